This is an optimization exercise on Yosys and OpenROAD, whose aim is small area, not a production implementation. At most, simulation tests tie the RTL to the original design; equivalence was not proved. Order is by start time. A run may have started before the one above it ended, and the first run may already hold edits. The series may have gaps, and a smaller design here may also do less where the tests do not look. Function not checked in runs 6 and 12: the RTL went through the layout flow alone. Power and IR drop assume default switching activity.

## flow/config.mk

```make
export PLATFORM = sky130hd
export DESIGN_NAME = jt900h_dumpctl
export DESIGN_NICKNAME = jt900h_dumpctl
export VERILOG_FILES = /design/flow/design.v
export SDC_FILE = /design/flow/constraint.sdc
export NUM_CORES = 4
export LEC_CHECK = 0
export CAP_MARGIN = 20
export CORE_MARGIN = 2
export CORE_UTILIZATION = 40
export SLEW_MARGIN = 20
```

## flow/constraint.sdc

```tcl
create_clock -name core_clock -period 10.0 [get_ports {clk}]
set_input_delay 2.0000 -clock core_clock [delete_from_list [all_inputs] [get_ports {clk}]]
set_output_delay 2.0000 -clock core_clock [all_outputs]
set_load 0.01 [all_outputs]
```

## flow/design.v

```verilog
package jt900h_dump_pkg;
  typedef enum logic [1:0] {
    RUN  = 2'd0,
    DUMP = 2'd1,
    DONE = 2'd2
  } dump_state_e;
  localparam logic [1:0] CAUSE_NONE = 2'd0;
  localparam logic [1:0] CAUSE_STOP = 2'd1;
  localparam logic [1:0] CAUSE_WDOG = 2'd2;
  localparam logic [1:0] CAUSE_HALT = 2'd3;
  localparam int DUMP_LEN_DEFAULT = 84;
  localparam int XREG_BASE  = 0;
  localparam int INDEX_BASE = 64;
  localparam int SR_OFS     = 80;
  function automatic logic [31:0] sat_inc32(input logic [31:0] v);
    sat_inc32 = (v == 32'hffff_ffff) ? v : v + 32'd1;
  endfunction
endpackage
module jt900h_dump_buf (
  input  logic       clk,
  input  logic       we_i,
  input  logic [7:0] waddr_i,
  input  logic [7:0] wdata_i,
  input  logic [7:0] raddr_i,
  output logic [7:0] rdata_o
);
  logic [7:0] mem_q [256];
  always_ff @(posedge clk) begin
    if (we_i) mem_q[waddr_i] <= wdata_i;
  end
  assign rdata_o = mem_q[raddr_i];
endmodule
import jt900h_dump_pkg::*;
module jt900h_dumpctl #(
  parameter int            AW        = 24,
  parameter logic [AW-1:0] STOP_ADDR = AW'(24'h00ffff),
  parameter int            DUMP_LEN  = jt900h_dump_pkg::DUMP_LEN_DEFAULT,
  parameter int            CEN_DIV   = 1,
  parameter int            TOW       = 20
) (
  input  logic          clk,
  input  logic          rst_n,
  input  logic [AW-1:0] ram_addr,
  input  logic [1:0]    ram_we,
  input  logic          halt_req,
  output logic          cen,
  output logic [7:0]    dmp_addr,
  input  logic [7:0]    dmp_din,
  input  logic [7:0]    rd_addr,
  output logic [7:0]    rd_data,
  output logic          done,
  output logic [1:0]    cause,
  output logic [31:0]   run_cycles
);
  localparam logic [7:0] LAST_ADDR = 8'(DUMP_LEN);
  localparam logic [3:0] PH_LAST   = 4'(CEN_DIV - 1);
  jt900h_dump_pkg::dump_state_e state_q, state_d;
  logic [3:0]      phase_q, phase_d;
  logic [TOW-1:0]  wdog_q, wdog_d;
  logic [31:0]     cycles_q, cycles_d;
  logic [1:0]      cause_q, cause_d;
  logic [7:0]      dmp_addr_q, dmp_addr_d;
  logic            cen_q, cen_d;
  logic            stop_wr, wdog_hit, stop_any;
  logic [1:0]      stop_cause;
  logic            buf_we;
  logic [7:0]      buf_waddr, buf_rdata;
  always_comb begin
    stop_wr  = ram_we[1] && (ram_addr == STOP_ADDR);
    wdog_hit = &wdog_q;
    stop_any = stop_wr || halt_req || wdog_hit;
    if (stop_wr)       stop_cause = CAUSE_STOP;
    else if (halt_req) stop_cause = CAUSE_HALT;
    else if (wdog_hit) stop_cause = CAUSE_WDOG;
    else               stop_cause = CAUSE_NONE;
  end
  always_ff @(posedge clk or negedge rst_n) begin
    if (!rst_n) state_q <= RUN;
    else        state_q <= state_d;
  end
  always_comb begin
    state_d = state_q;
    case (state_q)
      RUN:     if (stop_any) state_d = DUMP;
      DUMP:    if (dmp_addr_q == LAST_ADDR) state_d = DONE;
      DONE:    state_d = DONE;
      default: state_d = RUN;
    endcase
  end
  always_comb begin
    done      = (state_q == DONE);
    buf_we    = (state_q == DUMP) && (dmp_addr_q != 8'd0);
    buf_waddr = dmp_addr_q - 8'd1;
  end
  always_comb begin
    phase_d    = phase_q;
    wdog_d     = wdog_q;
    cycles_d   = cycles_q;
    cause_d    = cause_q;
    dmp_addr_d = dmp_addr_q;
    cen_d      = 1'b0;
    case (state_q)
      RUN: begin
        phase_d = (phase_q == PH_LAST) ? 4'd0 : phase_q + 4'd1;
        if (cen_q) begin
          wdog_d   = wdog_q + TOW'(1);
          cycles_d = (cycles_q == 32'hffff_ffff) ? cycles_q : cycles_q + 32'd1;
        end
        if (stop_any) begin
          cause_d    = stop_cause;
          dmp_addr_d = 8'd0;
        end else begin
          cen_d = (phase_q == 4'd0);
        end
      end
      DUMP: begin
        if (dmp_addr_q != LAST_ADDR) dmp_addr_d = dmp_addr_q + 8'd1;
      end
      default: ;
    endcase
  end
  always_ff @(posedge clk or negedge rst_n) begin
    if (!rst_n) begin
      phase_q    <= 4'd0;
      wdog_q     <= '0;
      cycles_q   <= 32'd0;
      cause_q    <= CAUSE_NONE;
      dmp_addr_q <= 8'd0;
      cen_q      <= 1'b0;
    end else begin
      phase_q    <= phase_d;
      wdog_q     <= wdog_d;
      cycles_q   <= cycles_d;
      cause_q    <= cause_d;
      dmp_addr_q <= dmp_addr_d;
      cen_q      <= cen_d;
    end
  end
  jt900h_dump_buf u_buf (
    .clk     (clk),
    .we_i    (buf_we),
    .waddr_i (buf_waddr),
    .wdata_i (dmp_din),
    .raddr_i (rd_addr),
    .rdata_o (buf_rdata)
  );
  assign rd_data    = (rd_addr < LAST_ADDR) ? buf_rdata : 8'd0;
  assign cen        = cen_q;
  assign dmp_addr   = dmp_addr_q;
  assign cause      = cause_q;
  assign run_cycles = cycles_q;
endmodule
```

## flow/run.sh

```bash
#!/bin/bash
# synth_recipe.tcl (not shown) runs the flow's synth.tcl, then flattens the netlist and writes it again
# the make line also repeats each setting of config.mk as NAME=value (left out here)
make -C /OpenROAD-flow-scripts/flow DESIGN_CONFIG=/design/flow/config.mk WORK_HOME=/design/flow/orfs CLKGATE_MAP_FILE= SYNTH_SCRIPT=/design/flow/synth_recipe.tcl finish
```

==> summary.txt, run 1 <==
worst min-delay path category=flop to flop; clock latency (worst-skew pair)=about 640 ps; total gr overflow=0; Syn Area/Cell=17.8 um2; Area growth syn-to-layout=14.5%; Yosys warnings=2; ys flop type=edfxtp_1; commonest non-fill, non-tap cells in the layout=700 x edfxtp_1, 138 x nor2_1, 127 x mux4_2; initial core utilization=0.402; setup TNS=0 ps; Reg2Reg Depth=7; Tightest Pin Transition=1150 ps; maxcap violations=0; CP Launch Type=primary input; delay-heaviest family, CP=buffers and inverters; final WL=72100 um; I/O pin cnt=97; 1st-iter DRT viols=1364; Yosys cell types=64; CTS Root Cell=clkbuf_16; final core utilization=0.460; Pleak=around 12 nW; CP endpoint=rd_data[7]; Hold Fails Final Rpt=0; post-CTS sizing=0; top cell type's share of synthesized area=0.678; critical path depth in cells=9; total vias in the final route=16300; Rel. slew slack=0.231; Post-Syn Area=31000 um2; worst-path fanout max=13; core region area=77100 um2; Worst Path Buf+Inv=3; Async SR Flop Fraction=0.0897; Worst EP required=around 8000 ps; critical path's slowest cell=clkdlybuf4s50_1; wire per inst=~25 um; CTS sink cnt=between 700 and 800; Reg-to-Reg End=u_buf.mem_q[2][0]$_DFFE_PP_; PD cells=199 nW/um2; critical path capture point type=primary output; Seq cells post-synth=769; post-CTS setup buffers=0; final setup vio count=0; GRT Util Overall=0.183; crit-path most repeated cell=clkdlybuf4s50_1; gate count of the mapped netlist=1743; drc violations=0; DP HPWL=43100 um; clock skew=roughly 27 ps; Seq/Total Area, Yosys=0.734; RSZ-0062 raised after global routing=false; fmax=approximately 0.12 GHz; critical-path cell list=clkdlybuf4s50_1 > or3b_1 > buf_4 > o22ai_1 > a211o_1 > a211oi_1 > or4_1 > a21oi_1 > clkdlybuf4s50_1; Final ANT Viol Nets=0; Final Max Tran Viols=0; H-tree Lvls=3; vias per cell=around 5.5; Die Span X=282 um; total CTS buffers=80; Nets=roughly 1900; reg2reg setup slack=~6000 ps; Max VDD drop=102 uV; CTS tree=done; status=no timing/DRC/antenna violations; Synth area leaders=edfxtp_1 68%, mux4_2 9.2%, dfrtp_1 5.6%; Post-synth EDFFs=700; die height=roughly 280 um; crit path DAT=6000 ps; launch point of the worst path=rd_addr[3]; DR pass1 iterations=5; period utilization=0.800; total power=7.07 mW; initial antenna violation count=0; routability congestion estimate=0.801; post-layout minimum cycle time=8000 ps; port bufs=95; vias in the first global route=16400; Worst-path clk slew=60 ps; first-pass GRT wire length=about 110000 um; share of layout cells above drive strength 1=0.158; area leader, netlist=edfxtp_1; CP max stage delay=between 800 and 900 ps; leading cell type in the layout, fill and taps excluded=edfxtp_1; clk buf depth=3; crit path kind=primary input to primary output; hold-fix buffers at CTS=0; largest net degree at the start of global routing=just under 100; Die ar.=79700 um2; cell row count=roughly 100; worst r2r src=dmp_addr_q[0]$_DFFE_PN0P_
-- metrics by stage --
step                cell area (um2)  cells  worst slack (ps)  hold slack, ps
floorplan                     31000   1743              4000             435
global placement              32900   2797              2130             451
detailed placement            32900   2797              2080             462
CTS                           35500   2942              2090             473
global route                  35500   2942              1980             505
finish                        35500   2943              2000             467
-- worst min-delay path by stage --
stage / from / end / slack [ps] / cells after the start
6_report: wdog_q[17]$_DFFE_PN0P_ / wdog_q[17]$_DFFE_PN0P_ / 470 / 1
5_1_grt: wdog_q[4]$_DFFE_PN0P_ / wdog_q[4]$_DFFE_PN0P_ / 500 / 1
3_5_place_dp: wdog_q[17]$_DFFE_PN0P_ / wdog_q[17]$_DFFE_PN0P_ / 460 / 1
4_1_cts: wdog_q[17]$_DFFE_PN0P_ / wdog_q[17]$_DFFE_PN0P_ / 470 / 1
2_1_floorplan: wdog_q[17]$_DFFE_PN0P_ / wdog_q[17]$_DFFE_PN0P_ / 430 / 1
3_3_place_gp: phase_q[3]$_DFFE_PN0P_ / phase_q[3]$_DFFE_PN0P_ / 450 / 1
-- report_power, final --
| group | switching, mW | internal, mW | leakage [nW] |
|---|---|---|---|
| Clock | 1.24 | 1.65 | 1.25 |
| Sequential | 0.0395 | 3.54 | 7.23 |
| Combinational | 0.386 | 0.212 | 3.06 |
-- state kept, by name (all words and copies together), names as in the netlist --
name         count
phase_q          4
dmp_addr_q       8
u_buf.mem_q    700
cycles_q        32
state_q          2
cause_q          2
wdog_q          20
cen_q            1
-- layer usage --
layer | routed length, um | track usage | part of all wire
met3 | 4740 | 0.0383 | 0.066
met5 | 0 | 0 | 0
met1 | 31400 | 0.256 | 0.44
met2 | 34000 | 0.287 | 0.47
met4 | 2040 | 0.0556 | 0.028
-- cells by family (layout without fill, tap and decap cells) --
| family | count (synthesis) | in the layout | synth area share |
|---|---|---|---|
| AOI/OAI and AO/OA | 191 | 191 | 0.0420 |
| xor gates and xnor gates | 58 | 58 | 0.0164 |
| adders and majority gates | 13 | 13 | 0.00525 |
| buffers and inverters | 121 | 280 | 0.0167 |
| DFF | 769 | 769 | 0.734 |
| muxes | 246 | 246 | 0.131 |
| other | 0 | 1 | 0 |
| and+or+nand+nor | 345 | 345 | 0.0544 |
-- area by class of cell --
| class | count | area, um2 |
|---|---|---|
| Fill cell | 6625 | 41600 |
| Sequential cell | 769 | 22700 |
| Multi-Input combinational cell | 853 | 7730 |
| Clock buffer | 99 | 2170 |
| Tap cell | 1040 | 1300 |
| Timing Repair Buffer | 116 | 1090 |
| Clock inverter | 46 | 374 |
| Inverter | 19 | 71.3 |
| Antenna cell | 1 | 2.50 |
-- synthesized netlist by cell type (all sizes together), types with 2 or more instances --
cell,count
edfxtp,700
nor2,138
mux4,127
mux2i,108
dfrtp,69
clkbuf,59
nand2,55
nand3,46
a21oi,45
buf,43
xnor2,34
o22ai,24
xor2,24
a22oi,21
inv,19
nand4,19
nor2b,17
a211oi,15
nor3,14
o21ai,14
ha,13
o221ai,13
or4,12
a31oi,11
mux2,11
nand2b,9
o31ai,9
a22o,8
a221oi,7
and2,7
and3,7
a2111oi,6
a211o,6
and4,5
a21o,4
nor4,4
or3,3
a31o,2
or3b,2
or4b,2
==> run 2, diff against run 1 <==
==> flow/design.v (replaced) <==
package jt900h_dump_pkg;
  localparam logic [1:0] CAUSE_NONE = 2'd0;
  localparam logic [1:0] CAUSE_STOP = 2'd1;
  localparam logic [1:0] CAUSE_WDOG = 2'd2;
  localparam logic [1:0] CAUSE_HALT = 2'd3;
  localparam int DUMP_LEN = 84;
endpackage
module jt900h_dump_buf (
  input  logic       clk,
  input  logic       we_i,      
  input  logic [6:0] waddr_i,   
  input  logic [7:0] wdata_i,
  input  logic [7:0] raddr_i,
  output logic [7:0] rdata_o
);
  localparam int L = jt900h_dump_pkg::DUMP_LEN;
  logic [7:0] mem_q [L];
  logic [L-1:0] wsel, rsel;
  always_comb begin
    for (int k = 0; k < L; k++) begin
      wsel[k] = we_i && (waddr_i == 7'(k + 1));
      rsel[k] = (raddr_i == 8'(k));
    end
  end
  always_ff @(posedge clk) begin
    for (int k = 0; k < L; k++)
      if (wsel[k]) mem_q[k] <= wdata_i;
  end
  always_comb begin
    rdata_o = 8'd0;
    for (int k = 0; k < L; k++)
      rdata_o = rdata_o | (mem_q[k] & {8{rsel[k]}});
  end
endmodule
import jt900h_dump_pkg::*;
module jt900h_dumpctl (
  input  logic        clk,
  input  logic        rst_n,
  input  logic [23:0] ram_addr,
  input  logic [1:0]  ram_we,
  input  logic        halt_req,
  output logic        cen,
  output logic [7:0]  dmp_addr,
  input  logic [7:0]  dmp_din,
  input  logic [7:0]  rd_addr,
  output logic [7:0]  rd_data,
  output logic        done,
  output logic [1:0]  cause,
  output logic [31:0] run_cycles
);
  logic [20:0] cnt_q;
  logic [1:0]  cause_q;
  logic [6:0]  addr_q;
  logic        flag_q;
  logic run, stop_wr, wdog_hit, stop_any, last;
  always_comb begin
    run      = (cause_q == CAUSE_NONE);
    stop_wr  = ram_we[1] && (ram_addr == 24'h00ffff);
    wdog_hit = &cnt_q[19:0];
    stop_any = stop_wr || halt_req || wdog_hit;
    last     = (addr_q == 7'(DUMP_LEN));
  end
  always_ff @(posedge clk or negedge rst_n) begin
    if (!rst_n) begin
      cnt_q   <= '0;
      cause_q <= CAUSE_NONE;
      addr_q  <= '0;
      flag_q  <= 1'b0;
    end else if (run) begin
      if (flag_q) cnt_q <= {wdog_hit, cnt_q[19:0] + 20'd1};
      if (stop_any) begin
        cause_q <= stop_wr ? CAUSE_STOP : (halt_req ? CAUSE_HALT : CAUSE_WDOG);
        flag_q  <= 1'b0;
      end else begin
        flag_q  <= 1'b1;
      end
    end else if (!flag_q) begin
      if (last) flag_q <= 1'b1;
      else      addr_q <= addr_q + 7'd1;
    end
  end
  jt900h_dump_buf u_buf (
    .clk     (clk),
    .we_i    (!run && !flag_q),
    .waddr_i (addr_q),
    .wdata_i (dmp_din),
    .raddr_i (rd_addr),
    .rdata_o (rd_data)
  );
  assign cen        = run && flag_q;
  assign done       = !run && flag_q;
  assign dmp_addr   = {1'b0, addr_q};
  assign cause      = cause_q;
  assign run_cycles = {11'd0, cnt_q};
endmodule
==> summary.txt, run 2 <==
Worst EP required=8000 ps (about the same); CP max stage delay=1080 ps (+250 ps); first-pass GRT wire length=158000 um (+48%); worst-path fanout max=18 (+5); CP Launch Type=primary input; Multi-input gate area=6990 um2 (-9.6%); routability congestion estimate=1.05 (+31%); hold-fix buffers at CTS=0 (unchanged); period utilization=0.845 (+0.0442); Switch Pwr=1.68 mW (+1.3%); gate count of the mapped netlist=1834 (+5.2%); Int Power=5.07 mW (-6.1%); count leader, synth=edfxtp_1; Yosys warnings=3 (+1); I/O pin cnt=97 (unchanged); total vias in the final route=19700 (+21%); clock network power share=0.402 (-0.007); Area growth syn-to-layout=16.8%; post-layout minimum cycle time=8450 ps (+442 ps); final setup vio count=0 (unchanged); Max VDD drop=102 uV (-0.17%); Yosys cell types=76 (+19%); Post-synth EDFFs=672 (-4.0%); total CTS buffers=74 (-7.5%); Worst-path clk slew=60 ps (about the same); status=no timing/DRC/antenna violations; Final ANT Viol Nets=0 (unchanged); crit path kind=primary input to primary output; vias per cell=6.63 (+20%); commonest non-fill, non-tap cells in the layout=672 x edfxtp_1, 120 x a22oi_1, 116 x buf_4; Synth area leaders=edfxtp_1 71%, a22oi_1 3.2%, dfrtp_1 2.7%; PD cells=204 nW/um2 (+2.4%); Sequential Power Share=0.500 (-0.006); 1st-iter DRT viols=3663 (+170%); flip-flop count of the largest register after layout=672 (-4.0%); initial antenna violation count=3 (+3); cell row count=97 (-4.9%); crit-path most repeated cell=clkdlybuf4s50_1; Seq cells post-synth=703 (-8.6%); Worst Hold Depth=1 (unchanged); Commonest cells post-synth=672 x edfxtp_1, 125 x nor2_1, 120 x a22oi_1; top cell type's share of synthesized area=0.712 (+0.0333); Syn Area/Cell=15.5 um2 (-13%); clock skew=36.5 ps (+9.69 ps); critical path capture point type=primary output; DP HPWL=75700 um (+76%); Rel. slew slack=0.125 (-0.106); Tightest Pin Transition=1310 ps (+162 ps); Nets=2025 (+6.7%); Top Registers=u_buf.mem_q: 672 flops, cnt_q: 21 flops, addr_q: 7 flops; maxcap violations=0 (unchanged); clk buf depth=3 (unchanged); worst slack, placed=1760 ps (-324 ps); H-tree Lvls=3 (unchanged); critical path's slowest cell=clkdlybuf4s50_1; final core utilization=0.472 (+0.0117); clock latency (worst-skew pair)=640 ps (about the same); Comb power frac=0.097 (+0.012); CTS sink cnt=703 (-8.6%); Seq/Total Area, Yosys=0.739 (+0.00493); total gr overflow=0 (unchanged); Async SR Flop Fraction=0.0441 (-0.0456); vias in the first global route=18800 (+14%); area leader, netlist=edfxtp_1; Largest Register=u_buf.mem_q; setup TNS=0 ps (unchanged); Die Span X=270 um (-4.3%); core region area=70100 um2 (-9.0%); GRT Util Overall=0.320 (+0.138); post-CTS setup buffers=0 (unchanged); Reg2Reg Depth=2 (-5); post-CTS sizing=0 (unchanged); Pleak=10.6 nW (-7.8%); final WL=118000 um (+64%); crit path DAT=6450 ps (+450 ps); Die ar.=73000 um2 (-8.4%); port bufs=83 (-13%); drc violations=0 (unchanged); wire per inst=39.8 um (+62%); RSZ-0062 raised after global routing=false; share of layout cells above drive strength 1=0.163 (+0.00513); worst min-delay path category=flop to flop; CTS Root Cell=clkbuf_16; ys flop type=edfxtp_1; CTS tree=done; DR pass1 iterations=6 (+1); Final Max Tran Viols=0 (unchanged); FILL cells=6130 (-7.5%); critical-path cell list=clkdlybuf4s50_1 > nor2_1 > nand2_1 > buf_4 > o22ai_1 > nor4_1 > nand4_1 > or4_1 > clkdlybuf4s50_1; sw frac=0.249 (+0.0140); initial core utilization=0.404 (+0.00223); largest net degree at the start of global routing=85 (-12%); Post-Syn Area=28400 um2 (-8.5%); setup ws final=1550 ps (-442 ps); Reg area=21000 um2 (-7.9%); fmax=0.118 GHz (-5.2%); Hold Fails Final Rpt=0 (unchanged); leading cell type in the layout, fill and taps excluded=edfxtp_1; die height=270 um (-4.3%)
[run 2: kinds of logic after synthesis]
group	share of synthesized area
mux	0.0282
other cells	0.000132
fa+ha+maj	0.00221
buf+inv	0.0260
compound gates	0.106
simple gates	0.0907
xor+xnor	0.00741
flops	0.739
[run 2: metal layers]
metal,vias to the layer above,wire length (um),track usage
li1,7656,-,-
met1,9985,43400,0.427
met2,1732,50100,0.463
met3,342,16700,0.0955
met4,6,7980,0.190
met5,-,40,0
[run 2: layout make-up]
class | instances | area share
diodes | 1 | 0.0000756
clock buffers | 100 | 0.0608
clock inverters | 33 | 0.00960
inverters | 8 | 0.000907
multi-input cells | 996 | 0.211
flip-flops and latches | 703 | 0.633
well taps | 940 | 0.0355
repair buffers | 192 | 0.0492
[run 2: worst max-delay path, delay by kind of cell]
family	cells	cell delay [ps]
and+or+nand+nor	5	2440
buffers and inverters	3	1880
AOI/OAI and AO/OA	1	90
[run 2: final timing paths]
| path | start | endpoint | slack, ps |
|---|---|---|---|
| min in group asynchronous | rst_n | cnt_q[6]$_DFFE_PN0P_ | 1740 |
| min reg2reg | cnt_q[18]$_DFFE_PN0P_ | cnt_q[18]$_DFFE_PN0P_ | 490 |
| max | rd_addr[5] | rd_data[3] | 1550 |
| min | cnt_q[18]$_DFFE_PN0P_ | cnt_q[18]$_DFFE_PN0P_ | 490 |
| max in group asynchronous | rst_n | addr_q[2]$_DFFE_PN0P_ | 7960 |
| max reg2reg | addr_q[4]$_DFFE_PN0P_ | u_buf.mem_q[59][3]$_DFFE_PP_ | 6930 |
[run 2: stage by stage]
stage	total power [mW]	hold slack, ps	std cells	instance area (um2)
3_3_place_gp	4.05	482	2835	30700
6_report	6.75	494	2973	33100
3_5_place_dp	4.07	481	2837	30700
2_1_floorplan	3.71	516	1845	28400
4_1_cts	6.74	500	2970	33100
5_1_grt	6.89	514	2972	33100
[run 2: power by group through the flow]
stage / Sequential [mW] / Clock (mW) / Combinational [mW]
3_3_place_gp: 3.44 / 0 / 0.618
4_1_cts: 3.38 / 2.73 / 0.631
2_1_floorplan: 3.42 / 0 / 0.296
6_report: 3.38 / 2.72 / 0.658
3_5_place_dp: 3.44 / 0 / 0.629
5_1_grt: 3.39 / 2.83 / 0.672
==> run 3, diff against run 2 <==
--- a/flow/design.v
+++ b/flow/design.v
@@ -7,8 +7,8 @@
 endpackage
 module jt900h_dump_buf (
   input  logic       clk,
-  input  logic       we_i,      
-  input  logic [6:0] waddr_i,   
+  input  logic       last_we_i,   
+  input  logic [6:0] waddr_i,     
   input  logic [7:0] wdata_i,
   input  logic [7:0] raddr_i,
   output logic [7:0] rdata_o
@@ -16,12 +16,17 @@
   localparam int L = jt900h_dump_pkg::DUMP_LEN;
   logic [7:0] mem_q [L];
   logic [L-1:0] wsel, rsel;
+  logic [3:0] wp0, wp1;
+  logic [5:0] wp2;
   always_comb begin
-    for (int k = 0; k < L; k++) begin
-      wsel[k] = we_i && (waddr_i == 7'(k + 1));
-      rsel[k] = (raddr_i == 8'(k));
-    end
+    for (int i = 0; i < 4; i++) wp0[i] = (waddr_i[1:0] == 2'(i));
+    for (int i = 0; i < 4; i++) wp1[i] = (waddr_i[3:2] == 2'(i));
+    for (int i = 0; i < 6; i++) wp2[i] = (waddr_i[6:4] == 3'(i));
+    for (int k = 0; k < L; k++) wsel[k] = wp0[(k + 1) % 4] && wp1[((k + 1) / 4) % 4] && wp2[(k + 1) / 16];
+    wsel[L-1] = wsel[L-1] && last_we_i;
   end
+  always_comb
+    for (int k = 0; k < L; k++) rsel[k] = (raddr_i == 8'(k));
   always_ff @(posedge clk) begin
     for (int k = 0; k < L; k++)
       if (wsel[k]) mem_q[k] <= wdata_i;
@@ -80,12 +85,12 @@
     end
   end
   jt900h_dump_buf u_buf (
-    .clk     (clk),
-    .we_i    (!run && !flag_q),
-    .waddr_i (addr_q),
-    .wdata_i (dmp_din),
-    .raddr_i (rd_addr),
-    .rdata_o (rd_data)
+    .clk       (clk),
+    .last_we_i (!flag_q),
+    .waddr_i   (addr_q),
+    .wdata_i   (dmp_din),
+    .raddr_i   (rd_addr),
+    .rdata_o   (rd_data)
   );
   assign cen        = run && flag_q;
   assign done       = !run && flag_q;
==> flow/flow/run.sh (new file) <==
#!/bin/bash
# Own layout flow: the standard ORFS flow, except that
#  - synthesis maps the combinational logic with an area-oriented ABC script
#    (flow/area.abc) instead of ORFS's delay-oriented one; registers, passes and
#    naming are otherwise exactly synth_recipe.tcl's;
#  - port buffers use the smallest buffer cell.
# Every tool's output goes to ORFS's own logs under orfs/logs, and make's
# output to flow_make.log in the work folder.
set -euo pipefail
W=$(pwd)
F=$W/flow

# synthesis script: ORFS synth.tcl with the ABC script swapped
sed -e "s|^source \$::env(SCRIPTS_DIR)/synth_preamble.tcl\$|&\nset abc_args [list -script $F/area.abc {*}\$lib_args {*}\$lib_dont_use_args]|" \
  "$FLOW_HOME/scripts/synth.tcl" > "$W/own_synth_orfs.tcl"
grep -q "area.abc" "$W/own_synth_orfs.tcl"
sed -e "s|\$::env(SCRIPTS_DIR)/synth.tcl|$W/own_synth_orfs.tcl|" "$W/synth_recipe.tcl" > "$W/own_synth.tcl"
grep -q "own_synth_orfs.tcl" "$W/own_synth.tcl"
sed -e "s|$W/synth_recipe.tcl|$W/own_synth.tcl|" "$W/standard.sh" > "$W/own_standard.sh"
grep -q "own_synth.tcl" "$W/own_standard.sh"

export BUFFER_PORTS_ARGS="-buffer_cell sky130_fd_sc_hd__buf_1"
bash "$W/own_standard.sh" finish > "$W/flow_make.log" 2>&1
test -s "$W/out/final.def"
==> flow/flow/area.abc (new file) <==
strash
&get -n
&fraig -x
&put
scorr
dc2
strash
&get -n
&dch -f
&nf -R 1000 -p
&put
==> flow/standard.sh (new file) <==
#!/bin/bash
# synth_recipe.tcl (not shown) runs the flow's synth.tcl, then flattens the netlist and writes it again
# the make line also repeats each setting of config.mk as NAME=value (left out here)
make -C /OpenROAD-flow-scripts/flow DESIGN_CONFIG=/design/flow/config.mk WORK_HOME=/design/flow/orfs CLKGATE_MAP_FILE= SYNTH_SCRIPT=/design/flow/synth_recipe.tcl "${@:-finish}"
--- a/flow/config.mk
+++ b/flow/config.mk
@@ -8,4 +8,7 @@
 export CAP_MARGIN = 20
 export CORE_MARGIN = 2
 export CORE_UTILIZATION = 40
+export CTS_BUF_LIST = sky130_fd_sc_hd__clkbuf_8
+export CTS_CLUSTER_DIAMETER = 60
+export CTS_CLUSTER_SIZE = 18
 export SLEW_MARGIN = 20
removed: flow/run.sh
==> summary.txt, run 3 <==
worst-path fanout max=16 (-2); DR pass1 iterations=9 (+3); port bufs=83 (unchanged); CTS Root Cell=clkbuf_8; count leader, synth=edfxtp_1; clock latency (worst-skew pair)=710 ps (+70 ps); die height=257 um (-5.0%); Die Span X=257 um (-5.0%); initial antenna violation count=5 (+2); I/O pin cnt=97 (unchanged); final core utilization=0.445 (-0.0273); WHS=496 ps (+2.23 ps); initial core utilization=0.405 (about the same); commonest non-fill, non-tap cells in the layout=672 x edfxtp_1, 183 x nor2_1, 140 x a222oi_1; share of layout cells above drive strength 1=0.0716 (-0.0917); Hold Fails Final Rpt=0 (unchanged); wire per inst=32.2 um (-19%); clk buf depth=3 (unchanged); Max VDD drop=122 uV (+20%); Syn Area/Cell=17.8 um2 (+15%); Tightest Pin Transition=1230 ps (-85.7 ps); status=no timing/DRC/antenna violations; area leader, netlist=edfxtp_1; CTS tree=done; leading cell type in the layout, fill and taps excluded=edfxtp_1; crit path DAT=5740 ps (-710 ps); CTS sink cnt=703 (unchanged); 1st-iter DRT viols=2966 (-19%); core region area=63200 um2 (-9.9%); Top Registers=u_buf.mem_q: 672 flops, cnt_q: 21 flops, addr_q: 7 flops; ys flop type=edfxtp_1; post-CTS sizing=0 (unchanged); critical-path cell list=buf_1 > nand3b_1 > nor2_1 > buf_4 > a222oi_1 > nand3_1 > nor4_1 > nand3_1 > buf_1; crit path kind=primary input to primary output; Die ar.=66000 um2 (-9.7%); Final ANT Viol Nets=0 (unchanged); flip-flop count of the largest register after layout=672 (unchanged); routability congestion estimate=0.944 (-10%); DR WL met2=35700 um (-29%); vias in the first global route=14800 (-21%); Final Max Tran Viols=0 (unchanged); Yosys cell types=36 (-53%); period utilization=0.774 (-0.0703); delay-heaviest family, CP=simple AND/OR/NAND/NOR gates; total vias in the final route=15700 (-21%); CP max stage delay=1040 ps (-40 ps); final setup vio count=0 (unchanged); Reg-to-Reg End=u_buf.mem_q[21][4]$_DFFE_PP_; RSZ-0062 raised after global routing=false; critical path's slowest cell=nor4_1; Area growth syn-to-layout=9.90%; Pleak=8.67 nW (-18%); Worst Hold Depth=1 (unchanged); Nets=1664 (-18%); M1 wire length=30100 um (-31%); Seq/Total Area, Yosys=0.819 (+0.0805); PD cells=182 nW/um2 (-11%); hold-fix buffers at CTS=0 (unchanged); Worst-path clk slew=100 ps (+40 ps); post-layout minimum cycle time=7740 ps (-703 ps); gate count of the mapped netlist=1437 (-22%); total CTS buffers=48 (-35%); CP endpoint=rd_data[2]; final WL=79900 um (-32%); Synth area leaders=edfxtp_1 79%, a222oi_1 5.5%, dfrtp_1 3.0%; Yosys warnings=3 (unchanged); clock skew=63.2 ps (+26.7 ps); Largest Register=u_buf.mem_q; drc violations=0 (unchanged); Seq cells post-synth=703 (unchanged); reg2reg setup slack=7250 ps (+320 ps); Rel. slew slack=0.180 (+0.0551); Worst EP required=8000 ps (about the same); Post-synth EDFFs=672 (unchanged); DP HPWL=52000 um (-31%); Reg2Reg Depth=3 (+1); maxcap violations=0 (unchanged); launch point of the worst path=rd_addr[4]; H-tree Lvls=2 (-1); cell row count=92 (-5.2%); Commonest cells post-synth=672 x edfxtp_1, 187 x nor2_1, 140 x a222oi_1; largest net degree at the start of global routing=85 (unchanged); vias per cell=6.31 (-4.8%); GRT Util Overall=0.238 (-0.0819); first-pass GRT wire length=111000 um (-30%); top sig layer=met5; critical path depth in cells=9 (unchanged); Worst Path Buf+Inv=3 (unchanged); Post-Syn Area=25600 um2 (-9.8%); top cell type's share of synthesized area=0.789 (+0.0775); Async SR Flop Fraction=0.0441 (unchanged); met3 routed WL=10300 um (-39%); total gr overflow=0 (unchanged); worst r2r src=addr_q[4]$_DFFE_PN0P_; worst min-delay path category=flop to flop; post-CTS setup buffers=0 (unchanged); fmax=0.129 GHz (+9.1%); critical path capture point type=primary output; CP Launch Type=primary input; setup TNS=0 ps (unchanged)
run 3: worst min path at each step:
stage | startpoint | to | slack (ps)
floorplan | cnt_q[20]$_DFFE_PN0P_ | cnt_q[20]$_DFFE_PN0P_ | 520
global placement | cnt_q[20]$_DFFE_PN0P_ | cnt_q[20]$_DFFE_PN0P_ | 470
detailed placement | cnt_q[20]$_DFFE_PN0P_ | cnt_q[20]$_DFFE_PN0P_ | 480
CTS | cnt_q[20]$_DFFE_PN0P_ | cnt_q[20]$_DFFE_PN0P_ | 500
global route | cnt_q[19]$_DFFE_PN0P_ | cnt_q[19]$_DFFE_PN0P_ | 540
finish | cnt_q[19]$_DFFE_PN0P_ | cnt_q[19]$_DFFE_PN0P_ | 500
run 3: cell families after synthesis:
kind of cell / share of synthesized area
AO/OA/AOI/OAI: 0.0937
other: 0.000147
buffers and inverters: 0.00411
adder cells (fa/ha/maj): 0.00245
flip-flops: 0.819
AND/OR/NAND/NOR: 0.0736
XOR/XNOR: 0.00651
run 3: power breakdown:
group | leakage [nW] | switching [mW] | internal, mW
registers | 6.46 | 0.0386 | 3.32
logic | 1.75 | 0.281 | 0.0503
clock network | 0.456 | 0.922 | 0.500
run 3: final cells by class:
cell class / count / area, um2
antenna: 2 / 5.00
sequential: 703 / 21000
fill: 5534 / 35100
clock inverter: 19 / 151
clock buffer: 50 / 688
timing repair buffer: 128 / 661
tap: 846 / 1060
inverter: 4 / 15.0
multi-input combinational: 729 / 4570
run 3: worst register-to-register path, delay by kind of cell, from the launching register on:
family / cells / cell delay [ps]
flops: 1 / 510
simple gates: 3 / 1900
run 3: layer usage:
metal  vias to the layer above  track usage
met5                         -            0
met4                         8       0.0975
met3                       188       0.0580
met2                      1163        0.361
met1                      7934        0.331
li1                       6373            -
run 3: per-stage QoR:
step	total power, mW	setup WS (ps)	std cells	cell area (um2)
3_5_place_dp	3.75	2510	2410	27300
6_report	5.12	2260	2481	28100
2_1_floorplan	3.55	4100	1448	25600
4_1_cts	5.12	2480	2479	28100
3_3_place_gp	3.74	2490	2410	27200
5_1_grt	5.25	2160	2480	28100
==> run 4, diff against run 3 <==
--- a/flow/config.mk
+++ b/flow/config.mk
@@ -8,7 +8,7 @@
 export CAP_MARGIN = 20
 export CORE_MARGIN = 2
 export CORE_UTILIZATION = 40
-export CTS_BUF_LIST = sky130_fd_sc_hd__clkbuf_8
-export CTS_CLUSTER_DIAMETER = 60
-export CTS_CLUSTER_SIZE = 18
+export CTS_BUF_LIST = sky130_fd_sc_hd__clkbuf_16
+export CTS_CLUSTER_DIAMETER = 100
+export CTS_CLUSTER_SIZE = 30
 export SLEW_MARGIN = 20
==> summary.txt, run 4 <==
status=no timing/DRC/antenna violations; Post-synth EDFFs=672 (unchanged); clk buf depth=3 (unchanged); I/O pin cnt=97 (unchanged); total vias in the final route=15700 (-0.013%); Int Power=3.92 mW (+1.3%); RSZ-0062 raised after global routing=false; total power=5.12 mW (about the same); drc violations=0 (unchanged); Hold Fails Final Rpt=0 (unchanged); Post-Syn Area=25600 um2 (unchanged); Seq/Total Area, Yosys=0.819 (unchanged); period utilization=0.777 (+0.00256); worst-path fanout max=16 (unchanged); crit path DAT=5770 ps (+30 ps); post-layout minimum cycle time=7770 ps (+25.6 ps); Synth area leaders=edfxtp_1 79%, a222oi_1 5.5%, dfrtp_1 3.0%; Nets=1644 (-1.2%); share of layout cells above drive strength 1=0.0579 (-0.0138); area leader, netlist=edfxtp_1; Pleak=8.65 nW (-0.16%); Seq cells post-synth=703 (unchanged); DP HPWL=52000 um (unchanged); vias in the first global route=14600 (-1.2%); first-pass GRT wire length=110000 um (-0.85%); GRT Util Overall=0.235 (-0.00337); Reg2Reg Depth=3 (unchanged); critical-path cell list=buf_1 > nor2_1 > nand2_1 > nor2_1 > a222oi_1 > nand2_1 > a221oi_1 > and3_1 > nand3_1 > nor4_1 > nand3_1 > buf_1; top cell type's share of synthesized area=0.789 (unchanged); crit path kind=primary input to primary output; Final ANT Viol Nets=0 (unchanged); Largest Register=u_buf.mem_q; maxcap violations=0 (unchanged); fmax=0.129 GHz (-0.33%); cell row count=92 (unchanged); Worst-path clk slew=110 ps (about the same); Die Span X=257 um (unchanged); Final Max Tran Viols=0 (unchanged); wire per inst=32.3 um (+0.24%); commonest non-fill, non-tap cells in the layout=672 x edfxtp_1, 183 x nor2_1, 140 x a222oi_1; critical path's slowest cell=nor4_1; CP max stage delay=930 ps (-110 ps); H-tree Lvls=1 (-1); Worst EP required=8000 ps (about the same); vias per cell=6.38 (+1.1%); Yosys warnings=3 (unchanged); Tightest Pin Transition=1230 ps (+0.518 ps); Comb power frac=0.065 (about the same); Switch Pwr=1.19 mW (-3.9%); CTS Root Cell=clkbuf_16; leading cell type in the layout, fill and taps excluded=edfxtp_1; port bufs=83 (unchanged); clock latency (worst-skew pair)=630 ps (-80 ps); DR pass1 iterations=8 (-1); 1st-iter DRT viols=3169 (+6.8%); clock skew=34.2 ps (-29.0 ps); Max VDD drop=137 uV (+12%); flip-flop count of the largest register after layout=672 (unchanged); Rel. slew slack=0.180 (-0.000347); Die ar.=66000 um2 (unchanged); PD cells=182 nW/um2 (about the same); Top Registers=u_buf.mem_q: 672 flops, cnt_q: 21 flops, addr_q: 7 flops; sw frac=0.233 (-0.00967); routability congestion estimate=0.944 (unchanged); CTS sink cnt=703 (unchanged); Async SR Flop Fraction=0.0441 (unchanged); Sequential Power Share=0.657 (about the same); Yosys cell types=36 (unchanged); count leader, synth=edfxtp_1; critical path capture point type=primary output; gate count of the mapped netlist=1437 (unchanged); initial antenna violation count=4 (-1); total CTS buffers=28 (-42%); clock network power share=0.279 (about the same); Commonest cells post-synth=672 x edfxtp_1, 187 x nor2_1, 140 x a222oi_1; total gr overflow=0 (unchanged); ys flop type=edfxtp_1; post-CTS sizing=0 (unchanged); CTS tree=done; setup TNS=0 ps (unchanged); Syn Area/Cell=17.8 um2 (unchanged); die height=257 um (unchanged); initial core utilization=0.405 (unchanged); Area growth syn-to-layout=9.86% (about the same); post-CTS setup buffers=0 (unchanged); core region area=63200 um2 (unchanged); Worst Hold Depth=1 (unchanged); worst min-delay path category=flop to flop; hold-fix buffers at CTS=0 (unchanged); final WL=79200 um (-0.86%); largest net degree at the start of global routing=85 (unchanged); final setup vio count=0 (unchanged); CP Launch Type=primary input
run 4: cells by family after synthesis:
family / after synthesis / share of synthesized area
AOI/OAI and AO/OA: 271 / 0.0937
and+or+nand+nor: 422 / 0.0736
buffers and inverters: 16 / 0.00411
xor gates and xnor gates: 19 / 0.00651
other: 1 / 0.000147
DFF: 703 / 0.819
adders and majority gates: 5 / 0.00245
run 4: final cells by class:
class | instances | area, um2
clock inverter | 14 | 108
inverter | 4 | 15.0
antenna | 1 | 2.50
fill | 5493 | 35100
clock buffer | 29 | 726
multi-input combinational | 729 | 4570
tap | 846 | 1060
timing repair buffer | 128 | 661
sequential | 703 | 21000
run 4: final timing paths:
kind | start | end | slack, ps
setup / recovery | rd_addr[5] | rd_data[2] | 2230
hold / removal | cnt_q[19]$_DFFE_PN0P_ | cnt_q[19]$_DFFE_PN0P_ | 500
setup reg to reg | addr_q[4]$_DFFE_PN0P_ | u_buf.mem_q[21][4]$_DFFE_PP_ | 7220
hold reg to reg | cnt_q[19]$_DFFE_PN0P_ | cnt_q[19]$_DFFE_PN0P_ | 500
max in group asynchronous | rst_n | cnt_q[2]$_DFFE_PN0P_ | 8020
min in group asynchronous | rst_n | cnt_q[12]$_DFFE_PN0P_ | 1430
run 4: stage by stage:
step | util | cells | instance area (um2) | hold slack [ps] | setup WS [ps]
2_1_floorplan | - | 1448 | 25600 | 516 | 4100
3_3_place_gp | 0.431 | 2410 | 27200 | 469 | 2490
3_5_place_dp | 0.431 | 2410 | 27300 | 479 | 2510
4_1_cts | 0.444 | 2453 | 28100 | 504 | 2480
5_1_grt | 0.445 | 2453 | 28100 | 536 | 2250
6_report | 0.445 | 2454 | 28100 | 498 | 2230
run 4: critical path: cells and delay by family:
kind / cells / cell delay (ps)
buffers and inverters: 2 / 500
AND/OR/NAND/NOR: 8 / 2700
AO/OA/AOI/OAI: 2 / 540
run 4: power groups by stage:
| stage | clock (mW) | combinational (mW) | sequential [mW] |
|---|---|---|---|
| 3_5_place_dp | 0 | 0.322 | 3.43 |
| 3_3_place_gp | 0 | 0.314 | 3.42 |
| 5_1_grt | 1.53 | 0.344 | 3.37 |
| 6_report | 1.43 | 0.331 | 3.36 |
| 2_1_floorplan | 0 | 0.130 | 3.42 |
| 4_1_cts | 1.44 | 0.323 | 3.36 |
run 4: layer usage:
layer / global-route usage / vias up / wire length (um)
met3: 0.0408 / 157 / 9180
met4: 0.0849 / 8 / 3400
met2: 0.365 / 1149 / 36000
met5: 0 / - / 57
met1: 0.334 / 8010 / 30500
li1: - / 6340 / -
==> run 5, diff against run 4 <==
--- a/flow/config.mk
+++ b/flow/config.mk
@@ -11,4 +11,5 @@
 export CTS_BUF_LIST = sky130_fd_sc_hd__clkbuf_16
 export CTS_CLUSTER_DIAMETER = 100
 export CTS_CLUSTER_SIZE = 30
+export GPL_TIMING_DRIVEN = 0
 export SLEW_MARGIN = 20
==> summary.txt, run 5 <==
ys flop type=edfxtp_1; H-tree Lvls=1 (unchanged); leading cell type in the layout, fill and taps excluded=edfxtp_1; Max VDD drop=134 uV (-2.1%); Worst-path clk slew=100 ps (about the same); met3 routed WL=9820 um (+7.0%); Sequential Power Share=0.663 (+0.006); 1st-iter DRT viols=3015 (-4.9%); Yosys cell types=36 (unchanged); Pleak=8.61 nW (-0.49%); CTS tree=done; count leader, synth=edfxtp_1; core region area=63200 um2 (unchanged); flip-flop count of the largest register after layout=672 (unchanged); Int Power=3.88 mW (-1.1%); Switch Pwr=1.18 mW (-0.73%); DR WL met2=35500 um (-1.6%); total CTS buffers=27 (-3.6%); HP Start=cnt_q[20]$_DFFE_PN0P_; worst r2r src=addr_q[0]$_DFFE_PN0P_; share of layout cells above drive strength 1=0.0516 (-0.00627); M1 wire length=30200 um (-1.1%); port bufs=83 (unchanged); Final ANT Viol Nets=0 (unchanged); RSZ-0062 raised after global routing=false; die height=257 um (unchanged); crit path DAT=6000 ps (+230 ps); Rel. slew slack=0.178 (-0.00218); final setup vio count=0 (unchanged); clock latency (worst-skew pair)=640 ps (about the same); worst-path fanout max=16 (unchanged); hold-fix buffers at CTS=0 (unchanged); crit path kind=primary input to primary output; largest net degree at the start of global routing=43 (-49%); top cell type's share of synthesized area=0.789 (unchanged); Nets=1629 (-0.91%); I/O pin cnt=97 (unchanged); post-layout minimum cycle time=8000 ps (+237 ps); FILL cells=5499 (+0.11%); wire per inst=32.5 um (+0.61%); first-pass GRT wire length=111000 um (+0.92%); clock network power share=0.268 (-0.011); DP HPWL=54300 um (+4.4%); CTS Root Cell=clkbuf_16; top sig layer=met5; sw frac=0.234 (+0.000585); Commonest cells post-synth=672 x edfxtp_1, 187 x nor2_1, 140 x a222oi_1; initial antenna violation count=4 (unchanged); commonest non-fill, non-tap cells in the layout=672 x edfxtp_1, 177 x nor2_1, 140 x a222oi_1; fmax=0.125 GHz (-3.0%); GRT Util Overall=0.236 (+0.00152); status=no timing/DRC/antenna violations; total gr overflow=0 (unchanged); Die Span X=257 um (unchanged); clk buf depth=3 (unchanged); Hold Fails Final Rpt=0 (unchanged); critical path capture point type=primary output; PD cells=180 nW/um2 (-1.2%); Synth area leaders=edfxtp_1 79%, a222oi_1 5.5%, dfrtp_1 3.0%; Syn Area/Cell=17.8 um2 (unchanged); Yosys warnings=3 (unchanged); area leader, netlist=edfxtp_1; Post-synth EDFFs=672 (unchanged); Seq/Total Area, Yosys=0.819 (unchanged); Tightest Pin Transition=1230 ps (+3.26 ps); vias per cell=6.36 (-0.38%); final WL=79100 um (about the same); period utilization=0.800 (+0.0237); final core utilization=0.446 (+0.000970); setup TNS=0 ps (unchanged); post-CTS sizing=0 (unchanged); WHS=494 ps (-3.89 ps); Die ar.=66000 um2 (unchanged); Comb power frac=0.069 (+0.004); initial core utilization=0.405 (unchanged); DR pass1 iterations=10 (+2); Final Max Tran Viols=0 (unchanged); Top Registers=u_buf.mem_q: 672 flops, cnt_q: 21 flops, addr_q: 7 flops; launch point of the worst path=rd_addr[4]; routability congestion estimate=0.933 (-1.1%); Async SR Flop Fraction=0.0441 (unchanged); total vias in the final route=15500 (-1.0%); post-CTS setup buffers=0 (unchanged); CP Launch Type=primary input; drc violations=0 (unchanged); Largest Register=u_buf.mem_q; Worst EP required=8000 ps (about the same); CTS sink cnt=703 (unchanged); maxcap violations=0 (unchanged); Seq cells post-synth=703 (unchanged); Area growth syn-to-layout=10.1%; vias in the first global route=14600 (-0.21%); clock skew=32.0 ps (-2.27 ps); gate count of the mapped netlist=1437 (unchanged); worst min-delay path category=flop to flop; Post-Syn Area=25600 um2 (unchanged); cell row count=92 (unchanged)
run 5: cell counts after synthesis:
Identical to the previous run, type by type.
run 5: critical path: stages:
cell and delay (ps):
buf_1 200, nor2b_1 210, nand2_1 510, nor2_1 430, a222oi_1 690, nand3_1 280, nor3_1 520, nand4_1 340
or4_1 650, buf_1 160
run 5: cells by family after synthesis:
group,count (synthesis),synth area share
DFF,703,0.819
and+or+nand+nor,422,0.0736
AOI/OAI and AO/OA,271,0.0937
xor gates and xnor gates,19,0.00651
buffers and inverters,16,0.00411
adders and majority gates,5,0.00245
other,1,0.000147
run 5: worst paths after layout:
path                                    endpoint  slack (ps)  cells past startpoint
max in group asynchronous       flag_q$_DFF_PN0_        8100                      1
hold / removal             cnt_q[20]$_DFFE_PN0P_         490                      2
min in group asynchronous  addr_q[6]$_DFFE_PN0P_        1420                      1
setup reg to reg           addr_q[6]$_DFFE_PN0P_        7060                      9
setup / recovery                      rd_data[3]        2000                     10
hold reg to reg            cnt_q[20]$_DFFE_PN0P_         490                      2
run 5: final cells by class:
| type | count | area (um2) | share of cell area |
|---|---|---|---|
| Sequential cell | 703 | 21000 | 0.744 |
| Tap cell | 846 | 1060 | 0.0376 |
| Clock inverter | 12 | 62.6 | 0.00222 |
| Buffer | 12 | 90.1 | 0.00320 |
| Multi-Input combinational cell | 729 | 4600 | 0.163 |
| Timing Repair Buffer | 102 | 696 | 0.0247 |
| Clock buffer | 27 | 676 | 0.0240 |
| Antenna cell | 3 | 7.51 | 0.000267 |
| Inverter | 4 | 15.0 | 0.000533 |
run 5: power by group through the flow:
stage	registers [mW]	clock network (mW)	logic [mW]
after floorplan	3.42	0	0.130
after global placement	3.43	0	0.314
after detailed placement	3.43	0	0.340
after CTS	3.36	1.36	0.341
after global routing	3.37	1.46	0.362
final	3.36	1.36	0.348
run 5: routing by layer:
metal  GRT usage  up-vias
met5           0        -
met4      0.0966        4
met3      0.0524      163
met2       0.358     1096
met1       0.332     7934
li1            -     6306
run 5: stage by stage:
| step | std cells | power, mW | instance area, um2 | worst slack (ps) |
|---|---|---|---|---|
| finish | 2438 | 5.07 | 28200 | 2000 |
| global route | 2435 | 5.19 | 28100 | 1990 |
| CTS | 2434 | 5.06 | 28100 | 2190 |
| detailed placement | 2395 | 3.77 | 27400 | 2190 |
| global placement | 2377 | 3.75 | 27000 | 2120 |
| floorplan | 1448 | 3.55 | 25600 | 4100 |
==> run 6, diff against run 5 <==
--- a/flow/design.v
+++ b/flow/design.v
@@ -5,6 +5,17 @@
   localparam logic [1:0] CAUSE_HALT = 2'd3;
   localparam int DUMP_LEN = 84;
 endpackage
+module jt900h_dump_row (
+  input  logic       clk,
+  input  logic       we_i,
+  input  logic       wen_i,
+  input  logic [7:0] x_i,
+  output logic [7:0] q_o
+);
+  logic [7:0] q;
+  always_ff @(posedge clk) q <= ~((q | {8{we_i}}) & ({8{wen_i}} | x_i));
+  assign q_o = q;
+endmodule
 module jt900h_dump_buf (
   input  logic       clk,
   input  logic       last_we_i,   
@@ -14,8 +25,11 @@
   output logic [7:0] rdata_o
 );
   localparam int L = jt900h_dump_pkg::DUMP_LEN;
-  logic [7:0] mem_q [L];
+  logic         par_q;
+  logic [7:0]   wx;
+  logic [7:0]   mem_q [L];
   logic [L-1:0] wsel, rsel;
+  always_ff @(posedge clk) par_q <= !par_q;
   logic [3:0] wp0, wp1;
   logic [5:0] wp2;
   always_comb begin
@@ -25,16 +39,24 @@
     for (int k = 0; k < L; k++) wsel[k] = wp0[(k + 1) % 4] && wp1[((k + 1) / 4) % 4] && wp2[(k + 1) / 16];
     wsel[L-1] = wsel[L-1] && last_we_i;
   end
+  assign wx = wdata_i ^ {8{par_q}};
+  for (genvar k = 0; k < L; k++) begin : g_row
+    jt900h_dump_row u_row (
+      .clk   (clk),
+      .we_i  (wsel[k]),
+      .wen_i (!wsel[k]),
+      .x_i   (wx),
+      .q_o   (mem_q[k])
+    );
+  end
   always_comb
     for (int k = 0; k < L; k++) rsel[k] = (raddr_i == 8'(k));
-  always_ff @(posedge clk) begin
+  logic [7:0] rmux;
+  always_comb begin
+    rmux = 8'd0;
     for (int k = 0; k < L; k++)
-      if (wsel[k]) mem_q[k] <= wdata_i;
-  end
-  always_comb begin
-    rdata_o = 8'd0;
-    for (int k = 0; k < L; k++)
-      rdata_o = rdata_o | (mem_q[k] & {8{rsel[k]}});
+      rmux = rmux | (mem_q[k] & {8{rsel[k]}});
+    rdata_o = rmux ^ {8{par_q && (raddr_i < 8'(L))}};
   end
 endmodule
 import jt900h_dump_pkg::*;
--- a/flow/config.mk
+++ b/flow/config.mk
@@ -11,5 +11,5 @@
 export CTS_BUF_LIST = sky130_fd_sc_hd__clkbuf_16
 export CTS_CLUSTER_DIAMETER = 100
 export CTS_CLUSTER_SIZE = 30
-export GPL_TIMING_DRIVEN = 0
 export SLEW_MARGIN = 20
+export SYNTH_HIERARCHICAL = 1
==> summary.txt, run 6 <==
top cell type's share of synthesized area=0.573 (-0.216); setup TNS=0 ps (unchanged); CTS tree=done; vias per cell=7.04 (+11%); CP max stage delay=860 ps (+170 ps); Reg2Reg Depth=5 (-4); DR pass1 iterations=10 (unchanged); Tightest Pin Transition=1330 ps (+104 ps); fmax=0.122 GHz (-2.1%); area leader, netlist=dfxtp_1; Rel. slew slack=0.106 (-0.0714); Final Max Tran Viols=0 (unchanged); critical path capture point type=primary output; CP Launch Type=primary input; clock skew=13.5 ps (-18.4 ps); critical-path cell list=buf_1 > nand3_1 > nor2_1 > a222oi_1 > nand3_1 > or4_1 > nor3_1 > nand4_1 > xnor2_1 > buf_1; CTS Root Cell=clkbuf_16; Synth area leaders=dfxtp_1 57%, o22ai_1 18%, a222oi_1 6.5%; Worst Hold Depth=1 (-1); Worst Path Buf+Inv=2 (unchanged); status=no timing/DRC/antenna violations; Area growth syn-to-layout=10.7%; drc violations=0 (unchanged); Post-synth EDFFs=0 (-100%); Async SR Flop Fraction=0.0440 (-0.0000626); DP HPWL=66500 um (+22%); initial core utilization=0.406 (+0.00118); PD cells=232 nW/um2 (+29%); Largest Register=u_buf.g_row.u_row.q; 1st-iter DRT viols=4016 (+33%); flip-flop count of the largest register after layout=672 (unchanged); ys flop type=dfxtp_1; Worst EP required=8000 ps (about the same); count leader, synth=dfxtp_1; Die Span X=246 um (-4.1%); final setup vio count=0 (unchanged); Hold Fails Final Rpt=0 (unchanged); clk buf depth=3 (unchanged); worst r2r src=addr_q[0]$_DFFE_PN0P_; Syn Area/Cell=10.7 um2 (-40%); Yosys cell types=36 (unchanged); crit path kind=primary input to primary output; reg2reg setup slack=6660 ps (-400 ps); largest net degree at the start of global routing=70 (+63%); port bufs=83 (unchanged); I/O pin cnt=97 (unchanged); core region area=57900 um2 (-8.4%); Seq cells post-synth=704 (+0.14%); CTS sink cnt=704 (+0.14%); post-CTS setup buffers=0 (unchanged); total power=6.04 mW (+19%); Final ANT Viol Nets=0 (unchanged); placed insts=3080 (+29%); setup ws final=1820 ps (-174 ps); total CTS buffers=27 (unchanged); final WL=95500 um (+21%); worst-path fanout max=16 (unchanged); post-layout minimum cycle time=8180 ps (+174 ps); worst min-delay path category=flop to flop; first-pass GRT wire length=138000 um (+24%); Post-Layout Cell Count=3115 (+28%); total gr overflow=0 (unchanged); Seq/Total Area, Yosys=0.606 (-0.213); share of layout cells above drive strength 1=0.0405 (-0.0111); hold-fix buffers at CTS=0 (unchanged); Yosys warnings=10 (+7); launch point of the worst path=rd_addr[5]; wire per inst=30.7 um (-5.5%); die height=246 um (-4.1%); commonest non-fill, non-tap cells in the layout=673 x dfxtp_1, 672 x o22ai_1, 153 x a222oi_1; Commonest cells post-synth=673 x dfxtp_1, 672 x o22ai_1, 153 x a222oi_1; Nets=2394 (+47%); Post-Syn Area=23500 um2 (-8.1%); CP endpoint=rd_data[0]; GRT Util Overall=0.305 (+0.0686); total vias in the final route=21900 (+41%); leading cell type in the layout, fill and taps excluded=dfxtp_1; Top Registers=u_buf.g_row.u_row.q: 672 flops, cnt_q: 21 flops, addr_q: 7 flops; initial antenna violation count=3 (-1); cell row count=88 (-4.3%); delay-heaviest family, CP=simple AND/OR/NAND/NOR gates; worst slack, placed=2220 ps (+30.0 ps); post-CTS sizing=0 (unchanged); clock latency (worst-skew pair)=610 ps (-30 ps); critical path's slowest cell=a222oi_1; routability congestion estimate=1.02 (+8.9%); critical path depth in cells=10 (unchanged); H-tree Lvls=1 (unchanged); RSZ-0062 raised after global routing=false; gate count of the mapped netlist=2189 (+52%); Worst-path clk slew=110 ps (about the same); period utilization=0.818 (+0.0174); vias in the first global route=20200 (+38%); Max VDD drop=190 uV (+42%); Pleak=9.17 nW (+6.5%); crit path DAT=6180 ps (+180 ps); Reg-to-Reg End=u_buf.g_row[0].u_row.q[3]$_DFF_P_; maxcap violations=0 (unchanged); Die ar.=60700 um2 (-8.0%); FILL cells=5537 (+0.69%)
-- run 6: cell count changes after synthesis, moves of 55 or more --
cell      delta
dfxtp_1    +673
edfxtp_1   -672
o22ai_1    +672
clkinv_1    +84
nor2_1      -81
nand2_1     +55
-- run 6: worst min-delay path by stage --
stage	from	endpoint	slack [ps]
6_report	u_buf.g_row[47].u_row.q[7]$_DFF_P_	u_buf.g_row[47].u_row.q[7]$_DFF_P_	450
4_1_cts	u_buf.g_row[39].u_row.q[7]$_DFF_P_	u_buf.g_row[39].u_row.q[7]$_DFF_P_	450
5_1_grt	u_buf.g_row[19].u_row.q[0]$_DFF_P_	u_buf.g_row[19].u_row.q[0]$_DFF_P_	460
2_1_floorplan	u_buf.g_row[46].u_row.q[2]$_DFF_P_	u_buf.g_row[46].u_row.q[2]$_DFF_P_	420
3_5_place_dp	u_buf.g_row[39].u_row.q[7]$_DFF_P_	u_buf.g_row[39].u_row.q[7]$_DFF_P_	430
3_3_place_gp	u_buf.g_row[39].u_row.q[7]$_DFF_P_	u_buf.g_row[39].u_row.q[7]$_DFF_P_	430
-- run 6: where the power goes --
part / total, mW / switching [mW] / internal [mW]
clock network: 1.38 / 0.863 / 0.518
registers: 3.74 / 0.367 / 3.37
logic: 0.919 / 0.552 / 0.367
-- run 6: metrics by stage --
step / util / area [um2] / hold WS, ps
6_report: 0.449 / 26000 / 448
3_3_place_gp: 0.436 / 25300 / 427
2_1_floorplan: - / 23500 / 417
3_5_place_dp: 0.436 / 25300 / 434
5_1_grt: 0.449 / 26000 / 461
4_1_cts: 0.449 / 26000 / 451
-- run 6: cells by family (layout without fill, tap and decap cells) --
logic type	Yosys count	after routing	synth area share
xor+xnor	41	41	0.0153
fa+ha+maj	3	3	0.00160
simple gates	406	406	0.0792
other cells	1	15	0.000160
flops	704	704	0.606
compound gates	933	933	0.279
buf+inv	100	247	0.0179
mux	1	1	0.000479
-- run 6: layout make-up --
class | count | area (um2) | share of cell area
flip-flops and latches | 704 | 14200 | 0.548
multi-input cells | 1396 | 9090 | 0.350
well taps | 765 | 957 | 0.0368
clock buffers | 27 | 676 | 0.0260
repair buffers | 129 | 656 | 0.0252
inverters | 88 | 330 | 0.0127
clock inverters | 3 | 45.0 | 0.00173
diodes | 3 | 7.51 | 0.000289
-- run 6: routing by layer --
metal  global-route usage  routed length (um)
met5                    0                  37
met4                0.138                4970
met3               0.0784               11100
met2                0.453               41000
met1                0.415               38500
-- run 6: modules after synthesis (local to each module, per instance) --
module | copies in the design | cells inside | cell area, um2
jt900h_dump_buf | 1 | 710 | 4370
jt900h_dump_row | 84 | 16 | 210
jt900h_dumpctl | 1 | 135 | 1480
-- run 6: worst register-to-register path, cell delays in order (launching register included) --
cell and delay [ps]:
dfrtp_1 640, nand2b_1 200, nor3_2 1030, nand2_1 720, clkinv_1 440, o22ai_1 150
==> run 7, diff against run 6 <==
--- a/flow/design.v
+++ b/flow/design.v
@@ -16,6 +16,32 @@
   always_ff @(posedge clk) q <= ~((q | {8{we_i}}) & ({8{wen_i}} | x_i));
   assign q_o = q;
 endmodule
+module jt900h_dump_rdmux (
+  input  logic [8*jt900h_dump_pkg::DUMP_LEN-1:0] mem_i,   
+  input  logic [7:0] raddr_i,
+  output logic [7:0] rdata_o
+);
+  localparam int L  = jt900h_dump_pkg::DUMP_LEN;
+  localparam int NG = L / 3;
+  logic [3:0]    rp0;
+  logic [7:0]    rp1;
+  logic [2:0]    rp2;
+  logic [L-1:0]  rsel;
+  logic [NG-1:0] grp_n [8];
+  always_comb begin
+    for (int i = 0; i < 4; i++) rp0[i] = (raddr_i[1:0] == 2'(i));
+    for (int i = 0; i < 8; i++) rp1[i] = (raddr_i[4:2] == 3'(i));
+    for (int i = 0; i < 3; i++) rp2[i] = (raddr_i[7:5] == 3'(i));
+    for (int k = 0; k < L; k++) rsel[k] = rp0[k % 4] && rp1[(k / 4) % 8] && rp2[k / 32];
+    for (int b = 0; b < 8; b++) begin
+      for (int j = 0; j < NG; j++)
+        grp_n[b][j] = !((mem_i[8*(3*j)+b]   && rsel[3*j]) ||
+                        (mem_i[8*(3*j+1)+b] && rsel[3*j+1]) ||
+                        (mem_i[8*(3*j+2)+b] && rsel[3*j+2]));
+      rdata_o[b] = !(&grp_n[b]);
+    end
+  end
+endmodule
 module jt900h_dump_buf (
   input  logic       clk,
   input  logic       last_we_i,   
@@ -27,8 +53,8 @@
   localparam int L = jt900h_dump_pkg::DUMP_LEN;
   logic         par_q;
   logic [7:0]   wx;
-  logic [7:0]   mem_q [L];
-  logic [L-1:0] wsel, rsel;
+  logic [8*L-1:0] mem_q;
+  logic [L-1:0] wsel;
   always_ff @(posedge clk) par_q <= !par_q;
   logic [3:0] wp0, wp1;
   logic [5:0] wp2;
@@ -46,18 +72,16 @@
       .we_i  (wsel[k]),
       .wen_i (!wsel[k]),
       .x_i   (wx),
-      .q_o   (mem_q[k])
+      .q_o   (mem_q[8*k +: 8])
     );
   end
-  always_comb
-    for (int k = 0; k < L; k++) rsel[k] = (raddr_i == 8'(k));
   logic [7:0] rmux;
-  always_comb begin
-    rmux = 8'd0;
-    for (int k = 0; k < L; k++)
-      rmux = rmux | (mem_q[k] & {8{rsel[k]}});
-    rdata_o = rmux ^ {8{par_q && (raddr_i < 8'(L))}};
-  end
+  jt900h_dump_rdmux u_rdmux (
+    .mem_i   (mem_q),
+    .raddr_i (raddr_i),
+    .rdata_o (rmux)
+  );
+  assign rdata_o = rmux ^ {8{par_q && (raddr_i < 8'(L))}};
 endmodule
 import jt900h_dump_pkg::*;
 module jt900h_dumpctl (
==> flow/flow/run.sh (replaced) <==
#!/bin/bash
# Own layout flow: the standard ORFS flow, except that
#  - synthesis maps the combinational logic with area-oriented ABC scripts
#    instead of ORFS's delay-oriented one: flow/light.abc (mapping only, which
#    keeps the read multiplexer's AND-OR structure) for jt900h_dump_rdmux, then
#    flow/area.abc for the rest; registers, passes and naming are otherwise
#    exactly synth_recipe.tcl's;
#  - port buffers use the smallest buffer cell.
# Every tool's output goes to ORFS's own logs under orfs/logs, and make's
# output to flow_make.log in the work folder.
set -euo pipefail
W=$(pwd)
F=$W/flow

# synthesis script: ORFS synth.tcl with the ABC step swapped
sed -e "s|^source \$::env(SCRIPTS_DIR)/synth_preamble.tcl\$|&\nset abc_base [list {*}\$lib_args {*}\$lib_dont_use_args]|" \
    -e "s|^  log_cmd abc {\*}\$abc_args\$|  log_cmd abc -script $F/light.abc {*}\$abc_base jt900h_dump_rdmux\n  log_cmd abc -script $F/area.abc {*}\$abc_base|" \
  "$FLOW_HOME/scripts/synth.tcl" > "$W/own_synth_orfs.tcl"
grep -q "light.abc" "$W/own_synth_orfs.tcl"
grep -q "^set abc_base " "$W/own_synth_orfs.tcl"
sed -e "s|\$::env(SCRIPTS_DIR)/synth.tcl|$W/own_synth_orfs.tcl|" "$W/synth_recipe.tcl" > "$W/own_synth.tcl"
grep -q "own_synth_orfs.tcl" "$W/own_synth.tcl"
sed -e "s|$W/synth_recipe.tcl|$W/own_synth.tcl|" "$W/standard.sh" > "$W/own_standard.sh"
grep -q "own_synth.tcl" "$W/own_standard.sh"

export BUFFER_PORTS_ARGS="-buffer_cell sky130_fd_sc_hd__buf_1"
bash "$W/own_standard.sh" finish > "$W/flow_make.log" 2>&1
test -s "$W/out/final.def"
==> flow/flow/light.abc (new file) <==
strash
&get -n
&nf -p -R 1000
&put
==> summary.txt, run 7 <==
Worst Hold Depth=1 (unchanged); CTS sink cnt=704 (unchanged); total CTS buffers=27 (unchanged); RSZ-0062 raised after global routing=false; wire per inst=26.0 um (-15%); clock latency (worst-skew pair)=610 ps (about the same); drc violations=0 (unchanged); Area growth syn-to-layout=10.1%; area leader, netlist=dfxtp_1; Hold Fails Final Rpt=0 (unchanged); share of layout cells above drive strength 1=0.0325 (-0.00798); vias in the first global route=19400 (-3.6%); GRT Util Overall=0.253 (-0.0521); total power=5.95 mW (-1.4%); 1st-iter DRT viols=3417 (-15%); vias per cell=6.81 (-3.3%); hold-fix buffers at CTS=0 (unchanged); total vias in the final route=20700 (-5.6%); Die ar.=60300 um2 (-0.60%); post-route design area=25700 um2 (-1.2%); CTS Root Cell=clkbuf_16; PD cells=231 nW/um2 (-0.27%); initial antenna violation count=0 (-3); leading cell type in the layout, fill and taps excluded=dfxtp_1; ys flop type=dfxtp_1; Largest Register=u_buf.g_row.u_row.q; Worst EP required=8000 ps (about the same); placed insts=3008 (-2.3%); Commonest cells post-synth=673 x dfxtp_1, 672 x o22ai_1, 224 x a222oi_1; crit path kind=primary input to primary output; clock skew=14.7 ps (+1.19 ps); Nets=2322 (-3.0%); Yosys warnings=11 (+1); Reg-to-Reg End=cnt_q[19]$_DFFE_PN0P_; Worst Path Buf+Inv=2 (unchanged); critical path capture point type=primary output; Die Span X=246 um (-0.30%); Pleak=8.94 nW (-2.5%); reg2reg setup slack=6790 ps (+130 ps); post-CTS setup buffers=0 (unchanged); CP max stage delay=860 ps (about the same); H-tree Lvls=1 (unchanged); Reg area=14200 um2 (unchanged); fmax=0.130 GHz (+6.5%); Final ANT Viol Nets=0 (unchanged); maxcap violations=0 (unchanged); total gr overflow=0 (unchanged); Seq cells post-synth=704 (unchanged); worst min-delay path category=flop to flop; CTS tree=done; worst-path fanout max=19 (+3); Top Registers=u_buf.g_row.u_row.q: 672 flops, cnt_q: 21 flops, addr_q: 7 flops; first-pass GRT wire length=120000 um (-14%); clk buf depth=3 (unchanged); Yosys cell types=35 (-2.8%); Worst Hold Path EP=u_buf.g_row[26].u_row.q[7]$_DFF_P_; WHS=451 ps (+2.65 ps); setup TNS=0 ps (unchanged); Rel. slew slack=0.203 (+0.0969); Async SR Flop Fraction=0.0440 (unchanged); Post-Syn Area=23400 um2 (-0.61%); Tightest Pin Transition=1190 ps (-142 ps); flip-flop count of the largest register after layout=672 (unchanged); DP HPWL=54300 um (-18%); top cell type's share of synthesized area=0.577 (+0.00353); Reg2Reg Depth=11 (+6); FILL cells=5402 (-2.4%); count leader, synth=dfxtp_1; Syn Area/Cell=10.9 um2 (+1.9%); Multi-input gate area=8920 um2 (-2.0%); launch point of the worst path=rd_addr[7]; cell area after placement=25000 um2 (-1.1%); I/O pin cnt=97 (unchanged); largest net degree at the start of global routing=73 (+4.3%); gate count of the mapped netlist=2134 (-2.5%); crit-path most repeated cell=buf_1; Seq/Total Area, Yosys=0.610 (+0.00373); initial core utilization=0.405 (-0.000945); final setup vio count=0 (unchanged); final WL=79100 um (-17%); post-layout minimum cycle time=7680 ps (-501 ps); Post-Layout Cell Count=3042 (-2.3%); period utilization=0.768 (-0.0501); DR pass1 iterations=10 (unchanged); die height=246 um (-0.30%); crit path DAT=5680 ps (-500 ps); critical-path cell list=buf_1 > or3_1 > nor2_1 > a222oi_1 > nand4_1 > nor4_1 > nand2_1 > xnor2_1 > buf_1; Max VDD drop=139 uV (-27%); critical path's slowest cell=nor4_1; routability congestion estimate=0.924 (-9.1%); worst r2r src=flag_q$_DFF_PN0_; antenna fix cells=0 (-3); HP Start=u_buf.g_row[26].u_row.q[7]$_DFF_P_; status=no timing/DRC/antenna violations; core region area=57700 um2 (-0.38%); commonest non-fill, non-tap cells in the layout=673 x dfxtp_1, 672 x o22ai_1, 224 x a222oi_1; Post-synth EDFFs=0 (unchanged); CP Launch Type=primary input; cell row count=88 (unchanged); Final Max Tran Viols=0 (unchanged); port bufs=83 (unchanged); Synth area leaders=dfxtp_1 58%, o22ai_1 18%, a222oi_1 9.6%; delay-heaviest family, CP=simple AND/OR/NAND/NOR gates; post-CTS sizing=0 (unchanged); Worst-path clk slew=110 ps (about the same)
## run 7: changes by cell type in the layout (fill, tap and decap cells not counted), sizes merged, moves of 5 or more
cell / before / now
nor3: 17 / 22
a222oi: 153 / 224
a221oi: 12 / 0
a22o: 6 / 0
buf: 127 / 110
nand3: 41 / 9
nand4: 52 / 66
nor2: 106 / 101
nand2: 146 / 136
a22oi: 73 / 0
## run 7: per-stage QoR
step / setup slack (ps) / util
3_3_place_gp: 2590 / 0.433
3_5_place_dp: 2530 / 0.433
2_1_floorplan: 4050 / -
4_1_cts: 2520 / 0.445
5_1_grt: 2370 / 0.446
6_report: 2320 / 0.446
## run 7: logic make-up after synthesis
group	synth area share
AOI/OAI and AO/OA	0.278
xor gates and xnor gates	0.0154
adders and majority gates	0.00161
buffers and inverters	0.0180
DFF	0.610
muxes	0.000482
other	0.000161
and+or+nand+nor	0.0762
## run 7: routing by layer
metal | global-route usage | part of all wire
met3 | 0.0296 | 0.085
met1 | 0.357 | 0.43
met5 | 0 | 0
met2 | 0.390 | 0.44
met4 | 0.111 | 0.044
## run 7: worst max path at each step
stage	endpoint	depth (start not counted)
global placement	rd_data[4]	9
detailed placement	rd_data[4]	9
floorplan	rd_data[0]	7
finish	rd_data[6]	9
CTS	rd_data[4]	9
global route	rd_data[5]	9
## run 7: power breakdown
part	total [mW]	leakage (nW)	internal (mW)	switching, mW
registers	3.72	6.47	3.37	0.351
logic	0.886	2.11	0.365	0.521
clock network	1.34	0.361	0.494	0.849
total	5.95	8.94	4.23	1.72
## run 7: area by class of cell
type                    instances  share of cell area
clock buffers                  27              0.0263
clock inverters                 5             0.00122
inverters                      88              0.0128
multi-input cells            1341               0.347
flip-flops and latches        704               0.554
well taps                     765              0.0372
repair buffers                112              0.0216
## run 7: modules after synthesis, one instance, submodules excluded
module,cell area [um2],copies in the design,cells inside,flip-flops and latches
jt900h_dumpctl,1480,1,135,31
jt900h_dump_rdmux,3260,1,437,0
jt900h_dump_row,210,84,16,8
jt900h_dump_buf,966,1,218,1
## run 7: worst reg2reg max path, cell delays in order, from the launching register on
cell and delay, ps:
dfrtp_1 370, clkinv_1 180, nor3_1 810, and4_1 360, and3_1 230, and3_1 210
nand3_1 130, nor2b_1 260, nand2b_1 140, nor2_1 180, nand3_1 110, xnor2_1 130
==> run 8, diff against run 7 <==
--- a/flow/config.mk
+++ b/flow/config.mk
@@ -7,7 +7,7 @@
 export LEC_CHECK = 0
 export CAP_MARGIN = 20
 export CORE_MARGIN = 2
-export CORE_UTILIZATION = 40
+export CORE_UTILIZATION = 60
 export CTS_BUF_LIST = sky130_fd_sc_hd__clkbuf_16
 export CTS_CLUSTER_DIAMETER = 100
 export CTS_CLUSTER_SIZE = 30
==> summary.txt, run 8 <==
worst-path fanout max=20 (+1); fmax=0.137 GHz (+5.0%); period utilization=0.731 (-0.0364); antenna fix cells=0 (unchanged); final WL=75800 um (-4.2%); gate count of the mapped netlist=2134 (unchanged); crit path kind=primary input to primary output; H-tree Lvls=1 (unchanged); post-route design area=25400 um2 (-1.3%); Nets=2319 (-0.13%); cell area after placement=24700 um2 (-1.3%); leading cell type in the layout, fill and taps excluded=dfxtp_1; core region area=38600 um2 (-33%); CP Launch Type=primary input; top cell type's share of synthesized area=0.577 (unchanged); area leader, netlist=dfxtp_1; cell row count=72 (-18%); post-CTS setup buffers=0 (unchanged); hold-fix buffers at CTS=0 (unchanged); Yosys warnings=11 (unchanged); largest net degree at the start of global routing=64 (-12%); FILL cells=3204 (-41%); critical path's slowest cell=or3b_1; Pleak=8.91 nW (-0.35%); I/O pin cnt=97 (unchanged); count leader, synth=dfxtp_1; initial core utilization=0.606 (+0.201); PD cells=234 nW/um2 (+1.2%); post-CTS sizing=0 (unchanged); Post-Syn Area=23400 um2 (unchanged); multiplexer area fraction after synthesis=0.000482 (unchanged); ys flop type=dfxtp_1; Die Span X=201 um (-18%); Seq/Total Area, Yosys=0.610 (unchanged); combinational family with the most area after synthesis=compound AO/OA/AOI/OAI gates; Tightest Pin Transition=1160 ps (-34.9 ps); critical path capture point type=primary output; flip-flop count of the largest register after layout=672 (unchanged); Adder-Cell Fraction of Synth Area=0.00161 (unchanged); critical-path cell list=buf_1 > or3b_1 > nor2_1 > a222oi_1 > nand4_1 > nor3_1 > nand2_1 > xnor2_1 > buf_1; Worst EP required=8000 ps (about the same); die height=201 um (-18%); total gr overflow=0 (unchanged); Yosys cell types=35 (unchanged); DR pass1 iterations=14 (+4); Die ar.=40500 um2 (-33%); vias in the first global route=18900 (-2.6%); Worst-path clk slew=110 ps (about the same); RSZ-0062 raised after global routing=false; crit path DAT=5310 ps (-370 ps); wire per inst=27.2 um (+4.5%); Async SR Flop Fraction=0.0440 (unchanged); Rel. slew slack=0.226 (+0.0234); CTS tree=done; CP max stage delay=800 ps (-60 ps); Largest Register=u_buf.g_row.u_row.q; Final Max Tran Viols=0 (unchanged); CTS sink cnt=704 (unchanged); Post-synth EDFFs=0 (unchanged); Final ANT Viol Nets=0 (unchanged); post-synthesis simple-gate area fraction=0.0762 (unchanged); Hold Fails Final Rpt=0 (unchanged); Top Registers=u_buf.g_row.u_row.q: 672 flops, cnt_q: 21 flops, addr_q: 7 flops; status=no timing/DRC/antenna violations; clock latency (worst-skew pair)=610 ps (about the same); Max VDD drop=182 uV (+31%); clk buf depth=3 (unchanged); GRT Util Overall=0.362 (+0.109); drc violations=0 (unchanged); initial antenna violation count=0 (unchanged); worst min-delay path category=flop to flop; port bufs=83 (unchanged); Syn Area/Cell=10.9 um2 (unchanged); 1st-iter DRT viols=3848 (+13%); Seq cells post-synth=704 (unchanged); Compound-Gate Fraction of Synth Area=0.278 (unchanged); post-layout minimum cycle time=7310 ps (-364 ps); final setup vio count=0 (unchanged); vias per cell=7.44 (+9.3%); maxcap violations=0 (unchanged); post-synthesis xor/xnor area fraction=0.0154 (unchanged); total CTS buffers=27 (unchanged); CTS Root Cell=clkbuf_16; routability congestion estimate=0.945 (+2.2%); Synth area leaders=dfxtp_1 58%, o22ai_1 18%, a222oi_1 9.6%; total vias in the final route=20700 (+0.22%); DP HPWL=51300 um (-5.5%); clock skew=35.9 ps (+21.2 ps); first-pass GRT wire length=115000 um (-4.0%); Commonest cells post-synth=673 x dfxtp_1, 672 x o22ai_1, 224 x a222oi_1; setup TNS=0 ps (unchanged); crit-path most repeated cell=buf_1; total power=5.94 mW (-0.18%); share of layout cells above drive strength 1=0.0313 (-0.00125); Area growth syn-to-layout=8.60%; commonest non-fill, non-tap cells in the layout=673 x dfxtp_1, 672 x o22ai_1, 224 x a222oi_1
[run 8: cell counts after synthesis]
Identical to the previous run, type by type.
[run 8: power by group]
group	leakage (nW)	total (mW)	internal, mW	switching (mW)
clock network	0.351	1.32	0.493	0.828
registers	6.47	3.75	3.37	0.381
logic	2.09	0.868	0.363	0.505
total	8.91	5.94	4.23	1.71
[run 8: through the flow]
stage / utilization / hold WS, ps / setup WS [ps] / instances
global route: 0.658 / 460 / 2580 / 2790
finish: 0.658 / 450 / 2690 / 2790
CTS: 0.658 / 452 / 2830 / 2790
floorplan: - / 421 / 4050 / 2145
detailed placement: 0.640 / 436 / 2840 / 2760
global placement: 0.640 / 428 / 2850 / 2760
[run 8: critical path, delay by kind of cell]
family,cells,cell delay (ps)
AOI/OAI and AO/OA,1,640
and+or+nand+nor,5,2030
xor gates and xnor gates,1,330
buffers and inverters,2,290
[run 8: worst paths after layout]
| check | from | endpoint | slack, ps | cells past startpoint |
|---|---|---|---|---|
| max | rd_addr[6] | rd_data[1] | 2690 | 9 |
| min | u_buf.g_row[81].u_row.q[0]$_DFF_P_ | u_buf.g_row[81].u_row.q[0]$_DFF_P_ | 450 | 1 |
| max reg2reg | u_buf.par_q$_DFF_P_ | u_buf.g_row[46].u_row.q[6]$_DFF_P_ | 7100 | 4 |
| min reg2reg | u_buf.g_row[81].u_row.q[0]$_DFF_P_ | u_buf.g_row[81].u_row.q[0]$_DFF_P_ | 450 | 1 |
| max in group asynchronous | rst_n | addr_q[0]$_DFFE_PN0P_ | 8060 | 1 |
| min in group asynchronous | rst_n | cnt_q[11]$_DFFE_PN0P_ | 1450 | 1 |
[run 8: final cells by class]
class / count / area [um2] / area share
Clock buffer: 27 / 676 / 0.0266
Tap cell: 518 / 648 / 0.0255
Clock inverter: 3 / 23.8 / 0.000937
Multi-Input combinational cell: 1341 / 8930 / 0.352
Sequential cell: 704 / 14200 / 0.562
Inverter: 88 / 330 / 0.0130
Timing Repair Buffer: 109 / 508 / 0.0200
[run 8: logic make-up (layout without fill, tap and decap cells)]
kind of cell	count (synthesis)	in the layout
other	1	12
DFF	704	704
muxes	1	1
adders and majority gates	3	3
buffers and inverters	100	227
and+or+nand+nor	380	380
xor gates and xnor gates	41	41
AOI/OAI and AO/OA	904	904
[run 8: modules after synthesis, one instance, submodules excluded]
module,cells,area [um2]
jt900h_dump_row,16,210
jt900h_dump_buf,218,966
jt900h_dumpctl,135,1480
jt900h_dump_rdmux,437,3260
[run 8: per-layer routing]
| layer | track usage | part of all wire |
|---|---|---|
| met5 | 0 | 0 |
| met4 | 0.176 | 0.057 |
| met3 | 0.0622 | 0.10 |
| met2 | 0.545 | 0.43 |
| met1 | 0.508 | 0.41 |
==> run 9, diff against run 8 <==
--- a/flow/config.mk
+++ b/flow/config.mk
@@ -7,7 +7,7 @@
 export LEC_CHECK = 0
 export CAP_MARGIN = 20
 export CORE_MARGIN = 2
-export CORE_UTILIZATION = 60
+export CORE_UTILIZATION = 50
 export CTS_BUF_LIST = sky130_fd_sc_hd__clkbuf_16
 export CTS_CLUSTER_DIAMETER = 100
 export CTS_CLUSTER_SIZE = 30
==> summary.txt, run 9 <==
status=no timing/DRC/antenna violations; Sequential Power Share=0.630 (about the same); crit-path most repeated cell=buf_1; hold-fix buffers at CTS=0 (unchanged); initial core utilization=0.504 (-0.102); count leader, synth=dfxtp_1; Reg-to-Reg End=u_buf.g_row[22].u_row.q[0]$_DFF_P_; Area growth syn-to-layout=9.00%; critical path capture point type=primary output; Die ar.=48500 um2 (+20%); Async SR Flop Fraction=0.0440 (unchanged); core region area=46400 um2 (+20%); Commonest cells post-synth=673 x dfxtp_1, 672 x o22ai_1, 224 x a222oi_1; fmax=0.128 GHz (-6.6%); post-layout minimum cycle time=7830 ps (+513 ps); top cell type's share of synthesized area=0.577 (unchanged); leading cell type in the layout, fill and taps excluded=dfxtp_1; Final Max Tran Viols=0 (unchanged); Seq cells post-synth=704 (unchanged); share of layout cells above drive strength 1=0.0317 (+0.000468); Top Registers=u_buf.g_row.u_row.q: 672 flops, cnt_q: 21 flops, addr_q: 7 flops; reg2reg setup slack=6970 ps (-130 ps); Tightest Pin Transition=1210 ps (+54.2 ps); Post-Syn Area=23400 um2 (unchanged); routability congestion estimate=0.897 (-5.0%); Int Power=4.23 mW (about the same); gate count of the mapped netlist=2134 (unchanged); Synth area leaders=dfxtp_1 58%, o22ai_1 18%, a222oi_1 9.6%; Syn Area/Cell=10.9 um2 (unchanged); vias per cell=7.13 (-4.1%); PD cells=233 nW/um2 (-0.38%); Yosys cell types=35 (unchanged); drc violations=0 (unchanged); period utilization=0.783 (+0.0513); worst r2r src=addr_q[1]$_DFFE_PN0P_; total gr overflow=0 (unchanged); CTS sink cnt=704 (unchanged); Pleak=8.90 nW (-0.16%); crit path DAT=5830 ps (+520 ps); area leader, netlist=dfxtp_1; largest net degree at the start of global routing=79 (+23%); post-CTS sizing=0 (unchanged); antenna fix cells=0 (unchanged); ys flop type=dfxtp_1; CP Launch Type=primary input; GRT Util Overall=0.311 (-0.0513); critical-path cell list=buf_1 > or3b_2 > nor2_1 > a222oi_1 > nand4_1 > nor4_1 > nand2_1 > xnor2_1 > buf_1; Rel. slew slack=0.190 (-0.0363); worst min-delay path category=flop to flop; HP Start=u_buf.g_row[30].u_row.q[4]$_DFF_P_; clock skew=13.5 ps (-22.4 ps); DP HPWL=52100 um (+1.5%); initial antenna violation count=0 (unchanged); Worst Hold Depth=1 (unchanged); clock latency (worst-skew pair)=610 ps (about the same); post-CTS setup buffers=0 (unchanged); Worst Path Buf+Inv=2 (unchanged); Worst EP required=8000 ps (about the same); crit path kind=primary input to primary output; Worst-path clk slew=110 ps (about the same); placed insts=2845 (+3.1%); RSZ-0062 raised after global routing=false; CTS Root Cell=clkbuf_16; H-tree Lvls=1 (unchanged); critical path's slowest cell=nor4_1; cell row count=79 (+9.7%); total CTS buffers=27 (unchanged); Switch Pwr=1.71 mW (about the same); commonest non-fill, non-tap cells in the layout=673 x dfxtp_1, 672 x o22ai_1, 224 x a222oi_1; final WL=77400 um (+2.1%); Post-Layout Cell Count=2877 (+3.1%); vias in the first global route=18500 (-2.3%); Largest Register=u_buf.g_row.u_row.q; die height=220 um (+9.4%); port bufs=83 (unchanged); DR pass1 iterations=15 (+1); Reg2Reg Depth=5 (+1); CTS tree=done; maxcap violations=0 (unchanged); clk buf depth=3 (unchanged); flip-flop count of the largest register after layout=672 (unchanged); FILL cells=4124 (+29%); Final ANT Viol Nets=0 (unchanged); Comb power frac=0.146 (about the same); delay-heaviest family, CP=simple AND/OR/NAND/NOR gates; CP max stage delay=950 ps (+150 ps); Die Span X=220 um (+9.4%); worst-path fanout max=32 (+60%); total vias in the final route=20500 (-1.2%); Worst Hold Path EP=u_buf.g_row[30].u_row.q[4]$_DFF_P_; final setup vio count=0 (unchanged); final core utilization=0.549 (-0.109); setup TNS=0 ps (unchanged); clock network power share=0.225 (+0.003); Multi-input gate area=8940 um2 (about the same); wire per inst=26.9 um (-1.0%); sw frac=0.288 (about the same); Hold Fails Final Rpt=0 (unchanged); Seq/Total Area, Yosys=0.610 (unchanged); Post-synth EDFFs=0 (unchanged); Max VDD drop=165 uV (-9.3%); first-pass GRT wire length=116000 um (+0.72%); Nets=2315 (-0.17%); Yosys warnings=11 (unchanged); WHS=449 ps (-1.08 ps); Reg area=14200 um2 (unchanged); I/O pin cnt=97 (unchanged); 1st-iter DRT viols=3133 (-19%)
[run 9: cell counts after synthesis]
Identical to the previous run, type by type.
[run 9: worst max-delay path by stage]
stage | startpoint | end | slack (ps) | depth (start not counted)
finish | rd_addr[5] | rd_data[4] | 2170 | 9
global route | rd_addr[5] | rd_data[6] | 2090 | 9
floorplan | rd_addr[5] | rd_data[0] | 4050 | 7
CTS | rd_addr[5] | rd_data[5] | 2370 | 9
detailed placement | rd_addr[5] | rd_data[5] | 2390 | 9
global placement | rd_addr[5] | rd_data[5] | 2370 | 9
[run 9: cell type report]
cell class | count | share of cell area
flip-flops and latches | 704 | 0.560
multi-input cells | 1341 | 0.351
well taps | 607 | 0.0298
clock buffers | 27 | 0.0265
repair buffers | 105 | 0.0189
inverters | 88 | 0.0130
clock inverters | 5 | 0.00113
[run 9: modules after synthesis, one instance, submodules excluded]
| module | cells | times used | cell area, um2 | flops+latches |
|---|---|---|---|---|
| jt900h_dumpctl | 135 | 1 | 1480 | 31 |
| jt900h_dump_rdmux | 437 | 1 | 3260 | 0 |
| jt900h_dump_buf | 218 | 1 | 966 | 1 |
| jt900h_dump_row | 16 | 84 | 210 | 8 |
[run 9: stage by stage]
step                      setup slack (ps)  area [um2]  total power [mW]
after global placement                2370       24800              4.57
after detailed placement              2390       24800              4.62
after floorplan                       4050       23400              4.24
final                                 2170       25500              5.94
after global routing                  2090       25500              6.17
after CTS                             2370       25500              5.92
[run 9: metal layers]
layer / GRT usage / up-vias / share of wire
met5: 0 / - / 0
met4: 0.105 / 0 / 0.036
met3: 0.0326 / 157 / 0.080
met2: 0.477 / 1029 / 0.45
met1: 0.458 / 10100 / 0.44
li1: - / 9220 / -
[run 9: cells by family after synthesis]
logic type / share of synthesized area
muxes: 0.000482
adders and majority gates: 0.00161
AOI/OAI and AO/OA: 0.278
buffers and inverters: 0.0180
other: 0.000161
DFF: 0.610
and+or+nand+nor: 0.0762
xor gates and xnor gates: 0.0154
[run 9: power groups by stage]
stage / Sequential, mW / Clock, mW / Combinational [mW]
after CTS: 3.72 / 1.36 / 0.845
after global routing: 3.79 / 1.45 / 0.931
after global placement: 3.77 / 0 / 0.808
after floorplan: 3.66 / 0 / 0.577
after detailed placement: 3.78 / 0 / 0.849
final: 3.74 / 1.34 / 0.864
==> run 10, diff against run 9 <==
--- a/flow/config.mk
+++ b/flow/config.mk
@@ -5,11 +5,11 @@
 export SDC_FILE = /design/flow/constraint.sdc
 export NUM_CORES = 4
 export LEC_CHECK = 0
-export CAP_MARGIN = 20
+export CAP_MARGIN = 10
 export CORE_MARGIN = 2
 export CORE_UTILIZATION = 50
 export CTS_BUF_LIST = sky130_fd_sc_hd__clkbuf_16
 export CTS_CLUSTER_DIAMETER = 100
 export CTS_CLUSTER_SIZE = 30
-export SLEW_MARGIN = 20
+export SLEW_MARGIN = 10
 export SYNTH_HIERARCHICAL = 1
==> summary.txt, run 10 <==
Seq cells post-synth=704 (unchanged); worst-path fanout max=32 (unchanged); launch point of the worst path=rd_addr[5]; vias per cell=7.05 (-1.1%); critical-path cell list=buf_1 > or3b_2 > nor2_1 > a222oi_1 > nand4_1 > nor4_1 > nand2_1 > xnor2_1 > buf_1; worst r2r src=addr_q[2]$_DFFE_PN0P_; initial antenna violation count=0 (unchanged); worst min-delay path category=flop to flop; Rel. slew slack=0.147 (-0.0430); antenna fix cells=0 (unchanged); Largest Register=u_buf.g_row.u_row.q; Async SR Flop Fraction=0.0440 (unchanged); Post-Syn Area=23400 um2 (unchanged); count leader, synth=dfxtp_1; initial core utilization=0.504 (unchanged); commonest non-fill, non-tap cells in the layout=673 x dfxtp_1, 672 x o22ai_1, 224 x a222oi_1; Die Span X=220 um (unchanged); flip-flop count of the largest register after layout=672 (unchanged); gate count of the mapped netlist=2134 (unchanged); core region area=46400 um2 (unchanged); clock skew=27.1 ps (+13.6 ps); DR pass1 iterations=11 (-4); crit path kind=primary input to primary output; CP max stage delay=1020 ps (+70 ps); Hold Fails Final Rpt=0 (unchanged); die height=220 um (unchanged); critical path capture point type=primary output; setup TNS=0 ps (unchanged); Commonest cells post-synth=673 x dfxtp_1, 672 x o22ai_1, 224 x a222oi_1; FILL cells=4069 (-1.3%); Reg area=14200 um2 (unchanged); total CTS buffers=27 (unchanged); final setup vio count=0 (unchanged); CTS sink cnt=704 (unchanged); 1st-iter DRT viols=3238 (+3.4%); vias in the first global route=18400 (-0.38%); CTS Root Cell=clkbuf_16; post-CTS setup buffers=0 (unchanged); Area growth syn-to-layout=9.00% (about the same); Seq/Total Area, Yosys=0.610 (unchanged); share of layout cells above drive strength 1=0.0313 (-0.000441); maxcap violations=0 (unchanged); clock latency (worst-skew pair)=620 ps (about the same); delay-heaviest family, CP=simple AND/OR/NAND/NOR gates; crit-path most repeated cell=buf_1; critical path's slowest cell=nor4_1; Worst-path clk slew=100 ps (about the same); PD cells=233 nW/um2 (about the same); wire per inst=26.8 um (-0.43%); Nets=2315 (unchanged); Synth area leaders=dfxtp_1 58%, o22ai_1 18%, a222oi_1 9.6%; hold-fix buffers at CTS=0 (unchanged); GRT Util Overall=0.309 (-0.00151); Worst Path Buf+Inv=2 (unchanged); Syn Area/Cell=10.9 um2 (unchanged); area leader, netlist=dfxtp_1; Yosys warnings=11 (unchanged); Final ANT Viol Nets=0 (unchanged); crit path DAT=5840 ps (about the same); cell row count=79 (unchanged); I/O pin cnt=97 (unchanged); period utilization=0.784 (+0.00145); Post-synth EDFFs=0 (unchanged); total vias in the final route=20300 (-1.1%); RSZ-0062 raised after global routing=false; total power=5.94 mW (about the same); port bufs=83 (unchanged); Tightest Pin Transition=1270 ps (+59.2 ps); Yosys cell types=35 (unchanged); routability congestion estimate=0.897 (unchanged); Top Registers=u_buf.g_row.u_row.q: 672 flops, cnt_q: 21 flops, addr_q: 7 flops; final WL=77000 um (-0.43%); Worst EP required=8000 ps (about the same); post-layout minimum cycle time=7840 ps (+14.5 ps); largest net degree at the start of global routing=79 (unchanged); post-CTS sizing=0 (unchanged); leading cell type in the layout, fill and taps excluded=dfxtp_1; clk buf depth=3 (unchanged); first-pass GRT wire length=115000 um (-0.38%); CTS tree=done; CP Launch Type=primary input; H-tree Lvls=1 (unchanged); HP Start=u_buf.g_row[66].u_row.q[1]$_DFF_P_; Max VDD drop=157 uV (-4.9%); status=no timing/DRC/antenna violations; total gr overflow=0 (unchanged); top cell type's share of synthesized area=0.577 (unchanged); Multi-input gate area=8930 um2 (about the same); Final Max Tran Viols=0 (unchanged); DP HPWL=52100 um (about the same); Pleak=8.90 nW (about the same); ys flop type=dfxtp_1; drc violations=0 (unchanged); Die ar.=48500 um2 (unchanged); fmax=0.128 GHz (-0.19%)
-- run 10: cell count changes in the layout (fill, tap and decap cells not counted), sizes merged --
cell and delta:
clkinv -1, inv +2, clkinvlp -1
-- run 10: worst paths after layout --
kind | end | slack [ps] | cells past startpoint
min reg2reg | u_buf.g_row[66].u_row.q[1]$_DFF_P_ | 450 | 1
min in group asynchronous | cnt_q[19]$_DFFE_PN0P_ | 1440 | 1
min | u_buf.g_row[66].u_row.q[1]$_DFF_P_ | 450 | 1
max | rd_data[5] | 2160 | 9
max in group asynchronous | cnt_q[10]$_DFFE_PN0P_ | 8060 | 1
max reg2reg | u_buf.g_row[22].u_row.q[0]$_DFF_P_ | 7030 | 5
-- run 10: cell families (layout without fill, tap and decap cells) --
logic type,count (synthesis),in the layout,synth area share
flops,704,704,0.610
simple gates,380,380,0.0762
buf+inv,100,225,0.0180
mux,1,1,0.000482
xor+xnor,41,41,0.0154
fa+ha+maj,3,3,0.00161
compound gates,904,904,0.278
other cells,1,12,0.000161
-- run 10: worst reg2reg max path, stage by stage (launching register included) --
cell      delay (ps)
dfrtp_1          690
nand2b_1         210
nor2_1           920
nand2_1          510
clkinv_1         330
o22ai_1          130
-- run 10: per-stage QoR --
stage | area [um2] | utilization | cells | hold WS, ps | worst slack (ps)
after floorplan | 23400 | - | 2145 | 421 | 4050
final | 25500 | 0.549 | 2877 | 449 | 2160
after global routing | 25500 | 0.549 | 2877 | 462 | 2000
after global placement | 24800 | 0.534 | 2845 | 428 | 2370
after detailed placement | 24800 | 0.534 | 2845 | 436 | 2360
after CTS | 25500 | 0.549 | 2877 | 452 | 2340
-- run 10: routing by layer --
metal | part of all wire | global-route usage
met1 | 0.44 | 0.453
met2 | 0.45 | 0.476
met3 | 0.079 | 0.0360
met4 | 0.038 | 0.104
met5 | 0 | 0
-- run 10: layout make-up --
type,count,share of cell area
clock buffers,27,0.0265
clock inverters,5,0.00143
inverters,88,0.0130
multi-input cells,1341,0.351
flip-flops and latches,704,0.560
well taps,607,0.0298
repair buffers,105,0.0188
-- run 10: report_power, final --
group | leakage, nW | internal (mW) | switching, mW | total (mW)
combinational | 2.07 | 0.364 | 0.499 | 0.863
clock | 0.358 | 0.496 | 0.844 | 1.34
sequential | 6.47 | 3.37 | 0.369 | 3.74
-- run 10: modules after synthesis, one instance, submodules excluded --
| module | flip-flops and latches | area [um2] | cells |
|---|---|---|---|
| jt900h_dump_buf | 1 | 966 | 218 |
| jt900h_dump_rdmux | 0 | 3260 | 437 |
| jt900h_dump_row | 8 | 210 | 16 |
| jt900h_dumpctl | 31 | 1480 | 135 |
==> run 11, diff against run 10 <==
--- a/flow/design.v
+++ b/flow/design.v
@@ -23,16 +23,14 @@
 );
   localparam int L  = jt900h_dump_pkg::DUMP_LEN;
   localparam int NG = L / 3;
-  logic [3:0]    rp0;
-  logic [7:0]    rp1;
-  logic [2:0]    rp2;
+  logic [15:0]   rlo;
+  logic [5:0]    rhi;
   logic [L-1:0]  rsel;
   logic [NG-1:0] grp_n [8];
   always_comb begin
-    for (int i = 0; i < 4; i++) rp0[i] = (raddr_i[1:0] == 2'(i));
-    for (int i = 0; i < 8; i++) rp1[i] = (raddr_i[4:2] == 3'(i));
-    for (int i = 0; i < 3; i++) rp2[i] = (raddr_i[7:5] == 3'(i));
-    for (int k = 0; k < L; k++) rsel[k] = rp0[k % 4] && rp1[(k / 4) % 8] && rp2[k / 32];
+    for (int i = 0; i < 16; i++) rlo[i] = (raddr_i[3:0] == 4'(i));
+    for (int i = 0; i < 6; i++)  rhi[i] = (raddr_i[7:4] == 4'(i));
+    for (int k = 0; k < L; k++) rsel[k] = rlo[k % 16] && rhi[k / 16];
     for (int b = 0; b < 8; b++) begin
       for (int j = 0; j < NG; j++)
         grp_n[b][j] = !((mem_i[8*(3*j)+b]   && rsel[3*j]) ||
@@ -56,13 +54,12 @@
   logic [8*L-1:0] mem_q;
   logic [L-1:0] wsel;
   always_ff @(posedge clk) par_q <= !par_q;
-  logic [3:0] wp0, wp1;
-  logic [5:0] wp2;
+  logic [15:0] wlo;
+  logic [5:0]  whi;
   always_comb begin
-    for (int i = 0; i < 4; i++) wp0[i] = (waddr_i[1:0] == 2'(i));
-    for (int i = 0; i < 4; i++) wp1[i] = (waddr_i[3:2] == 2'(i));
-    for (int i = 0; i < 6; i++) wp2[i] = (waddr_i[6:4] == 3'(i));
-    for (int k = 0; k < L; k++) wsel[k] = wp0[(k + 1) % 4] && wp1[((k + 1) / 4) % 4] && wp2[(k + 1) / 16];
+    for (int i = 0; i < 16; i++) wlo[i] = (waddr_i[3:0] == 4'(i));
+    for (int i = 0; i < 6; i++)  whi[i] = (waddr_i[6:4] == 3'(i));
+    for (int k = 0; k < L; k++) wsel[k] = wlo[(k + 1) % 16] && whi[(k + 1) / 16];
     wsel[L-1] = wsel[L-1] && last_we_i;
   end
   assign wx = wdata_i ^ {8{par_q}};
--- a/flow/config.mk
+++ b/flow/config.mk
@@ -5,11 +5,11 @@
 export SDC_FILE = /design/flow/constraint.sdc
 export NUM_CORES = 4
 export LEC_CHECK = 0
-export CAP_MARGIN = 10
+export CAP_MARGIN = 20
 export CORE_MARGIN = 2
 export CORE_UTILIZATION = 50
 export CTS_BUF_LIST = sky130_fd_sc_hd__clkbuf_16
 export CTS_CLUSTER_DIAMETER = 100
 export CTS_CLUSTER_SIZE = 30
-export SLEW_MARGIN = 10
+export SLEW_MARGIN = 20
 export SYNTH_HIERARCHICAL = 1
==> summary.txt, run 11 <==
status=no timing/DRC/antenna violations; maxcap violations=0 (unchanged); Seq cells post-synth=704 (unchanged); area leader, netlist=dfxtp_1; Worst Path Buf+Inv=2 (unchanged); combinational family with the most area after synthesis=compound AO/OA/AOI/OAI gates; Reg area=14200 um2 (about the same); Hold Fails Final Rpt=0 (unchanged); final setup vio count=0 (unchanged); antenna fix cells=0 (unchanged); cell row count=79 (unchanged); worst-path fanout max=8 (-75%); wire per inst=27.4 um (+2.4%); worst min-delay path category=flop to flop; sw frac=0.288 (about the same); setup TNS=0 ps (unchanged); critical path's slowest cell=nor4_1; total CTS buffers=27 (unchanged); die height=220 um (-0.17%); I/O pin cnt=97 (unchanged); Largest Register=u_buf.g_row.u_row.q; DP HPWL=52500 um (+0.82%); total gr overflow=0 (unchanged); core region area=46300 um2 (-0.21%); Multi-input gate area=8850 um2 (-0.97%); Sequential Power Share=0.626 (-0.003); multiplexer area fraction after synthesis=0.000484 (+0.00000171); post-synthesis xor/xnor area fraction=0.0154 (+0.0000545); post-CTS sizing=0 (unchanged); CTS Root Cell=clkbuf_16; initial antenna violation count=0 (unchanged); period utilization=0.775 (-0.00954); GRT Util Overall=0.319 (+0.00939); Syn Area/Cell=11.0 um2 (+0.45%); critical path capture point type=primary output; total power=5.94 mW (about the same); top cell type's share of synthesized area=0.579 (+0.00205); CP Launch Type=primary input; gate count of the mapped netlist=2117 (-0.80%); RSZ-0062 raised after global routing=false; vias in the first global route=18800 (+1.8%); final WL=78500 um (+1.9%); ys flop type=dfxtp_1; fmax=0.129 GHz (+1.2%); Pleak=8.88 nW (-0.24%); Post-synth EDFFs=0 (unchanged); PD cells=234 nW/um2 (+0.26%); Seq/Total Area, Yosys=0.612 (+0.00216); total vias in the final route=20500 (+0.87%); Commonest cells post-synth=673 x dfxtp_1, 672 x o22ai_1, 224 x a222oi_1; Worst Hold Depth=1 (unchanged); Reg2Reg Depth=3 (-2); clock latency (worst-skew pair)=630 ps (about the same); HP Start=u_buf.g_row[48].u_row.q[0]$_DFF_P_; Final ANT Viol Nets=0 (unchanged); post-synthesis simple-gate area fraction=0.0729 (-0.00328); clk buf depth=3 (unchanged); critical-path cell list=buf_1 > nor2b_1 > nand2_1 > nor2_1 > a222oi_1 > nand4_1 > nor4_1 > nand2_1 > xnor2_1 > buf_1; worst r2r src=u_buf.par_q$_DFF_P_; FILL cells=3992 (-1.9%); Int Power=4.23 mW (about the same); port bufs=83 (unchanged); count leader, synth=dfxtp_1; commonest non-fill, non-tap cells in the layout=672 x o22ai_1, 672 x dfxtp_1, 224 x a222oi_1; Yosys cell types=33 (-5.7%); H-tree Lvls=1 (unchanged); Reg-to-Reg End=u_buf.g_row[14].u_row.q[2]$_DFF_P_; Area growth syn-to-layout=9.08% (about the same); first-pass GRT wire length=118000 um (+2.5%); share of layout cells above drive strength 1=0.0310 (-0.000235); post-layout minimum cycle time=7750 ps (-95.4 ps); initial core utilization=0.503 (-0.000708); Max VDD drop=211 uV (+34%); clock network power share=0.226 (about the same); crit path DAT=5750 ps (-90 ps); Adder-Cell Fraction of Synth Area=0.00161 (+0.00000570); Worst-path clk slew=110 ps (about the same); Post-Syn Area=23300 um2 (-0.35%); drc violations=0 (unchanged); CP max stage delay=840 ps (-180 ps); Comb power frac=0.148 (+0.003); flip-flop count of the largest register after layout=672 (unchanged); delay-heaviest family, CP=simple AND/OR/NAND/NOR gates; final core utilization=0.549 (about the same); crit path kind=primary input to primary output; clock skew=22.3 ps (-4.84 ps); post-CTS setup buffers=0 (unchanged); Worst Hold Path EP=u_buf.g_row[48].u_row.q[0]$_DFF_P_; reg2reg setup slack=7090 ps (+60 ps); CTS tree=done; Die ar.=48300 um2 (-0.34%); routability congestion estimate=0.918 (+2.3%); Rel. slew slack=0.239 (+0.0919); Compound-Gate Fraction of Synth Area=0.279 (+0.000987); vias per cell=7.15 (+1.4%); Worst EP required=8000 ps (about the same); DR pass1 iterations=12 (+1); Tightest Pin Transition=1140 ps (-129 ps); Yosys warnings=11 (unchanged); Async SR Flop Fraction=0.0440 (unchanged); CTS sink cnt=704 (unchanged); hold-fix buffers at CTS=0 (unchanged); Nets=2301 (-0.60%); Final Max Tran Viols=0 (unchanged); Switch Pwr=1.71 mW (about the same); Top Registers=u_buf.g_row.u_row.q: 672 flops, cnt_q: 21 flops, addr_q: 7 flops; largest net degree at the start of global routing=71 (-10%); Synth area leaders=dfxtp_1 58%, o22ai_1 18%, a222oi_1 9.6%; Die Span X=220 um (-0.17%); 1st-iter DRT viols=3309 (+2.2%)
## run 11: cell count changes in the layout (fill, tap and decap cells not counted), sizes merged, moves of 2 or more
cell   delta
buf       +3
or3b      -2
nand2    -20
nor3b     -3
nor2      +4
and3b     -2
nand3     +6
nor3      -3
nor2b     +4
## run 11: routing by layer
metal  wire length, um  global-route usage
met1             33400               0.448
met2             34300               0.485
met4              3900               0.138
met3              6860              0.0520
met5                 0                   0
## run 11: worst max path at each step
| stage | startpoint | to | slack, ps | cells past startpoint |
|---|---|---|---|---|
| 2_1_floorplan | rd_addr[6] | rd_data[0] | 4350 | 8 |
| 3_3_place_gp | rd_addr[4] | rd_data[6] | 2560 | 10 |
| 3_5_place_dp | rd_addr[3] | rd_data[2] | 2550 | 10 |
| 4_1_cts | rd_addr[3] | rd_data[2] | 2530 | 10 |
| 5_1_grt | rd_addr[2] | rd_data[2] | 2230 | 10 |
| 6_report | rd_addr[2] | rd_data[6] | 2250 | 10 |
## run 11: stage by stage
stage | instance area [um2] | setup slack (ps) | hold slack, ps | instances
floorplan | 23300 | 4350 | 421 | 2128
global placement | 24700 | 2560 | 429 | 2831
detailed placement | 24700 | 2550 | 436 | 2831
CTS | 25400 | 2530 | 452 | 2862
global route | 25400 | 2230 | 463 | 2862
finish | 25400 | 2250 | 449 | 2862
## run 11: final cells by class
type | count | share of cell area
Clock inverter | 4 | 0.00108
Tap cell | 607 | 0.0299
Sequential cell | 704 | 0.561
Timing Repair Buffer | 108 | 0.0197
Clock buffer | 27 | 0.0266
Multi-Input combinational cell | 1324 | 0.348
Inverter | 88 | 0.0130
## run 11: worst reg2reg max path, stage by stage, from the launching register on
cell	delay, ps
dfxtp_2	920
xor2_4	640
buf_4	920
o22ai_1	270
## run 11: power groups by stage
| stage | sequential, mW | combinational (mW) | clock, mW |
|---|---|---|---|
| 2_1_floorplan | 3.66 | 0.575 | 0 |
| 3_3_place_gp | 3.75 | 0.827 | 0 |
| 3_5_place_dp | 3.76 | 0.864 | 0 |
| 4_1_cts | 3.70 | 0.864 | 1.35 |
| 5_1_grt | 3.77 | 0.948 | 1.45 |
| 6_report | 3.72 | 0.879 | 1.34 |
## run 11: cells by family (layout without fill, tap and decap cells)
group                    Yosys count  in the layout
AO/OA/AOI/OAI                    904            904
XOR/XNOR                          41             41
adder cells (fa/ha/maj)            3              3
buffers and inverters            100            227
flip-flops                       704            704
multiplexers                       1              1
other                              1             12
AND/OR/NAND/NOR                  363            363
## run 11: per-module statistics from Yosys, one instance, submodules excluded
module             times used  cells inside  flops+latches
jt900h_dumpctl              1           135             31
jt900h_dump_buf             1           218              1
jt900h_dump_row            84            16              8
jt900h_dump_rdmux           1           420              0
==> run 12, diff against run 11 <==
--- a/flow/design.v
+++ b/flow/design.v
@@ -40,6 +40,27 @@
     end
   end
 endmodule
+module jt900h_dump_half #(
+  parameter int N = 42
+) (
+  input  logic           clk,
+  input  logic           par_i,
+  input  logic [N-1:0]   wsel_i,
+  input  logic [7:0]     wdata_i,
+  output logic [8*N-1:0] mem_o
+);
+  logic [7:0] wx;
+  assign wx = wdata_i ^ {8{par_i}};
+  for (genvar k = 0; k < N; k++) begin : g_row
+    jt900h_dump_row u_row (
+      .clk   (clk),
+      .we_i  (wsel_i[k]),
+      .wen_i (!wsel_i[k]),
+      .x_i   (wx),
+      .q_o   (mem_o[8*k +: 8])
+    );
+  end
+endmodule
 module jt900h_dump_buf (
   input  logic       clk,
   input  logic       last_we_i,   
@@ -50,7 +71,6 @@
 );
   localparam int L = jt900h_dump_pkg::DUMP_LEN;
   logic         par_q;
-  logic [7:0]   wx;
   logic [8*L-1:0] mem_q;
   logic [L-1:0] wsel;
   always_ff @(posedge clk) par_q <= !par_q;
@@ -62,14 +82,13 @@
     for (int k = 0; k < L; k++) wsel[k] = wlo[(k + 1) % 16] && whi[(k + 1) / 16];
     wsel[L-1] = wsel[L-1] && last_we_i;
   end
-  assign wx = wdata_i ^ {8{par_q}};
-  for (genvar k = 0; k < L; k++) begin : g_row
-    jt900h_dump_row u_row (
-      .clk   (clk),
-      .we_i  (wsel[k]),
-      .wen_i (!wsel[k]),
-      .x_i   (wx),
-      .q_o   (mem_q[8*k +: 8])
+  for (genvar h = 0; h < 2; h++) begin : g_half
+    jt900h_dump_half #(.N(L / 2)) u_half (
+      .clk     (clk),
+      .par_i   (par_q),
+      .wsel_i  (wsel[h*(L/2) +: L/2]),
+      .wdata_i (wdata_i),
+      .mem_o   (mem_q[8*h*(L/2) +: 8*(L/2)])
     );
   end
   logic [7:0] rmux;
==> summary.txt, run 12 <==
status=no timing/DRC/antenna violations; Post-Syn Area=23300 um2 (+0.31%); Worst-path clk slew=120 ps (about the same); fmax=0.124 GHz (-3.9%); hold-fix buffers at CTS=0 (unchanged); die height=220 um (+0.15%); GRT Util Overall=0.314 (-0.00434); Hold Fails Final Rpt=0 (unchanged); RSZ-0062 raised after global routing=false; period utilization=0.806 (+0.0318); share of layout cells above drive strength 1=0.0288 (-0.00227); clock latency (worst-skew pair)=610 ps (-20 ps); total CTS buffers=27 (unchanged); post-CTS sizing=0 (unchanged); crit path kind=primary input to primary output; worst min-delay path category=flop to flop; Final Max Tran Viols=0 (unchanged); Nets=2303 (+0.087%); initial antenna violation count=0 (unchanged); area leader, netlist=dfxtp_1; Reg2Reg Depth=5 (+2); top cell type's share of synthesized area=0.577 (-0.00177); CTS sink cnt=704 (unchanged); commonest non-fill, non-tap cells in the layout=672 x o22ai_1, 672 x dfxtp_1, 224 x a222oi_1; Die Span X=220 um (+0.15%); Commonest cells post-synth=673 x dfxtp_1, 672 x o22ai_1, 224 x a222oi_1; clock skew=21.8 ps (-0.461 ps); crit path DAT=6060 ps (+310 ps); Rel. slew slack=0.226 (-0.0127); initial core utilization=0.504 (about the same); final core utilization=0.551 (+0.00204); PD cells=231 nW/um2 (-1.3%); DR pass1 iterations=10 (-2); port bufs=83 (unchanged); post-CTS setup buffers=0 (unchanged); Die ar.=48400 um2 (+0.30%); maxcap violations=0 (unchanged); Largest Register=u_buf.g_half.u_half.g_row.u_row.q; vias in the first global route=18900 (+0.80%); Seq cells post-synth=704 (unchanged); Yosys cell types=34 (+3.0%); Yosys warnings=11 (unchanged); reg2reg setup slack=6860 ps (-230 ps); I/O pin cnt=97 (unchanged); H-tree Lvls=1 (unchanged); worst-path fanout max=8 (unchanged); Async SR Flop Fraction=0.0440 (unchanged); Tightest Pin Transition=1150 ps (+9.04 ps); Worst Hold Depth=1 (unchanged); cell row count=79 (unchanged); first-pass GRT wire length=117000 um (-0.98%); total vias in the final route=20300 (-0.78%); 1st-iter DRT viols=3396 (+2.6%); clk buf depth=3 (unchanged); Synth area leaders=dfxtp_1 58%, o22ai_1 18%, a222oi_1 9.6%; Top Registers=u_buf.g_half.u_half.g_row.u_row.q: 672 flops, cnt_q: 21 flops, addr_q: 7 flops; FILL cells=4085 (+2.3%); final WL=77700 um (-1.0%); post-layout minimum cycle time=8060 ps (+318 ps); CP Launch Type=primary input; drc violations=0 (unchanged); Worst EP required=8000 ps (about the same); largest net degree at the start of global routing=43 (-39%); core region area=46400 um2 (+0.21%); setup TNS=0 ps (unchanged); CTS Root Cell=clkbuf_16; vias per cell=7.08 (-0.99%); Max VDD drop=151 uV (-28%); routability congestion estimate=0.941 (+2.5%); flip-flop count of the largest register after layout=672 (unchanged); DP HPWL=52000 um (-0.96%); ys flop type=dfxtp_1; Seq/Total Area, Yosys=0.610 (-0.00187); count leader, synth=dfxtp_1; Syn Area/Cell=11.0 um2 (about the same); final setup vio count=0 (unchanged); Final ANT Viol Nets=0 (unchanged); Pleak=8.76 nW (-1.3%); CTS tree=done; wire per inst=27.1 um (-1.2%); gate count of the mapped netlist=2125 (+0.38%); critical path capture point type=primary output; total gr overflow=0 (unchanged); Area growth syn-to-layout=9.38%; Post-synth EDFFs=0 (unchanged)
run 12: power by group:
group          switching, mW  internal [mW]  leakage (nW)
logic                  0.510          0.343          1.92
registers              0.339           3.36          6.47
clock network          0.855          0.495         0.367
run 12: layout make-up:
type	count	area [um2]	share of cell area
Clock inverter	6	35.0	0.00137
Multi-Input combinational cell	1332	9030	0.353
Tap cell	607	759	0.0297
Clock buffer	27	676	0.0265
Inverter	88	330	0.0129
Antenna cell	2	5.00	0.000196
Sequential cell	704	14300	0.558
Timing Repair Buffer	102	454	0.0178
run 12: final timing paths:
kind | endpoint | start
max in group asynchronous | addr_q[5]$_DFFE_PN0P_ | rst_n
min in group asynchronous | cnt_q[2]$_DFFE_PN0P_ | rst_n
hold / removal | u_buf.g_half[1].u_half.g_row[39].u_row.q[3]$_DFF_P_ | u_buf.g_half[1].u_half.g_row[39].u_row.q[3]$_DFF_P_
hold reg to reg | u_buf.g_half[1].u_half.g_row[39].u_row.q[3]$_DFF_P_ | u_buf.g_half[1].u_half.g_row[39].u_row.q[3]$_DFF_P_
setup reg to reg | u_buf.g_half[1].u_half.g_row[40].u_row.q[0]$_DFF_P_ | addr_q[2]$_DFFE_PN0P_
setup / recovery | rd_data[2] | rd_addr[3]
run 12: logic make-up after synthesis:
family / share of synthesized area
buffers and inverters: 0.0180
other: 0.000161
XOR/XNOR: 0.0184
flip-flops: 0.610
AO/OA/AOI/OAI: 0.278
AND/OR/NAND/NOR: 0.0728
adder cells (fa/ha/maj): 0.00161
multiplexers: 0.000482
run 12: routing by layer:
layer | part of all wire | track usage | vias to the layer above
met4 | 0.049 | 0.133 | 0
met5 | 0 | 0 | -
met3 | 0.086 | 0.0486 | 172
met1 | 0.42 | 0.435 | 9922
met2 | 0.45 | 0.490 | 1056
li1 | - | - | 9152
run 12: modules after synthesis (local to each module, per instance), a selection:
module / times used / flops+latches / cells inside / area, um2
jt900h_dump_row: 84 / 8 / 16 / 210
jt900h_dumpctl: 1 / 31 / 135 / 1480
jt900h_dump_buf: 1 / 1 / 126 / 582
jt900h_dump_rdmux: 1 / 0 / 420 / 3180
run 12: critical path, stage by stage:
cell	delay, ps
buf_1	330
nor2_1	170
nand3_1	710
nor2_1	330
a222oi_1	660
nand4_1	280
nor4_1	1000
nand2_1	200
xnor2_1	210
buf_1	180
run 12: metrics by stage:
stage | setup WS, ps | hold slack [ps] | cell area (um2) | cells | total power [mW]
floorplan | 4350 | 421 | 23400 | 2136 | 4.22
finish | 1940 | 451 | 25500 | 2868 | 5.90
CTS | 2210 | 450 | 25500 | 2866 | 5.88
global route | 1920 | 461 | 25500 | 2866 | 6.12
detailed placement | 2220 | 436 | 24800 | 2833 | 4.58
global placement | 2240 | 428 | 24800 | 2833 | 4.52

-- separate check: timing with driven ports --
Ports are ideal in the flow. The routed layouts listed here were re-timed in OpenROAD.
Step 1 assumes that a clkbuf_16 drives the clock port and a buf_2 every other input.
Step 2, shift: input delay + t, output delay - t, t = (earliest + latest rising clock arrival at the registers) / 2. This alone moves slack from input paths to output paths.
a / b / c = ideal / step 1 / step 2; a / b = the first two.
run | shift t [ns] | slack for setup (ns) | worst setup path at the end | worst register clock-pin slew, ns | worst data-port slew with drivers (ns)
run 1 | 0.681 | 1.997 / 1.961 / 1.961 | input to output | 0.06 / 0.06 | 0.04
run 2 | 0.685 | 1.555 / 1.524 / 1.524 | input to output | 0.07 / 0.07 | 0.05
run 3 | 0.740 | 2.258 / 2.216 / 2.216 | input to output | 0.12 / 0.12 | 0.14
run 4 | 0.676 | 2.232 / 2.202 / 2.202 | input to output | 0.12 / 0.12 | 0.15
run 5 | 0.694 | 1.995 / 1.969 / 1.969 | input to output | 0.12 / 0.12 | 0.15
run 6 | 0.673 | 1.821 / 1.779 / 1.779 | input to output | 0.12 / 0.12 | 0.08
run 7 | 0.672 | 2.322 / 2.299 / 2.299 | input to output | 0.12 / 0.12 | 0.04
run 8 | 0.652 | 2.685 / 2.664 / 2.664 | input to output | 0.12 / 0.12 | 0.06
run 9 | 0.666 | 2.172 / 2.149 / 2.149 | input to output | 0.12 / 0.12 | 0.04
run 10 | 0.670 | 2.158 / 2.134 / 2.134 | input to output | 0.12 / 0.12 | 0.04
run 11 | 0.671 | 2.253 / 2.204 / 2.204 | input to output | 0.12 / 0.12 | 0.06
run 12 | 0.661 | 1.936 / 1.909 / 1.909 | input to output | 0.12 / 0.12 | 0.07
After both steps every run listed still meets setup and hold. For run 11, which loses most, drivers alone change the setup slack by -0.049 ns; drivers and shift together by -0.049 ns.
